Source: an optimization exercise on an open RTL-to-GDS flow (aim: small area). Production flows keep margins and buffers that such runs may drop. In this exercise RTL edits were held to simulation tests only and were not proved equivalent to the original. Order is by start time. A run may have started before the one above it ended, and the first run may already hold edits. The series may have gaps, and a smaller design here may also do less where the tests do not look.

==> design.v <==
module multicycle_cobra_core #(
   parameter int XLEN = 32,
   parameter int PC_W = 8
) (
   input  logic            clk,
   input  logic            rst,
   output logic            imem_req,
   output logic [PC_W-1:0] imem_addr,
   input  logic            imem_ack,
   input  logic [31:0]     imem_rdata,
   input  logic            in_valid,
   output logic            in_ready,
   input  logic [XLEN-1:0] in_data,
   output logic [XLEN-1:0] out_data,
   output logic            out_valid
);
   localparam int SH_W = $clog2(XLEN);
   localparam logic [PC_W-1:0] PC_ONE = PC_W'(1);
   typedef enum logic [1:0] {S_FETCH, S_EXEC, S_WAIT, S_HALT} state_t;
   state_t            state_reg, state_next;
   logic [PC_W-1:0]   pc_reg, pc_next;
   logic [31:0]       ir_reg;
   logic [XLEN-1:0]   rf_q [32];
   logic              ir_b, ir_c;
   logic [1:0]        ir_ws;
   logic [4:0]        ir_op, ir_ra1, ir_ra2, ir_wa;
   logic [7:0]        ir_off;
   logic [XLEN-1:0]   rd1, rd2, alu_res, imm_sx, rf_wdata;
   logic              alu_flag, branch_take, rf_we, out_load;
   logic [PC_W-1:0]   off_pc;
   assign ir_b   = ir_reg[31];
   assign ir_c   = ir_reg[30];
   assign ir_ws  = ir_reg[29:28];
   assign ir_op  = ir_reg[27:23];
   assign ir_ra1 = ir_reg[22:18];
   assign ir_ra2 = ir_reg[17:13];
   assign ir_off = ir_reg[12:5];
   assign ir_wa  = ir_reg[4:0];
   assign imm_sx    = XLEN'($signed(ir_reg[27:5]));
   assign off_pc    = PC_W'($signed(ir_off));
   assign imem_addr = pc_reg;
   assign rf_q[0] = '0;
   genvar gi;
   generate
      for (gi = 1; gi < 32; gi++) begin : g_rf
         logic [XLEN-1:0] r_reg;
         always_ff @(posedge clk or posedge rst) begin
            if (rst)
               r_reg <= '0;
            else if (rf_we && ir_wa == 5'(gi))
               r_reg <= rf_wdata;
         end
         assign rf_q[gi] = r_reg;
      end
   endgenerate
   assign rd1 = rf_q[ir_ra1];
   assign rd2 = rf_q[ir_ra2];
   always_comb begin
      alu_res  = '0;
      alu_flag = 1'b0;
      case (ir_op)
         5'b00000: alu_res = rd1 + rd2;
         5'b01000: alu_res = rd1 - rd2;
         5'b00001: alu_res = rd1 << rd2[SH_W-1:0];
         5'b00010: alu_res = {{(XLEN-1){1'b0}}, $signed(rd1) < $signed(rd2)};
         5'b00011: alu_res = {{(XLEN-1){1'b0}}, rd1 < rd2};
         5'b00100: alu_res = rd1 ^ rd2;
         5'b00101: alu_res = rd1 >> rd2[SH_W-1:0];
         5'b01101: alu_res = $unsigned($signed(rd1) >>> rd2[SH_W-1:0]);
         5'b00110: alu_res = rd1 | rd2;
         5'b00111: alu_res = rd1 & rd2;
         5'b11000: alu_flag = (rd1 == rd2);
         5'b11001: alu_flag = (rd1 != rd2);
         5'b11100: alu_flag = ($signed(rd1) < $signed(rd2));
         5'b11101: alu_flag = ($signed(rd1) >= $signed(rd2));
         5'b11110: alu_flag = (rd1 < rd2);
         5'b11111: alu_flag = (rd1 >= rd2);
         default: ;
      endcase
   end
   assign branch_take = ir_b | (ir_c & alu_flag);
   always_ff @(posedge clk or posedge rst) begin
      if (rst)
         state_reg <= S_FETCH;
      else
         state_reg <= state_next;
   end
   always_comb begin
      state_next = state_reg;
      pc_next    = pc_reg;
      case (state_reg)
         S_FETCH: if (imem_ack) state_next = S_EXEC;
         S_EXEC: begin
            if (ir_ws == 2'b01 && !in_valid) begin
               state_next = S_WAIT;
            end else begin
               pc_next    = branch_take ? pc_reg + off_pc : pc_reg + PC_ONE;
               state_next = S_FETCH;
            end
         end
         S_WAIT: begin
            if (in_valid) begin
               pc_next    = branch_take ? pc_reg + off_pc : pc_reg + PC_ONE;
               state_next = S_FETCH;
            end
         end
         default: state_next = S_FETCH;
      endcase
   end
   always_comb begin
      imem_req = 1'b0;
      in_ready = 1'b0;
      rf_we    = 1'b0;
      rf_wdata = '0;
      out_load = 1'b0;
      case (state_reg)
         S_FETCH: imem_req = 1'b1;
         S_EXEC: begin
            in_ready = (ir_ws == 2'b01);
            if (!(ir_ws == 2'b01 && !in_valid)) begin
               case (ir_ws)
                  2'b01: begin rf_we = 1'b1; rf_wdata = in_data; end
                  2'b10: begin rf_we = 1'b1; rf_wdata = imm_sx;  end
                  2'b11: begin rf_we = 1'b1; rf_wdata = alu_res; out_load = 1'b1; end
                  default: ;
               endcase
            end
         end
         S_WAIT: begin
            in_ready = 1'b1;
            if (in_valid) begin
               rf_we    = 1'b1;
               rf_wdata = in_data;
            end
         end
         default: ;
      endcase
      if (rst) begin
         imem_req = 1'b0;
         in_ready = 1'b0;
      end
   end
   always_ff @(posedge clk or posedge rst) begin
      if (rst) begin
         pc_reg    <= '0;
         ir_reg    <= '0;
         out_data  <= '0;
         out_valid <= 1'b0;
      end else begin
         pc_reg    <= pc_next;
         out_valid <= out_load;
         if (state_reg == S_FETCH && imem_ack)
            ir_reg <= imem_rdata;
         if (out_load)
            out_data <= alu_res;
      end
   end
endmodule
==> run.sh <==
#!/bin/bash
# synth_recipe.tcl (not shown) runs the flow's synth.tcl, then flattens the netlist and writes it again
# the make line also repeats each setting of config.mk as NAME=value (left out here)
make -C /OpenROAD-flow-scripts/flow DESIGN_CONFIG=/design/flow/config.mk WORK_HOME=/design/flow/orfs CLKGATE_MAP_FILE= SYNTH_SCRIPT=/design/flow/synth_recipe.tcl finish
==> config.mk <==
export PLATFORM = sky130hd
export DESIGN_NAME = multicycle_cobra_core
export DESIGN_NICKNAME = multicycle_cobra_core
export VERILOG_FILES = /design/flow/design.v
export SDC_FILE = /design/flow/constraint.sdc
export NUM_CORES = 4
export LEC_CHECK = 0
export CAP_MARGIN = 20
export CORE_MARGIN = 2
export CORE_UTILIZATION = 25
export PLACE_DENSITY = 0.45
export SLEW_MARGIN = 20
==> constraint.sdc <==
create_clock -name core_clock -period 10.0 [get_ports {clk}]
set_input_delay 2.0000 -clock core_clock [delete_from_list [all_inputs] [get_ports {clk}]]
set_output_delay 2.0000 -clock core_clock [all_outputs]
set_load 0.01 [all_outputs]
==> results of run 1 <==
==> worst max-delay path: cells and delay by family, from the launching register on <==
family                     cells  cell delay, ns
buffers and inverters          5            1.34
and+or+nand+nor                9            2.90
DFF                            1            0.73
AOI/OAI and AO/OA             13            3.34
xor gates and xnor gates       1            0.14
adders and majority gates      2            0.90
==> layout make-up <==
class | count | area (um2)
Clock inverter | 56 | 866
Multi-Input combinational cell | 5372 | 33900
Sequential cell | 1067 | 26700
Fill cell | 26600 | 177000
Clock buffer | 180 | 3720
Tap cell | 3348 | 4190
Timing Repair Buffer | 496 | 4240
Antenna cell | 29 | 72.6
Inverter | 121 | 459
==> metal layers <==
layer  up-vias  part of all wire, %  track usage [%]
li1      26600                    -                -
met1     33100                   38             40.5
met2      5293                   42             47.4
met3      1554                   11             10.2
met4         8                  8.4             22.1
met5         -                0.019                0
==> placed cells by master (no fill, tap or decap), types with 35 or more instances in the layout <==
master,count
nand4_1,88
a221oi_1,53
nand3_1,114
a211oi_1,51
dfrtp_1,1059
mux2_2,189
mux2i_1,182
a2111oi_0,75
ha_1,108
and2_1,35
a21oi_1,570
nor3_1,85
clkbuf_16,134
nand2_1,776
a21o_1,35
clkdlybuf4s50_1,110
o22ai_1,47
o31ai_1,43
and3_1,248
o21ai_0,473
nor2_4,74
nor4_1,47
a31oi_1,119
buf_4,366
a22o_1,46
inv_1,114
a22oi_1,611
nor2_1,691
==> logic make-up after synthesis <==
| kind of cell | after synthesis | synth area share [%] |
|---|---|---|
| adders and majority gates | 111 | 2.24 |
| buffers and inverters | 799 | 5.25 |
| DFF | 1067 | 42.4 |
| muxes | 377 | 6.41 |
| xor gates and xnor gates | 28 | 0.389 |
| AOI/OAI and AO/OA | 2442 | 25.5 |
| and+or+nand+nor | 2414 | 17.9 |
==> metrics by stage <==
| stage | cells | setup slack, ns |
|---|---|---|
| after global routing | 10600 | 0.439 |
| after floorplan | 7238 | -6.72 |
| after CTS | 10600 | 0.868 |
| after global placement | 10400 | 0.372 |
| after detailed placement | 10400 | 0.903 |
| final | 10700 | 0.513 |
==> worst max path at each step <==
stage	start	to	slack, ns	cells past startpoint
after global routing	ir_reg[21]	pc_reg[7]	0.44	30
after global placement	ir_reg[21]	pc_reg[7]	0.37	30
final	ir_reg[21]	pc_reg[7]	0.51	30
after CTS	ir_reg[21]	pc_reg[7]	0.87	30
after detailed placement	ir_reg[21]	pc_reg[7]	0.90	30
after floorplan	rst	g_rf[10].r_reg[0]	-6.72	1
==> impl_results.md, run 1 <==
- CTS Buffer Depth: 3
- Global-route wire length before repair: 570 mm
- Total gr overflow: 0
- DIE HEIGHT: 506 um
- Die Footprint: 256000 um2
- Kind of critical path: flip-flop to flip-flop
- Yosys reg bits: 1067
- Finish-stage setup viols: 0
- Clock-pin slew on the worst setup and hold paths: 0.06 ns
- Clock latency (worst-skew pair): 0.86 ns
- Final core utilization: 29.6%
- Post-Syn Area: 63000 um2
- Hold Crit Start: out_data[25]
- Worst Tran Pin Value: 1.36 ns
- Drt total wl: 430 mm
- Initial DRC count: 11100
- Launching point of the worst reg2reg path: ir_reg[21]
- Max-Slew Margin vs Limit: 8.90%
- Largest net degree at the start of global routing: 168
- Initial Util: 25.1%
- Max reg flops: 992
- Yosys warns: 2
- FFs w/ async S/R, synth: 100%
- Most frequent cells after synthesis: dfrtp_1 (1067), nand2_1 (784), nor2_1 (773)
- Post-layout min period: 9.49 ns
- Pre-antenna DRT Iters: 10
- Count of final hold-check violations: 0
- Cell count after synthesis: 7238
- Distinct cells, synth: 103
- Max Transition Viols Final: 0
- Hold EP: out_data[25]
- Post-cts resize count: 0
- RSZ-0062 raised after global routing: no
- Synth-to-layout area growth: 17.8%
- # DRC: 0
- Setup TNS: 0 ns
- Synth top area cells: dfrtp_1 (42%), a22oi_1 (7.3%), nand2_1 (4.7%)
- Outcome: finished clean
- Sequential-to-total area share from yosys stat: 42.4%
- Startpoint class of the critical path: flip-flop
- CTS Root Cell: clkbuf_16
- Core box area: 251000 um2
- Clock sink total: 1067
- # port buffers: 110
- R2R depth: 30
- Post-cts hold buffer count: 0
- Core Rows: 184
- Avg Synthesized Cell Area: 8.70 um2
- Routed WL per cell: 40.3 um
- Most used cell, CP: a21o_1
- Fin nets: 7370
- CP max FO: 25
- WP data required: 10.73 ns
- Cell taking the most area after synthesis: dfrtp_1
- Vias per cell: 6.24
- GRT Total Usage: 32.4%
- Fin Clk Skew: 0.0569 ns
- Vias: 66600
- Cts bufs inserted: 133
- Top FF cell, synth: dfrtp_1
- Synthesized net count: 7417
- Placer Congestion: 1.07
- Most frequent cell after synthesis: dfrtp_1
- Initial antenna violation count: 34
- EDFF count, synth: 0
- H-tree Lvls: 4
- Crit path DAT: 10.22 ns
- Hold depth: 2
- HPWL Detailed: 300 mm
- Hold_ws: 0.482 ns
- R2R Path End: pc_reg[7]
- IO Count: 111
- Crit-path max cell delay: 0.74 ns
- Fin crit share: 94.9%
- Critical path's slowest cell: or3_1
- Worst hold path type: flip-flop to flip-flop
- Vias in the first global route: 61700
- R2R Setup Slk: 0.51 ns
- Max Cap Violations: 0
- CTS tree: built
- Die X: 506 um
- Max Fclk: 105 MHz
- Post-synth top area share: 42.4%
- Critical path capture point type: flip-flop
- Layout cell share with drive strength beyond 1: 14.0%
- Buffers inserted by post-CTS timing repair: 0
- Post-route ant nets: 0
- Fin area: 74200 um2
- Area after DPL: 69500 um2
Power of run 1 is not shown: the default activity estimate is doubtful for this run.
==> inputs of run 2 (changes only) <==
==> design.v (replaced) <==
module multicycle_cobra_core #(
   parameter int XLEN = 32,
   parameter int PC_W = 8
) (
   input  logic            clk,
   input  logic            rst,
   output logic            imem_req,
   output logic [PC_W-1:0] imem_addr,
   input  logic            imem_ack,
   input  logic [31:0]     imem_rdata,
   input  logic            in_valid,
   output logic            in_ready,
   input  logic [XLEN-1:0] in_data,
   output logic [XLEN-1:0] out_data,
   output logic            out_valid
);
   localparam logic [1:0] S_CLR = 2'd0, S_FETCH = 2'd1, S_READY = 2'd2;
   logic [4:0]      ph;           
   logic [1:0]      st;
   logic            act;          
   logic            r2;           
   logic [PC_W-1:0] pc;
   logic [31:0]     ir;
   logic            carry_r, neq_r;
   logic [4:0]      sh;           
   logic [31:0]     osr;          
   logic        ir_b, ir_c;
   logic [1:0]  ir_ws;
   logic [4:0]  op, ra1, ra2, wa;
   logic [7:0]  off;
   assign ir_b  = ir[31];
   assign ir_c  = ir[30];
   assign ir_ws = ir[29:28];
   assign op    = ir[27:23];
   assign ra1   = ir[22:18];
   assign ra2   = ir[17:13];
   assign off   = ir[12:5];
   assign wa    = ir[4:0];
   logic [31:0] tails;            
   logic        clr, wr_now, wbit;
   assign clr = (st == S_CLR);
   assign tails[0] = 1'b0;
   genvar gi;
   generate
      for (gi = 1; gi < 32; gi++) begin : g_rf
         logic [31:0] ring;
         logic        we;
         assign we = clr | (wr_now && wa == 5'(gi));
         always_ff @(posedge clk)
            ring <= {(we ? wbit : ring[0]), ring[31:1]};
         assign tails[gi] = ring[0];
      end
   endgenerate
   logic a, b;
   assign a = tails[ra1];
   assign b = tails[ra2];
   logic is_shl, is_shr, is_sra, is_slt, multi, sub;
   assign is_shl = (op == 5'b00001);
   assign is_shr = (op == 5'b00101) || (op == 5'b01101);
   assign is_sra = (op == 5'b01101);
   assign is_slt = (op[4:1] == 4'b0001);
   assign multi  = (ir_ws == 2'b11) && (is_shl || is_shr || is_slt);
   assign sub    = op[3] | op[1];
   logic ph0, ph31;
   logic bb, cin, sum, cout, neq_cur, ltu, lts, lt, eq, flag;
   assign ph0  = (ph == 5'd0);
   assign ph31 = (ph == 5'd31);
   assign bb      = b ^ sub;
   assign cin     = ph0 ? sub : carry_r;
   assign sum     = a ^ bb ^ cin;
   assign cout    = (a & bb) | (a & cin) | (bb & cin);
   assign neq_cur = (~ph0 & neq_r) | (a ^ b);
   assign ltu  = ~cout;
   assign lts  = (a ^ b) ? a : ltu;
   assign lt   = op[0] ? ltu : lts;
   assign eq   = ~neq_cur;
   assign flag = (op[4:3] == 2'b11) &&
                 (op[2] ? ((op[1] ? ltu : lts) ^ op[0]) : (~op[1] & (eq ^ op[0])));
   logic [4:0] tap_idx;
   logic       tap, resbit;
   assign tap_idx = is_shr ? sh : (5'd0 - sh);
   assign tap     = (is_shl && sh == 5'd0) ? a : osr[tap_idx];
   always_comb begin
      case (op)
         5'b00000, 5'b01000:          resbit = sum;
         5'b00100:                    resbit = a ^ b;
         5'b00110:                    resbit = a | b;
         5'b00111:                    resbit = a & b;
         5'b00010, 5'b00011:          resbit = ph0 & carry_r;
         5'b00001, 5'b00101, 5'b01101: resbit = tap;
         default:                     resbit = 1'b0;
      endcase
   end
   logic [31:0] imm_sx;
   assign imm_sx = {{9{ir[27]}}, ir[27:5]};
   always_comb begin
      if (clr)                    wbit = 1'b0;
      else if (ir_ws == 2'b01)    wbit = in_data[ph];
      else if (ir_ws == 2'b10)    wbit = imm_sx[ph];
      else                        wbit = resbit;
   end
   logic ins;
   assign ins = is_shl ? (r2 & a) : is_shr ? (r2 ? (is_sra & osr[31]) : a) : resbit;
   logic A, last, fire, take;
   logic [PC_W-1:0] npc;
   assign A    = act | (st == S_READY && ph0 && !(ir_ws == 2'b01 && !in_valid));
   assign last = act && ph31 && (!multi || r2);
   assign wr_now = A && (ir_ws != 2'b00) && (!multi || r2);
   always_comb begin
      fire = 1'b0;
      if (ir_ws == 2'b11 && A) begin
         if (is_shl)      fire = r2 && (ph == ~sh);
         else if (is_shr) fire = (sh == 5'd0) ? (!r2 && ph31) : (r2 && ph == sh - 5'd1);
         else if (is_slt) fire = r2 && ph31;
         else             fire = ph31;
      end
   end
   assign take = ir_b | (ir_c & flag);
   assign npc  = pc + (take ? PC_W'($signed(off)) : PC_W'(1));
   assign imem_req  = (st == S_FETCH) || (clr && ph31) || last;
   assign imem_addr = last ? npc : pc;
   assign in_ready  = act && ph31 && (ir_ws == 2'b01);
   assign out_data  = osr;
   logic got;
   assign got = imem_req & imem_ack;
   always_ff @(posedge clk or posedge rst) begin
      if (rst) begin
         ph        <= '0;
         st        <= S_CLR;
         act       <= 1'b0;
         r2        <= 1'b0;
         pc        <= '0;
         out_valid <= 1'b0;
      end else begin
         ph        <= ph + 5'd1;
         act       <= A && !ph31;
         if (act && ph31) r2 <= multi && !r2;
         pc        <= imem_addr;
         out_valid <= fire;
         case (st)
            S_CLR:   if (ph31) st <= got ? S_READY : S_FETCH;
            S_FETCH: if (got) st <= S_READY;
            default: if (last && !got) st <= S_FETCH;
         endcase
      end
   end
   always_ff @(posedge clk) begin
      if (got) ir <= imem_rdata;
      carry_r <= ph31 ? lt : cout;
      neq_r   <= neq_cur;
      if (A && !r2 && ph < 5'd5) sh <= {b, sh[4:1]};
      osr     <= {ins, osr[31:1]};
   end
endmodule
==> impl_results.md, run 2 <==
- Clock sink total: 1081
- Post-layout min period: 8.89 ns
- Core box area: 103000 um2
- H-tree Lvls: 3
- Vias per cell: 3.66
- Multi-input logic area: 3520 um2
- Drt total wl: 42.1 mm
- R2R Setup Slk: 4.23 ns
- Max reg flops: 992
- Synthesized net count: 1699
- Post-cts hold buffer count: 0
- EDFF count, synth: 37
- Critical path capture point: imem_addr[6]
- Distinct cells, synth: 79
- Clock latency (worst-skew pair): 0.66 ns
- Worst Tran Pin Value: 1.04 ns
- Initial Util: 25.2%
- Die Footprint: 107000 um2
- WP data required: 8.00 ns
- Final non-filler cell total: 3250
- Avg Synthesized Cell Area: 16.1 um2
- Placer Congestion: 0.820
- Max Transition Viols Final: 0
- R2R Path End: pc[6]
- DIE HEIGHT: 327 um
- Fin crit share: 88.9%
- Pre-antenna DRT Iters: 5
- Most frequent cells after synthesis: dfxtp_1 (1026), nand2_1 (59), a21oi_1 (51), nor2_1 (51), edfxtp_1 (37)
- Cell taking the most area after synthesis: dfxtp_1
- Global-route wire length before repair: 67.8 mm
- Fin Clk Skew: 0.0499 ns
- CP max FO: 10
- Initial DRC count: 603
- IO Count: 111
- Total gr overflow: 0
- HPWL Detailed: 25.8 mm
- Worst hold path type: flip-flop to flip-flop
- Count of final hold-check violations: 0
- Register area: 22100 um2
- Max-Slew Margin vs Limit: 30.7%
- Most common cell after layout, fill and taps aside: dfxtp_1
- Setup TNS: 0 ns
- Max Fclk: 112 MHz
- Hold_ws: 0.282 ns
- Clock-pin slew on the worst setup and hold paths: 0.07 ns
- CTS tree: built
- Synth-to-layout area growth: 24.0%
- Routed WL per cell: 12.9 um
- Outcome: finished clean
- Number of fill cells: 10000
- Core Rows: 118
- Launching point of the worst reg2reg path: ir[13]
- Vias: 11900
- Post-synth top area share: 78.9%
- GRT Total Usage: 7.98%
- Most frequent cells in the layout: dfxtp_1 (1026), clkdlybuf4s50_1 (110), clkbuf_16 (108), nand2_1 (59), a21oi_1 (51)
- Placed Cells: 3058
- Startpoint class of the critical path: flip-flop
- Finish-stage setup viols: 0
- Synth top area cells: dfxtp_1 (79%), edfxtp_1 (4.3%), mux4_2 (2.2%)
- Max Cap Violations: 0
- Initial antenna violation count: 0
- # port buffers: 110
- Final core utilization: 31.2%
- Cell count after synthesis: 1615
- Setup crit start: ir[13]
- Crit path DAT: 6.89 ns
- CTS Buffer Depth: 3
- Post-Syn Area: 26000 um2
- Yosys reg bits: 1081
- Yosys warns: 1
- Layout cell share with drive strength beyond 1: 12.3%
- Top FF cell, synth: dfxtp_1
- Post-route ant nets: 0
- Sequential-to-total area share from yosys stat: 84.9%
- Most frequent cell after synthesis: dfxtp_1
- Critical path capture point type: output port
- Largest net degree at the start of global routing: 33
- Post-cts resize count: 0
- R2R depth: 21
- Die X: 327 um
- Fin nets: 1866
- Vias in the first global route: 12200
- FFs w/ async S/R, synth: 1.67%
- Buffers inserted by post-CTS timing repair: 0
- Kind of critical path: flip-flop to output port
- RSZ-0062 raised after global routing: no
- CTS Root Cell: clkbuf_16
- Cts bufs inserted: 102
- # DRC: 0
[run 2: cell types whose count changed in the layout (fill, tap and decap cells not counted), moves of 186 or more]
cell / delta
and3_1: -242
buf_4: -360
a21oi_1: -519
nor2_1: -641
mux2_2: -186
a22oi_1: -607
dfxtp_1: +1026
dfrtp_1: -1041
nand2_1: -717
o21ai_0: -452
[run 2: worst min-delay path by stage]
stage               cells after the start              start  slack (ns)                end
floorplan                               0   g_rf[10].ring[1]        0.31   g_rf[10].ring[0]
global placement                        0   g_rf[19].ring[3]        0.31   g_rf[19].ring[2]
detailed placement                      0  g_rf[18].ring[23]        0.31  g_rf[18].ring[22]
CTS                                     0   g_rf[27].ring[2]        0.28   g_rf[27].ring[1]
global route                            0   g_rf[27].ring[2]        0.29   g_rf[27].ring[1]
finish                                  0   g_rf[27].ring[2]        0.28   g_rf[27].ring[1]
[run 2: per-layer routing]
metal	GRT usage, %	part of all wire [%]	up-vias
met3	2.13	5.5	87
met5	0	0	-
li1	-	-	5735
met1	10.5	48	5745
met2	12.0	43	314
met4	3.93	3.0	0
[run 2: critical path, stage by stage (launching register included)]
cell             delay, ns
edfxtp_1              0.71
mux4_2                0.58
mux4_2                0.49
mux2i_1               0.32
xor2_1                0.28
fa_1                  0.29
inv_1                 0.09
and3_1                0.19
a211oi_1              0.23
a21oi_1               0.13
a21oi_1               0.58
or2_2                 0.23
ha_1                  0.17
inv_1                 0.05
fa_1                  0.39
inv_1                 0.07
a21oi_1               0.06
o21bai_1              0.19
a21o_1                0.15
a21oi_1               0.07
xor2_1                0.14
o21ai_0               0.22
clkdlybuf4s50_1       0.58
[run 2: cells by family after synthesis]
| kind of cell | Yosys count | share of synthesized area, % |
|---|---|---|
| flip-flops | 1081 | 84.9 |
| AND/OR/NAND/NOR | 203 | 4.07 |
| AO/OA/AOI/OAI | 165 | 4.38 |
| buffers and inverters | 74 | 1.66 |
| multiplexers | 57 | 3.52 |
| XOR/XNOR | 19 | 0.639 |
| adder cells (fa/ha/maj) | 16 | 0.827 |
[run 2: layout make-up]
cell class	instances	area share, %
Timing Repair Buffer	116	3.55
Tap cell	1380	5.35
Multi-Input combinational cell	460	10.9
Sequential cell	1081	68.5
Clock buffer	142	9.45
Antenna cell	2	0.0155
Inverter	21	0.244
Clock inverter	48	2.04
[run 2: through the flow]
stage | cell area (um2) | setup WS (ns)
3_3_place_gp | 28600 | 1.89
2_1_floorplan | 26000 | 3.24
4_1_cts | 32300 | 0.935
3_5_place_dp | 28600 | 1.70
6_report | 32300 | 1.11
5_1_grt | 32300 | 0.532
Power of run 2 is not shown: the default activity estimate is doubtful for this run.
==> inputs of run 3 (changes only) <==
--- a/config.mk
+++ b/config.mk
@@ -9,4 +9,6 @@
 export CORE_MARGIN = 2
-export CORE_UTILIZATION = 25
-export PLACE_DENSITY = 0.45
+export CORE_UTILIZATION = 60
+export CTS_BUF_LIST = sky130_fd_sc_hd__clkbuf_4
+export CTS_CLUSTER_SIZE = 20
+export PLACE_DENSITY = 0.7
 export SLEW_MARGIN = 20
==> impl_results.md, run 3 <==
- Synth-to-layout area growth: 17.2%
- Hold_ws: 0.303 ns
- CTS Buffer Depth: 3
- IO Count: 111
- Vias: 12400
- CTS tree: built
- Layout cell share with drive strength beyond 1: 19.7%
- Core box area: 43000 um2
- Sequential-to-total area share from yosys stat: 84.9%
- Max Fclk: 109 MHz
- Max-Slew Margin vs Limit: 25.0%
- Crit path DAT: 7.20 ns
- Total gr overflow: 0
- Fin Clk Skew: 0.0392 ns
- Setup TNS: 0 ns
- Initial DRC count: 511
- Post-synth top area share: 78.9%
- Startpoint class of the critical path: flip-flop
- Worst Tran Pin Value: 1.12 ns
- Core Rows: 76
- Post-cts resize count: 0
- # port buffers: 110
- Synth top area cells: dfxtp_1 (79%), edfxtp_1 (4.3%), mux4_2 (2.2%)
- RSZ-0062 raised after global routing: no
- FFs w/ async S/R, synth: 1.67%
- Placer Congestion: 0.860
- Most frequent cells after synthesis: dfxtp_1 (1026), nand2_1 (59), a21oi_1 (51), nor2_1 (51), edfxtp_1 (37)
- Die X: 212 um
- Drt total wl: 41.5 mm
- Vias per cell: 4.67
- Post-Syn Area: 26000 um2
- Hold depth: 0
- Yosys warns: 1
- Post-layout min period: 9.20 ns
- H-tree Lvls: 4
- R2R Setup Slk: 4.29 ns
- Initial Util: 60.6%
- Synthesized net count: 1699
- Most frequent cell after synthesis: dfxtp_1
- Top FF cell, synth: dfxtp_1
- Max Transition Viols Final: 0
- Pre-antenna DRT Iters: 5
- Routed WL per cell: 15.6 um
- WP data required: 8.00 ns
- Cell count after synthesis: 1615
- Largest net degree at the start of global routing: 33
- Clock latency (worst-skew pair): 1.01 ns
- Hold EP: g_rf[24].ring[26]
- Max reg flops: 992
- Clock-pin slew on the worst setup and hold paths: 0.07 ns
- CTS Root Cell: clkbuf_4
- Most frequent cells in the layout: dfxtp_1 (1026), clkbuf_4 (336), clkdlybuf4s50_1 (110), nand2_1 (59), a21oi_1 (51)
- Cts bufs inserted: 229
- Most common cell after layout, fill and taps aside: dfxtp_1
- Global-route wire length before repair: 66.0 mm
- Post-cts hold buffer count: 0
- Fin crit share: 92.0%
- Finish-stage setup viols: 0
- Kind of critical path: flip-flop to output port
- R2R depth: 21
- CP max FO: 10
- Number of fill cells: 2868
- Outcome: finished clean
- Die Footprint: 45100 um2
- Initial antenna violation count: 4
- Critical path capture point type: output port
- GRT Total Usage: 19.3%
- Yosys reg bits: 1081
- DIE HEIGHT: 212 um
- EDFF count, synth: 37
- Fin nets: 1993
- Max Cap Violations: 0
- Distinct cells, synth: 79
- HPWL Detailed: 24.3 mm
- Hold Crit Start: g_rf[24].ring[27]
- Launching point of the worst reg2reg path: ir[13]
- Avg Synthesized Cell Area: 16.1 um2
- Vias in the first global route: 12900
- Post-route ant nets: 0
- Count of final hold-check violations: 0
- Clock sink total: 1081
- Cell taking the most area after synthesis: dfxtp_1
- R2R Path End: pc[6]
- Worst hold path type: flip-flop to flip-flop
- Buffers inserted by post-CTS timing repair: 0
- # DRC: 0
## run 3: cell count changes in the layout (fill, tap and decap cells not counted), sizes merged
cell / before / now
clkbuf: 142 / 336
clkinv: 25 / 50
bufinv: 11 / 2
diode: 2 / 5
inv: 30 / 27
## run 3: layout make-up
cell class	count	area [um2]	share of cell area, %
antenna	5	12.5	0.0410
clock buffer	336	2520	8.27
clock inverter	61	377	1.23
inverter	21	78.8	0.258
multi-input combinational	460	3530	11.6
sequential	1081	22100	72.5
tap	585	732	2.40
timing repair buffer	116	1150	3.76
## run 3: kinds of logic after synthesis
logic type / count (synthesis) / share of synthesized area [%]
compound gates: 165 / 4.38
xor+xnor: 19 / 0.639
fa+ha+maj: 16 / 0.827
buf+inv: 74 / 1.66
flops: 1081 / 84.9
mux: 57 / 3.52
simple gates: 203 / 4.07
## run 3: worst max path at each step
stage,start,end,slack [ns]
after floorplan,ir[13],imem_addr[6],3.24
after global placement,ir[13],imem_addr[6],1.90
after detailed placement,ir[13],imem_addr[6],1.82
after CTS,ir[13],imem_addr[6],0.63
after global routing,ir[13],imem_addr[6],0.24
final,ir[13],imem_addr[6],0.80
## run 3: worst max-delay path: stages (launching register included)
cell             delay, ns
edfxtp_1              0.77
mux4_2                0.60
mux4_2                0.46
mux2i_1               0.34
xor2_1                0.23
fa_1                  0.25
inv_1                 0.06
and3_1                0.17
a211oi_1              0.23
a21oi_1               0.12
a21oi_1               0.61
or2_2                 0.22
ha_1                  0.17
inv_1                 0.06
fa_1                  0.40
inv_1                 0.07
a21oi_1               0.06
o21bai_1              0.19
a21o_1                0.16
a21oi_1               0.07
xor2_1                0.14
o21ai_0               0.23
clkdlybuf4s50_1       0.60
## run 3: layer usage
metal  wire, um  vias to the layer above  GRT usage, %  part of all wire [%]
met5         27                        -             0                 0.065
met2      18400                      319          28.8                    44
li1           -                     6141             -                     -
met1      19600                     5922          25.0                    47
met3       2690                       55          7.53                   6.5
met4        740                        4          9.14                   1.8
## run 3: per-stage QoR
stage / util (%) / setup slack [ns] / instance area (um2) / std cells
2_1_floorplan: - / 3.24 / 26000 / 1615
3_3_place_gp: 64.1 / 1.90 / 27600 / 2263
3_5_place_dp: 64.2 / 1.82 / 27600 / 2263
4_1_cts: 70.9 / 0.629 / 30500 / 2660
5_1_grt: 70.9 / 0.239 / 30500 / 2664
6_report: 71.0 / 0.805 / 30500 / 2665
Power of run 3 is not shown: the default activity estimate is doubtful for this run.
==> inputs of run 4 (changes only) <==
--- a/config.mk
+++ b/config.mk
@@ -10,4 +10,4 @@
 export CORE_UTILIZATION = 60
-export CTS_BUF_LIST = sky130_fd_sc_hd__clkbuf_4
-export CTS_CLUSTER_SIZE = 20
+export CTS_BUF_LIST = sky130_fd_sc_hd__clkbuf_8
+export CTS_CLUSTER_SIZE = 30
 export PLACE_DENSITY = 0.7
==> impl_results.md, run 4 <==
- Outcome: finished clean
- Pre-antenna DRT Iters: 5
- Startpoint class of the critical path: flip-flop
- CTS Buffer Depth: 3
- Synth top area cells: dfxtp_1 (79%), edfxtp_1 (4.3%), mux4_2 (2.2%)
- Global routing usage on met3: 7.28%
- GR peak layer: met2
- Synthesized net count: 1699
- H-tree Lvls: 4
- Sequential-to-total area share from yosys stat: 84.9%
- Post-synth top area share: 78.9%
- GR Layer Usage met2: 29.3%
- Post-layout min period: 8.98 ns
- Post-cts hold buffer count: 0
- FFs w/ async S/R, synth: 1.67%
- Max Fclk: 111 MHz
- Avg Synthesized Cell Area: 16.1 um2
- Distinct cells, synth: 79
- Max Cap Violations: 0
- IO Count: 111
- Top FF cell, synth: dfxtp_1
- Layout cell share with drive strength beyond 1: 13.5%
- Kind of critical path: flip-flop to output port
- Routed WL per cell: 16.7 um
- # port buffers: 110
- Post-route ant nets: 0
- GRT Total Usage: 19.5%
- Yosys warns: 1
- Vias in the first global route: 12300
- Finish-stage setup viols: 0
- Clock sink total: 1081
- Initial Util: 60.6%
- Drt total wl: 42.1 mm
- Worst hold path type: flip-flop to flip-flop
- Most frequent cells after synthesis: dfxtp_1 (1026), nand2_1 (59), a21oi_1 (51), nor2_1 (51), edfxtp_1 (37)
- Total gr overflow: 0
- HPWL Detailed: 24.3 mm
- WP data required: 8.00 ns
- Die X: 212 um
- EDFF count, synth: 37
- Cell taking the most area after synthesis: dfxtp_1
- Count of final hold-check violations: 0
- Largest net degree at the start of global routing: 33
- Most common cell after layout, fill and taps aside: dfxtp_1
- Cts bufs inserted: 149
- Max reg flops: 992
- Fin Clk Skew: 0.0286 ns
- Core box area: 43000 um2
- Most frequent cells in the layout: dfxtp_1 (1026), clkbuf_8 (174), clkdlybuf4s50_1 (110), inv_1 (74), nand2_1 (59)
- Critical path capture point type: output port
- Placer Congestion: 0.860
- Yosys reg bits: 1081
- CP max FO: 10
- Global-route wire length before repair: 66.0 mm
- CTS Root Cell: clkbuf_8
- Buffers inserted by post-CTS timing repair: 0
- Clock latency (worst-skew pair): 0.76 ns
- Setup TNS: 0 ns
- Crit path DAT: 6.98 ns
- CTS tree: built
- DIE HEIGHT: 212 um
- Most frequent cell after synthesis: dfxtp_1
- Vias per cell: 4.72
- Worst Tran Pin Value: 1.08 ns
- Initial DRC count: 591
- Vias: 11900
- Post-cts resize count: 0
- Max Transition Viols Final: 0
- Core Rows: 76
- Fin crit share: 89.8%
- # DRC: 0
- Synth-to-layout area growth: 17.7%
- Cell count after synthesis: 1615
- Die Footprint: 45100 um2
- Met1 Use GR: 25.7%
- Initial antenna violation count: 1
- Post-Syn Area: 26000 um2
- Fin nets: 1913
- Clock-pin slew on the worst setup and hold paths: 0.06 ns
- Max-Slew Margin vs Limit: 28.1%
- RSZ-0062 raised after global routing: no
run 4: changes by cell type in the layout (fill, tap and decap cells not counted), moves of 3 or more:
cell       change
clkinv_2       +6
clkinv_1      -42
clkbuf_4     -336
diode_2        -3
inv_1         +53
bufinv_16      +6
clkbuf_8     +174
run 4: critical path, stage by stage (launching register included):
cell and delay (ns):
edfxtp_1 0.79, mux4_2 0.61, mux4_2 0.47, mux2i_1 0.33, xor2_1 0.23, fa_1 0.25, inv_1 0.06, and3_1 0.17
a211oi_1 0.22, a21oi_1 0.11, a21oi_1 0.63, or2_2 0.23, ha_1 0.17, inv_1 0.06, fa_1 0.40, inv_1 0.07
a21oi_1 0.05, o21bai_1 0.19, a21o_1 0.16, a21oi_1 0.07, xor2_1 0.14, o21ai_0 0.21, clkdlybuf4s50_1 0.59
run 4: per-stage QoR:
stage / hold slack [ns] / instances / util [%] / setup slack (ns) / cell area (um2)
2_1_floorplan: 0.310 / 1615 / - / 3.24 / 26000
3_3_place_gp: 0.310 / 2263 / 64.1 / 1.90 / 27600
3_5_place_dp: 0.312 / 2263 / 64.2 / 1.82 / 27600
4_1_cts: 0.302 / 2524 / 71.2 / 0.955 / 30600
5_1_grt: 0.306 / 2524 / 71.2 / 0.534 / 30600
6_report: 0.298 / 2526 / 71.3 / 1.02 / 30600
run 4: logic make-up after synthesis:
family	count (synthesis)	synth area share, %
fa+ha+maj	16	0.827
simple gates	203	4.07
flops	1081	84.9
xor+xnor	19	0.639
compound gates	165	4.38
mux	57	3.52
buf+inv	74	1.66
run 4: area by class of cell:
class | instances | area, um2
antenna | 2 | 5.00
clock buffer | 174 | 2390
clock inverter | 87 | 639
fill | 2776 | 12400
inverter | 21 | 78.8
multi-input combinational | 460 | 3530
sequential | 1081 | 22100
tap | 585 | 732
timing repair buffer | 116 | 1150
run 4: worst paths after layout:
path / from / endpoint / slack [ns] / cells past startpoint
setup / recovery: ir[13] / imem_addr[6] / 1.02 / 22
hold / removal: g_rf[25].ring[17] / g_rf[25].ring[16] / 0.30 / 0
hold reg to reg: g_rf[25].ring[17] / g_rf[25].ring[16] / 0.30 / 0
min in group asynchronous: rst / pc[3] / 1.73 / 2
setup reg to reg: ir[13] / pc[6] / 4.26 / 21
max in group asynchronous: rst / pc[6] / 7.77 / 2
run 4: routing by layer:
metal | up-vias | part of all wire [%]
li1 | 5850 | -
met1 | 5668 | 47
met2 | 340 | 44
met3 | 58 | 7.0
met4 | 2 | 1.7
met5 | - | 0.031
Power of run 4 is not shown: the default activity estimate is doubtful for this run.
==> inputs of run 5 (changes only) <==
==> flow/run.sh (new file) <==
#!/bin/bash
# Standard ORFS layout; only the clock-tree options and the port buffer cell are changed.
set -euo pipefail
export CTS_ARGS="-sink_clustering_enable -repair_clock_nets -dont_use_dummy_load -sink_clustering_size 40 -sink_clustering_max_diameter 50 -buf_list sky130_fd_sc_hd__clkbuf_16"
export BUFFER_PORTS_ARGS="-buffer_cell sky130_fd_sc_hd__buf_1"
bash standard.sh > standard.log 2>&1
==> standard.sh (new file) <==
#!/bin/bash
# synth_recipe.tcl (not shown) runs the flow's synth.tcl, then flattens the netlist and writes it again
# the make line also repeats each setting of config.mk as NAME=value (left out here)
make -C /OpenROAD-flow-scripts/flow DESIGN_CONFIG=/design/flow/config.mk WORK_HOME=/design/flow/orfs CLKGATE_MAP_FILE= SYNTH_SCRIPT=/design/flow/synth_recipe.tcl "${@:-finish}"
--- a/config.mk
+++ b/config.mk
@@ -10,4 +10,2 @@
 export CORE_UTILIZATION = 60
-export CTS_BUF_LIST = sky130_fd_sc_hd__clkbuf_8
-export CTS_CLUSTER_SIZE = 30
 export PLACE_DENSITY = 0.7
removed: run.sh
==> impl_results.md, run 5 <==
- EDFF count, synth: 37
- HPWL Detailed: 23.7 mm
- Post-synth top area share: 78.9%
- Core Rows: 76
- Post-cts hold buffer count: 0
- Yosys reg bits: 1081
- Clock-pin slew on the worst setup and hold paths: 0.12 ns
- Vias per cell: 4.86
- WP data required: 8.00 ns
- Most common cell after layout, fill and taps aside: dfxtp_1
- Critical path capture point type: output port
- Synthesized net count: 1699
- Global-route wire length before repair: 60.5 mm
- Cell count after synthesis: 1615
- Outcome: finished clean
- Max Fclk: 119 MHz
- Distinct cells, synth: 79
- Yosys warns: 1
- FFs w/ async S/R, synth: 1.67%
- Initial DRC count: 704
- Worst Tran Pin Value: 1.05 ns
- CTS Root Cell: clkbuf_16
- Fin nets: 1814
- Core box area: 43000 um2
- Clock latency (worst-skew pair): 0.63 ns
- Fin crit share: 83.7%
- Routed WL per cell: 16.6 um
- IO Count: 111
- Max-Slew Margin vs Limit: 29.7%
- Worst hold path type: flip-flop to flip-flop
- Die X: 212 um
- Die Footprint: 45100 um2
- Vias: 11300
- Initial antenna violation count: 2
- Total gr overflow: 0
- Max reg flops: 992
- # port buffers: 110
- Pre-antenna DRT Iters: 5
- CP max FO: 10
- Crit path DAT: 6.37 ns
- RSZ-0062 raised after global routing: no
- Cell taking the most area after synthesis: dfxtp_1
- Buffers inserted by post-CTS timing repair: 0
- Initial Util: 60.6%
- Most frequent cells in the layout: dfxtp_1 (1026), buf_1 (110), nand2_1 (59), a21oi_1 (51)
- Fin Clk Skew: 0.0689 ns
- Sequential-to-total area share from yosys stat: 84.9%
- Kind of critical path: flip-flop to output port
- Top FF cell, synth: dfxtp_1
- H-tree Lvls: 2
- Avg Synthesized Cell Area: 16.1 um2
- CTS tree: built
- Post-route ant nets: 0
- Most frequent cells after synthesis: dfxtp_1 (1026), nand2_1 (59), a21oi_1 (51), nor2_1 (51), edfxtp_1 (37)
- Synth top area cells: dfxtp_1 (79%), edfxtp_1 (4.3%), mux4_2 (2.2%)
- DIE HEIGHT: 212 um
- CTS Buffer Depth: 3
- Most frequent cell after synthesis: dfxtp_1
- # DRC: 0
- Post-layout min period: 8.37 ns
- Startpoint class of the critical path: flip-flop
- Drt total wl: 38.5 mm
- Number of fill cells: 3023
- Setup TNS: 0 ns
- Vias in the first global route: 11100
- Cts bufs inserted: 50
- Finish-stage setup viols: 0
- Post-cts resize count: 0
- Largest net degree at the start of global routing: 41
- Max Cap Violations: 0
- Count of final hold-check violations: 0
- Layout cell share with drive strength beyond 1: 5.90%
- Synth-to-layout area growth: 8.15%
- GRT Total Usage: 17.4%
- Max Transition Viols Final: 0
- Post-Syn Area: 26000 um2
- Placer Congestion: 0.823
- Clock sink total: 1081
[run 5: cell counts after synthesis]
No cell type changed its count.
[run 5: final cells by class]
class	count	area, um2	share of cell area, %
Inverter	21	78.8	0.280
Sequential cell	1081	22100	78.5
Antenna cell	2	5.00	0.0178
Clock buffer	50	1250	4.44
Multi-Input combinational cell	460	3520	12.5
Timing Repair Buffer	116	458	1.63
Tap cell	585	732	2.60
[run 5: cells by family (layout without fill, tap and decap cells)]
family	count (synthesis)	in the layout	synth area share, %
AND/OR/NAND/NOR	203	203	4.07
multiplexers	57	57	3.52
other	0	2	0
buffers and inverters	74	187	1.66
AO/OA/AOI/OAI	165	165	4.38
XOR/XNOR	19	19	0.639
adder cells (fa/ha/maj)	16	16	0.827
flip-flops	1081	1081	84.9
[run 5: final timing paths]
kind                                  startpoint          endpoint  slack, ns  cells after the start
worst max-delay path                      ir[13]      imem_addr[7]       1.63                     21
worst min-delay path            g_rf[6].ring[27]  g_rf[6].ring[26]       0.26                      0
worst max register to register            ir[13]             pc[6]       4.29                     21
worst min register to register  g_rf[6].ring[27]  g_rf[6].ring[26]       0.26                      0
max in group asynchronous                    rst             st[1]       7.96                      2
min in group asynchronous                    rst             pc[2]       1.50                      2
[run 5: routing by layer]
metal | vias to the layer above | global-route usage, % | routed length, um
li1 | 5543 | - | -
met1 | 5368 | 24.8 | 18700
met2 | 272 | 27.0 | 16600
met3 | 69 | 3.72 | 2310
met4 | 2 | 5.50 | 884
met5 | - | 0 | 14
[run 5: critical path: stages, from the launching register on]
cell and delay [ns]:
edfxtp_1 0.77, mux4_2 0.61, mux4_2 0.47, mux2i_1 0.34
xor2_1 0.23, fa_1 0.25, inv_1 0.06, and3_1 0.17
a211oi_1 0.23, a21oi_1 0.12, a21oi_1 0.57, nor2b_1 0.11
ha_1 0.30, a21o_1 0.18, a21oi_1 0.22, o21bai_1 0.09
a21oi_1 0.23, nand3b_1 0.15, and3b_1 0.17, mux2i_1 0.08
xnor2_1 0.23, buf_1 0.19
[run 5: per-stage QoR]
stage / util (%) / cell area, um2 / worst slack, ns / hold slack [ns] / instances
after floorplan: - / 26000 / 3.24 / 0.310 / 1615
after global placement: 62.5 / 26900 / 2.34 / 0.309 / 2263
after detailed placement: 62.6 / 26900 / 2.21 / 0.312 / 2263
after CTS: 65.5 / 28100 / 1.55 / 0.262 / 2313
after global routing: 65.5 / 28100 / 1.07 / 0.256 / 2313
final: 65.5 / 28200 / 1.63 / 0.260 / 2315
Power of run 5 is not shown: the default activity estimate is doubtful for this run.
==> inputs of run 6 (changes only) <==
==> flow/run.sh (replaced) <==
#!/bin/bash
# Standard ORFS layout; only the clock-tree options and the port buffer cell are changed.
set -euo pipefail
export CTS_ARGS="-sink_clustering_enable -repair_clock_nets -dont_use_dummy_load -sink_clustering_size 32 -sink_clustering_max_diameter 50 -buf_list sky130_fd_sc_hd__clkbuf_16"
export BUFFER_PORTS_ARGS="-buffer_cell sky130_fd_sc_hd__buf_1"
bash standard.sh > standard.log 2>&1
--- a/config.mk
+++ b/config.mk
@@ -7,2 +7,3 @@
 export LEC_CHECK = 0
+export ABC_AREA = 1
 export CAP_MARGIN = 20
==> impl_results.md, run 6 <==
- Outcome: finished clean
- Worst Tran Pin Value: 0.786 ns
- Kind of critical path: flip-flop to output port
- Core box area: 42000 um2
- Pre-antenna DRT Iters: 7
- CTS tree: built
- Fin nets: 1977
- # DRC: 0
- Hold Crit Start: g_rf[2].ring[22]
- Final core utilization: 66.2%
- H-tree Lvls: 2
- Initial DRC count: 827
- PnR worst setup slack: 2.33 ns
- Max Transition Viols Final: 0
- Distinct cells, synth: 47
- Finish-stage setup viols: 0
- WP data required: 8.00 ns
- Synthesized net count: 1847
- HPWL Detailed: 24.4 mm
- IO Count: 111
- Critical path capture point type: output port
- Max reg flops: 992
- Yosys reg bits: 1081
- Top FF cell, synth: dfxtp_1
- EDFF count, synth: 37
- Cell count after synthesis: 1763
- Most frequent cells after synthesis: dfxtp_1 (1026), nand2_1 (162), nand3_1 (105)
- Pre-CTS WS: 2.77 ns
- Vias in the first global route: 11300
- Total gr overflow: 0
- Count of final hold-check violations: 0
- Initial antenna violation count: 2
- CP max FO: 17
- Max-Slew Margin vs Limit: 47.5%
- Fin crit share: 76.7%
- Fin Clk Skew: 0.0811 ns
- RSZ-0062 raised after global routing: no
- Cts bufs inserted: 53
- Max Fclk: 130 MHz
- Worst hold path type: flip-flop to flip-flop
- Post-cts resize count: 0
- GRT Total Usage: 17.4%
- Initial Util: 60.8%
- Clock-pin slew on the worst setup and hold paths: 0.10 ns
- Sequential-to-total area share from yosys stat: 86.5%
- Drt total wl: 38.5 mm
- Die Footprint: 44300 um2
- Most frequent cell after synthesis: dfxtp_1
- R2R Setup Slk: 4.89 ns
- DIE HEIGHT: 210 um
- Post-route ant nets: 0
- Hold depth: 0
- Vias per cell: 4.81
- CTS Root Cell: clkbuf_16
- Vias: 11700
- Avg Synthesized Cell Area: 14.5 um2
- Core Rows: 75
- Register area: 22100 um2
- CTS Buffer Depth: 3
- Synth top area cells: dfxtp_1 (80%), edfxtp_1 (4.3%), nand2_1 (2.4%)
- R2R depth: 32
- Hold EP: g_rf[2].ring[21]
- Yosys warns: 1
- Die X: 210 um
- Number of fill cells: 3004
- Global-route wire length before repair: 59.7 mm
- Max Cap Violations: 0
- Startpoint class of the critical path: flip-flop
- Layout cell share with drive strength beyond 1: 4.44%
- Most common cell after layout, fill and taps aside: dfxtp_1
- Synth-to-layout area growth: 8.87%
- Cell taking the most area after synthesis: dfxtp_1
- Launching point of the worst reg2reg path: ir[13]
- Post-synth top area share: 80.4%
- Post-cts hold buffer count: 0
- Routed WL per cell: 15.8 um
- R2R Path End: pc[7]
- Post-Syn Area: 25600 um2
- Largest net degree at the start of global routing: 36
- Buffers inserted by post-CTS timing repair: 0
- Crit path DAT: 5.67 ns
- Post-layout min period: 7.67 ns
- Placer Congestion: 0.854
- Clock sink total: 1081
- FFs w/ async S/R, synth: 1.67%
- Multi-input logic area: 3030 um2
- Most frequent cells in the layout: dfxtp_1 (1026), nand2_1 (162), buf_1 (110), nand3_1 (104), nor2_1 (82)
- Setup TNS: 0 ns
- Clock latency (worst-skew pair): 0.62 ns
- # port buffers: 110
run 6: changes by cell type after synthesis, moves of 15 or more:
cell     delta
nor2_1     +31
nand3_1    +93
inv_1      +44
nand2_1   +103
o31a_1     -31
mux2i_1    -27
mux4_2     -26
o21ai_0    +36
nor2b_1    -15
run 6: cell type report:
| class | instances | share of cell area, % |
|---|---|---|
| Antenna cell | 1 | 0.00899 |
| Clock buffer | 53 | 4.77 |
| Inverter | 71 | 0.958 |
| Multi-Input combinational cell | 575 | 10.9 |
| Sequential cell | 1081 | 79.4 |
| Tap cell | 539 | 2.42 |
| Timing Repair Buffer | 111 | 1.51 |
run 6: worst max path at each step:
stage / from / endpoint / slack (ns) / cells past startpoint
3_5_place_dp: ph[0] / imem_addr[7] / 2.77 / 29
3_3_place_gp: ph[0] / imem_addr[7] / 2.90 / 29
5_1_grt: ir[13] / imem_addr[6] / 1.77 / 26
6_report: ir[13] / imem_addr[6] / 2.33 / 26
2_1_floorplan: ir[13] / imem_addr[6] / 3.91 / 26
4_1_cts: ph[0] / imem_addr[7] / 2.12 / 29
run 6: critical path, stage by stage, from the launching register on:
cell,delay (ns)
edfxtp_1,0.61
inv_1,0.46
o21ai_0,0.14
o221ai_1,0.20
nand3_1,0.11
nand3_1,0.09
nand2_1,0.15
xor2_1,0.19
fa_1,0.46
inv_1,0.13
nand2_1,0.06
nand3_1,0.09
nand3_1,0.07
nand2_1,0.13
nand2_1,0.14
inv_1,0.18
or2_1,0.13
ha_1,0.16
inv_1,0.06
fa_1,0.39
o21ai_0,0.31
a21oi_1,0.11
nor2_1,0.10
nor2_1,0.05
xor2_1,0.13
o21ai_0,0.23
buf_1,0.20
run 6: metal layers:
layer | vias to the layer above | track usage [%] | routed length, um
met5 | - | 0 | 13
met4 | 2 | 5.63 | 816
met3 | 70 | 3.78 | 2320
met2 | 278 | 26.7 | 16500
met1 | 5454 | 25.1 | 18800
li1 | 5896 | - | -
run 6: logic make-up after synthesis:
family,count (synthesis),synth area share (%)
xor+xnor,14,0.480
simple gates,366,6.14
fa+ha+maj,16,0.842
compound gates,179,4.33
buf+inv,107,1.73
flops,1081,86.5
run 6: through the flow:
step / hold WS (ns) / instance area (um2) / std cells
6_report: 0.258 / 27800 / 2431
5_1_grt: 0.263 / 27800 / 2430
4_1_cts: 0.261 / 27800 / 2430
3_5_place_dp: 0.312 / 26500 / 2377
3_3_place_gp: 0.310 / 26500 / 2377
2_1_floorplan: 0.310 / 25600 / 1763
Power of run 6 is not shown: the default activity estimate is doubtful for this run.
==> inputs of run 7 (changes only) <==
==> flow/run.sh (replaced) <==
#!/bin/bash
# Standard ORFS layout; only the clock-tree options and the port buffer cell are changed.
set -euo pipefail
export CTS_ARGS="-sink_clustering_enable -repair_clock_nets -dont_use_dummy_load -sink_clustering_size 18 -sink_clustering_max_diameter 40 -buf_list sky130_fd_sc_hd__clkbuf_8"
export BUFFER_PORTS_ARGS="-buffer_cell sky130_fd_sc_hd__buf_1"
bash standard.sh > standard.log 2>&1
==> impl_results.md, run 7 <==
- Outcome: finished clean
- Max Transition Viols Final: 0
- Max Cap Violations: 0
- Clock latency (worst-skew pair): 0.69 ns
- Vias per cell: 4.82
- Vias: 11900
- Sequential-to-total area share from yosys stat: 86.5%
- Cts bufs inserted: 90
- Post-synth top area share: 80.4%
- Yosys reg bits: 1081
- FFs w/ async S/R, synth: 1.67%
- IO Count: 111
- Die Footprint: 44300 um2
- # port buffers: 110
- Crit path DAT: 5.75 ns
- Most frequent cells after synthesis: dfxtp_1 (1026), nand2_1 (162), nand3_1 (105)
- Cell taking the most area after synthesis: dfxtp_1
- Fin Clk Skew: 0.0906 ns
- Die X: 210 um
- Distinct cells, synth: 47
- Register area: 22100 um2
- Cell count after synthesis: 1763
- Worst Tran Pin Value: 0.781 ns
- Multi-input logic area: 3030 um2
- WP data required: 8.00 ns
- Fin nets: 2014
- Critical path capture point type: output port
- Initial DRC count: 760
- Post-layout min period: 7.75 ns
- GRT Total Usage: 17.5%
- Post-Syn Area: 25600 um2
- Top FF cell, synth: dfxtp_1
- Initial Util: 60.8%
- Layout cell share with drive strength beyond 1: 6.28%
- Vias in the first global route: 11700
- Clock sink total: 1081
- CTS tree: built
- Finish-stage setup viols: 0
- Most frequent cells in the layout: dfxtp_1 (1026), nand2_1 (162), buf_1 (110), nand3_1 (104), clkbuf_8 (90)
- Fin crit share: 77.5%
- Max Fclk: 129 MHz
- CTS Root Cell: clkbuf_8
- Global-route wire length before repair: 59.7 mm
- Buffers inserted by post-CTS timing repair: 0
- H-tree Lvls: 3
- Clock-pin slew on the worst setup and hold paths: 0.09 ns
- Final core utilization: 66.0%
- Most common cell after layout, fill and taps aside: dfxtp_1
- Avg Synthesized Cell Area: 14.5 um2
- Placer Congestion: 0.854
- Max-Slew Margin vs Limit: 47.9%
- Synth top area cells: dfxtp_1 (80%), edfxtp_1 (4.3%), nand2_1 (2.4%)
- Setup TNS: 0 ns
- Drt total wl: 38.2 mm
- Number of fill cells: 3051
- Max reg flops: 992
- Worst hold path type: flip-flop to flip-flop
- Routed WL per cell: 15.4 um
- # DRC: 0
- CP max FO: 17
- RSZ-0062 raised after global routing: no
- Startpoint class of the critical path: flip-flop
- Placed Cells: 2377
- Most frequent cell after synthesis: dfxtp_1
- Initial antenna violation count: 4
- Yosys warns: 1
- Total gr overflow: 0
- Largest net degree at the start of global routing: 36
- Post-cts resize count: 0
- Post-cts hold buffer count: 0
- Count of final hold-check violations: 0
- Core Rows: 75
- HPWL Detailed: 24.4 mm
- CTS Buffer Depth: 3
- Core box area: 42000 um2
- EDFF count, synth: 37
- Synth-to-layout area growth: 8.55%
- Synthesized net count: 1847
- DIE HEIGHT: 210 um
- Pre-antenna DRT Iters: 5
- Kind of critical path: flip-flop to output port
- Final non-filler cell total: 2471
- Post-route ant nets: 0
-- run 7: cell types whose count changed in the layout (fill, tap and decap cells not counted) --
cell	previous run	this run
clkbuf_8	0	90
diode_2	1	4
clkbuf_16	53	0
-- run 7: path summary, 6_finish.rpt --
kind / endpoint / depth (start not counted) / slack [ns] / from
min in group asynchronous: st[1] / 2 / 1.41 / rst
min reg2reg: g_rf[25].ring[1] / 0 / 0.28 / g_rf[25].ring[2]
max in group asynchronous: pc[0] / 2 / 8.00 / rst
min: g_rf[25].ring[1] / 0 / 0.28 / g_rf[25].ring[2]
max: imem_addr[6] / 26 / 2.25 / ir[13]
max reg2reg: pc[7] / 32 / 4.89 / ir[13]
-- run 7: layout make-up --
cell class | instances | share of cell area, %
sequential | 1081 | 79.7
multi-input combinational | 575 | 10.9
clock buffer | 90 | 4.47
tap | 539 | 2.43
timing repair buffer | 111 | 1.52
inverter | 71 | 0.961
antenna | 4 | 0.0361
-- run 7: layer usage --
layer / track usage (%) / routed length [um] / up-vias
li1: - / - / 5961
met1: 24.3 / 18600 / 5569
met2: 26.5 / 16300 / 302
met3: 4.42 / 2230 / 82
met4: 7.70 / 1090 / 0
met5: 0 / 0 / -
-- run 7: cell families (layout without fill, tap and decap cells) --
group	Yosys count	after routing	synth area share, %
DFF	1081	1081	86.5
AOI/OAI and AO/OA	179	179	4.33
other	0	4	0
xor gates and xnor gates	14	14	0.480
buffers and inverters	107	272	1.73
adders and majority gates	16	16	0.842
and+or+nand+nor	366	366	6.14
-- run 7: critical path, cell delays in order (launching register included) --
cell and delay, ns:
edfxtp_1 0.61, inv_1 0.47, o21ai_0 0.14, o221ai_1 0.19, nand3_1 0.11, nand3_1 0.09
nand2_1 0.14, xor2_1 0.19, fa_1 0.46, inv_1 0.13, nand2_1 0.06, nand3_1 0.09
nand3_1 0.07, nand2_1 0.13, nand2_1 0.13, inv_1 0.18, or2_1 0.13, ha_1 0.17
inv_1 0.06, fa_1 0.39, o21ai_0 0.31, a21oi_1 0.11, nor2_1 0.10, nor2_1 0.05
xor2_1 0.13, o21ai_0 0.24, buf_1 0.20
-- run 7: stage by stage --
step	hold slack, ns	area (um2)	setup slack, ns
finish	0.276	27700	2.25
global route	0.284	27700	1.64
CTS	0.277	27700	1.97
detailed placement	0.312	26500	2.77
global placement	0.310	26500	2.90
floorplan	0.310	25600	3.91
Power of run 7 is not shown: the default activity estimate is doubtful for this run.
==> inputs of run 8 (changes only) <==
==> flow/run.sh (replaced) <==
#!/bin/bash
# Standard ORFS layout; only the clock-tree options and the port buffer cell are changed.
set -euo pipefail
export CTS_ARGS="-sink_clustering_enable -repair_clock_nets -dont_use_dummy_load -sink_clustering_size 21 -sink_clustering_max_diameter 50 -buf_list sky130_fd_sc_hd__clkbuf_8 -root_buf sky130_fd_sc_hd__clkbuf_16 -tree_buf sky130_fd_sc_hd__clkbuf_16"
export BUFFER_PORTS_ARGS="-buffer_cell sky130_fd_sc_hd__buf_1"
bash standard.sh > standard.log 2>&1
==> impl_results.md, run 8 <==
- Fin crit share: 76.3%
- DIE HEIGHT: 210 um
- Yosys reg bits: 1081
- Number of fill cells: 3087
- Initial DRC count: 766
- Drt total wl: 38.2 mm
- CP max FO: 17
- Post-synth top area share: 80.4%
- Die X: 210 um
- Worst hold path type: flip-flop to flip-flop
- Global-route wire length before repair: 59.2 mm
- Most frequent cell after synthesis: dfxtp_1
- H-tree Lvls: 3
- Post-route ant nets: 0
- Cell count after synthesis: 1763
- Synth-to-layout area growth: 7.68%
- Fin Clk Skew: 0.0755 ns
- Multi-input logic area: 3030 um2
- Max-Slew Margin vs Limit: 48.2%
- Cts bufs inserted: 67
- Max Cap Violations: 0
- Top FF cell, synth: dfxtp_1
- # DRC: 0
- Post-cts hold buffer count: 0
- Initial Util: 60.8%
- Distinct cells, synth: 47
- Total gr overflow: 0
- Outcome: finished clean
- Clock latency (worst-skew pair): 0.57 ns
- Final non-filler cell total: 2445
- Core box area: 42000 um2
- Post-layout min period: 7.63 ns
- Synthesized net count: 1847
- Setup TNS: 0 ns
- Most common cell after layout, fill and taps aside: dfxtp_1
- Layout cell share with drive strength beyond 1: 5.14%
- Vias: 11700
- Worst Tran Pin Value: 0.776 ns
- Fin nets: 1991
- Avg Synthesized Cell Area: 14.5 um2
- Vias per cell: 4.80
- Core Rows: 75
- Largest delay share family, worst path: simple AND/OR/NAND/NOR gates
- Largest net degree at the start of global routing: 36
- Setup crit start: ir[13]
- Hold Crit Start: g_rf[6].ring[19]
- IO Count: 111
- Critical path's slowest cell: edfxtp_1
- R2R Setup Slk: 4.89 ns
- RSZ-0062 raised after global routing: no
- GRT Total Usage: 17.3%
- Sequential-to-total area share from yosys stat: 86.5%
- Finish-stage setup viols: 0
- CTS Root Cell: clkbuf_16
- Die Footprint: 44300 um2
- R2R Path End: pc[7]
- Vias in the first global route: 11400
- EDFF count, synth: 37
- Pre-CTS WS: 2.77 ns
- Pre-antenna DRT Iters: 5
- HPWL Detailed: 24.4 mm
- # port buffers: 110
- FFs w/ async S/R, synth: 1.67%
- Max Transition Viols Final: 0
- Placer Congestion: 0.854
- Hold EP: g_rf[6].ring[18]
- Launching point of the worst reg2reg path: ir[13]
- Cell taking the most area after synthesis: dfxtp_1
- Most frequent cells after synthesis: dfxtp_1 (1026), nand2_1 (162), nand3_1 (105)
- Crit path DAT: 5.63 ns
- Crit path buf inv count: 5
- PnR worst setup slack: 2.37 ns
- Register area: 22100 um2
- Max reg flops: 992
- Routed WL per cell: 15.6 um
- Startpoint class of the critical path: flip-flop
- Buffers inserted by post-CTS timing repair: 0
- Placed Cells: 2377
- Kind of critical path: flip-flop to output port
- Hold depth: 0
- R2R depth: 32
- Post-Syn Area: 25600 um2
- Yosys warns: 1
- Clock-pin slew on the worst setup and hold paths: 0.11 ns
- Most frequent cells in the layout: dfxtp_1 (1026), nand2_1 (162), buf_1 (110), nand3_1 (104), nor2_1 (82)
- CTS tree: built
- CTS Buffer Depth: 3
- Synth top area cells: dfxtp_1 (80%), edfxtp_1 (4.3%), nand2_1 (2.4%)
- Max Fclk: 131 MHz
- Initial antenna violation count: 4
- Clock sink total: 1081
- Crit-path max cell delay: 0.61 ns
- Critical path capture point type: output port
- Count of final hold-check violations: 0
- WP data required: 8.00 ns
- Post-cts resize count: 0
## run 8: cell count changes in the layout (fill, tap and decap cells not counted), sizes merged
cell and change:
diode -3, clkbuf -23
## run 8: logic make-up after synthesis
kind of cell	after synthesis	synth area share [%]
compound gates	179	4.33
xor+xnor	14	0.480
fa+ha+maj	16	0.842
buf+inv	107	1.73
flops	1081	86.5
simple gates	366	6.14
## run 8: per-stage QoR
stage | util, % | area, um2 | hold WS (ns)
2_1_floorplan | - | 25600 | 0.310
3_3_place_gp | 63.0 | 26500 | 0.310
3_5_place_dp | 63.0 | 26500 | 0.312
4_1_cts | 65.4 | 27500 | 0.281
5_1_grt | 65.5 | 27500 | 0.272
6_report | 65.5 | 27500 | 0.273
## run 8: worst max-delay path by stage
stage	to	cells after the start	slack, ns
6_report	imem_addr[6]	26	2.37
5_1_grt	imem_addr[6]	26	1.80
4_1_cts	imem_addr[7]	29	2.13
3_5_place_dp	imem_addr[7]	29	2.77
3_3_place_gp	imem_addr[7]	29	2.90
2_1_floorplan	imem_addr[6]	26	3.91
## run 8: layout make-up
cell class	instances	share of cell area, %
tap	539	2.45
sequential	1081	80.3
antenna	1	0.00909
clock buffer	67	3.72
timing repair buffer	111	1.53
inverter	71	0.968
multi-input combinational	575	11.0
## run 8: worst register-to-register path, delay by kind of cell, from the launching register on
kind | cells | cell delay, ns
flip-flops | 1 | 0.61
XOR/XNOR | 1 | 0.19
AO/OA/AOI/OAI | 5 | 0.78
AND/OR/NAND/NOR | 19 | 1.79
adder cells (fa/ha/maj) | 2 | 0.74
buffers and inverters | 5 | 0.83
## run 8: per-layer routing
layer	vias to the layer above	routed length (um)	track usage (%)
met5	-	26	0
met4	4	945	6.24
met3	71	2220	4.42
met2	305	16200	26.4
met1	5438	18700	24.3
li1	5910	-	-
Power of run 8 is not shown: the default activity estimate is doubtful for this run.
==> inputs of run 9 (changes only) <==
==> flow/run.sh (replaced) <==
#!/bin/bash
# Standard ORFS layout with three changes: an area-oriented ABC script for the combinational
# logic (flow/abc_area.script, used through ABC_AREA=1 from a copy of the ORFS scripts folder),
# smaller clock-tree clusters without dummy loads, and buf_1 as the port buffer cell.
set -euo pipefail
rm -rf scripts_abc
cp -r "$FLOW_HOME/scripts" scripts_abc
chmod -R u+w scripts_abc
cp flow/abc_area.script scripts_abc/abc_area.script
export SCRIPTS_DIR="$PWD/scripts_abc"
export CTS_ARGS="-sink_clustering_enable -repair_clock_nets -dont_use_dummy_load -sink_clustering_size 21 -sink_clustering_max_diameter 50 -buf_list sky130_fd_sc_hd__clkbuf_8 -root_buf sky130_fd_sc_hd__clkbuf_16 -tree_buf sky130_fd_sc_hd__clkbuf_16"
export BUFFER_PORTS_ARGS="-buffer_cell sky130_fd_sc_hd__buf_1"
bash standard.sh > standard.log 2>&1
==> flow/abc_area.script (new file) <==
strash
&get -n
&deepsyn -T 60
&put
dc2
&get -n
&dch -f
&nf -a
&put
topo
stime -c
==> impl_results.md, run 9 <==
- Buffers inserted by post-CTS timing repair: 0
- Initial Util: 60.7%
- Max Fclk: 111 MHz
- Number of fill cells: 2842
- Distinct cells, synth: 51
- Clock latency (worst-skew pair): 0.59 ns
- Global-route wire length before repair: 57.6 mm
- Yosys warns: 1
- Clock sink total: 1081
- CTS tree: built
- Post-layout min period: 8.98 ns
- Max Transition Viols Final: 0
- Finish-stage setup viols: 0
- Critical path capture point type: output port
- Cts bufs inserted: 61
- Sequential-to-total area share from yosys stat: 89.2%
- Core box area: 40800 um2
- Max reg flops: 992
- Post-cts hold buffer count: 0
- GRT Total Usage: 17.3%
- Drt total wl: 37.1 mm
- EDFF count, synth: 37
- # port buffers: 110
- WP data required: 8.00 ns
- Fin Clk Skew: 0.0926 ns
- Worst hold path type: flip-flop to flip-flop
- Clock-pin slew on the worst setup and hold paths: 0.11 ns
- Most frequent cell after synthesis: dfxtp_1
- CTS Buffer Depth: 3
- Count of final hold-check violations: 0
- Vias: 10900
- IO Count: 111
- Post-route ant nets: 0
- Outcome: finished clean
- Most common cell after layout, fill and taps aside: dfxtp_1
- Total gr overflow: 0
- Final non-filler cell total: 2228
- Largest net degree at the start of global routing: 22
- Max-Slew Margin vs Limit: 29.5%
- CP max FO: 9
- H-tree Lvls: 2
- Routed WL per cell: 16.6 um
- FFs w/ async S/R, synth: 1.67%
- Synthesized net count: 1604
- Startpoint class of the critical path: flip-flop
- Synth top area cells: dfxtp_1 (83%), edfxtp_1 (4.5%), dfrtp_1 (1.8%)
- # DRC: 0
- Vias in the first global route: 10600
- Worst Tran Pin Value: 1.05 ns
- Kind of critical path: flip-flop to output port
- Crit path DAT: 6.98 ns
- Post-cts resize count: 0
- Most frequent cells in the layout: dfxtp_1 (1026), buf_1 (110), o21ai_0 (80), clkbuf_8 (56), nor2_1 (44)
- Initial antenna violation count: 0
- Setup TNS: 0 ns
- Top FF cell, synth: dfxtp_1
- Fin crit share: 89.8%
- Placer Congestion: 0.850
- Die Footprint: 43000 um2
- Cell count after synthesis: 1520
- Post-Syn Area: 24800 um2
- Max Cap Violations: 0
- Fin nets: 1781
- Avg Synthesized Cell Area: 16.3 um2
- Register area: 22100 um2
- Most frequent cells after synthesis: dfxtp_1 (1026), o21ai_0 (80), nor2_1 (44)
- DIE HEIGHT: 207 um
- Layout cell share with drive strength beyond 1: 4.01%
- Initial DRC count: 712
- Yosys reg bits: 1081
- Post-synth top area share: 82.9%
- Die X: 207 um
- HPWL Detailed: 24.6 mm
- Placed Cells: 2166
- Vias per cell: 4.90
- CTS Root Cell: clkbuf_16
- Cell taking the most area after synthesis: dfxtp_1
- Pre-antenna DRT Iters: 5
- RSZ-0062 raised after global routing: no
- Synth-to-layout area growth: 8.10%
- Core Rows: 74
- Multi-input logic area: 2560 um2
==> run 9: worst max-delay path: stages, from the launching register on <==
cell	delay [ns]
edfxtp_1	0.50
nor2b_1	0.56
a222oi_1	0.17
a22o_1	0.27
a22o_1	0.22
a21oi_1	0.40
xor2_1	0.16
fa_1	0.50
mux2i_1	0.25
a2111o_1	0.17
o311ai_0	0.12
a41oi_1	0.68
nand2b_1	0.25
clkinv_1	0.09
ha_1	0.28
a21o_1	0.18
a21oi_1	0.24
o21bai_1	0.12
a21oi_1	0.26
o21bai_1	0.10
a21oi_1	0.20
or3_1	0.13
nand3_1	0.09
xnor2_1	0.28
buf_1	0.18
==> run 9: area by class of cell <==
cell class,instances,share of cell area [%]
tap,532,2.48
multi-input combinational,406,9.55
sequential,1081,82.5
timing repair buffer,114,1.65
antenna,1,0.00934
clock buffer,61,3.34
inverter,33,0.462
==> run 9: path summary, 6_finish.rpt <==
kind                                     end  slack, ns               from  cells past startpoint
max                             imem_addr[7]       1.02             ir[13]                     24
min                        g_rf[20].ring[27]       0.28  g_rf[20].ring[28]                      0
max reg2reg                            pc[7]       3.66             ir[13]                     23
min reg2reg                g_rf[20].ring[27]       0.28  g_rf[20].ring[28]                      0
max in group asynchronous              ph[1]       8.11                rst                      2
min in group asynchronous              ph[4]       1.44                rst                      2
==> run 9: kinds of logic (layout without fill, tap and decap cells) <==
family / after synthesis / in the layout / share of synthesized area, %
other cells: 0 / 1 / 0
mux: 8 / 8 / 0.480
buf+inv: 33 / 208 / 0.500
flops: 1081 / 1081 / 89.2
xor+xnor: 18 / 18 / 0.636
simple gates: 164 / 164 / 3.31
fa+ha+maj: 16 / 16 / 0.868
compound gates: 200 / 200 / 5.04
==> run 9: through the flow <==
step	hold WS (ns)	cell area, um2	util [%]	worst slack (ns)
final	0.283	26800	65.6	1.02
after global routing	0.290	26800	65.6	0.458
after floorplan	0.310	24800	-	2.97
after detailed placement	0.312	25900	63.4	1.67
after global placement	0.310	25900	63.4	1.91
after CTS	0.286	26800	65.6	0.971
==> run 9: routing by layer <==
layer / part of all wire (%) / up-vias / track usage [%]
met1: 49 / 5190 / 24.5
li1: - / 5379 / -
met3: 4.5 / 87 / 3.30
met4: 3.2 / 0 / 7.09
met2: 44 / 255 / 26.6
met5: 0 / - / 0
Power of run 9 is not shown: the default activity estimate is doubtful for this run.
==> inputs of run 10 (changes only) <==
--- a/flow/run.sh
+++ b/flow/run.sh
@@ -3,2 +3,3 @@
 # logic (flow/abc_area.script, used through ABC_AREA=1 from a copy of the ORFS scripts folder),
+# no hard adder cells (ADDER_MAP_FILE empty, so ABC maps the adders with the rest),
 # smaller clock-tree clusters without dummy loads, and buf_1 as the port buffer cell.
@@ -11,2 +12,3 @@
 export CTS_ARGS="-sink_clustering_enable -repair_clock_nets -dont_use_dummy_load -sink_clustering_size 21 -sink_clustering_max_diameter 50 -buf_list sky130_fd_sc_hd__clkbuf_8 -root_buf sky130_fd_sc_hd__clkbuf_16 -tree_buf sky130_fd_sc_hd__clkbuf_16"
+export ADDER_MAP_FILE=
 export BUFFER_PORTS_ARGS="-buffer_cell sky130_fd_sc_hd__buf_1"
==> impl_results.md, run 10 <==
- Outcome: finished clean
- Yosys warns: 1
- Clock sink total: 1081
- # DRC: 0
- Startpoint class of the critical path: flip-flop
- Count of final hold-check violations: 0
- Synthesized net count: 1566
- # port buffers: 110
- Worst hold path type: flip-flop to flip-flop
- Most used cell, CP: o21ai_0
- Worst Tran Pin Value: 1.13 ns
- Routed WL per cell: 16.7 um
- H-tree Lvls: 3
- Most frequent cells in the layout: dfxtp_1 (1026), buf_1 (110), o21ai_0 (74), clkbuf_8 (57), nand2_1 (47)
- Distinct cells, synth: 55
- Max Fclk: 111 MHz
- Global-route wire length before repair: 56.0 mm
- CP max FO: 15
- Pre-antenna DRT Iters: 6
- Die X: 207 um
- Post-cts resize count: 0
- R2R Path End: pc[7]
- R2R Setup Slk: 3.63 ns
- Vias in the first global route: 10300
- Setup crit start: ir[18]
- Cells along the critical path: mux4_2 -> nor2_1 -> a31oi_1 -> o21ai_0 -> nand2_1 -> a211oi_1 -> o311ai_0 -> a21o_1 -> a31oi_1 -> or2_0 -> a41o_1 -> a21boi_0 -> o31ai_1 -> a21oi_1 -> o21ai_0 -> a32oi_1 -> o21ai_0 -> mux2i_1 -> xor2_1 -> buf_1
- Kind of critical path: flip-flop to output port
- Initial Util: 60.6%
- IO Count: 111
- Post-synth top area share: 83.2%
- Most frequent cells after synthesis: dfxtp_1 (1026), o21ai_0 (74), nand2_1 (47)
- Max Transition Viols Final: 0
- Fin nets: 1746
- Vias: 10900
- Buffers inserted by post-CTS timing repair: 0
- Placer Congestion: 0.858
- Die Footprint: 42800 um2
- Post-layout min period: 9.01 ns
- Drt total wl: 36.8 mm
- Core Rows: 74
- GRT Total Usage: 17.2%
- Critical path capture point type: output port
- Core box area: 40700 um2
- RSZ-0062 raised after global routing: no
- R2R depth: 19
- Post-Syn Area: 24700 um2
- Max Cap Violations: 0
- Cts bufs inserted: 66
- Fin crit share: 90.1%
- Clock latency (worst-skew pair): 0.57 ns
- Initial antenna violation count: 0
- CTS Buffer Depth: 3
- WP data required: 8.00 ns
- Most common cell after layout, fill and taps aside: dfxtp_1
- Sequential-to-total area share from yosys stat: 89.5%
- CTS Root Cell: clkbuf_16
- Yosys reg bits: 1081
- Synth-to-layout area growth: 8.57%
- Finish-stage setup viols: 0
- Total gr overflow: 0
- Critical path's slowest cell: edfxtp_1
- Launching point of the worst reg2reg path: ir[18]
- Initial DRC count: 868
- Crit-path max cell delay: 0.78 ns
- Post-route ant nets: 0
- Synth top area cells: dfxtp_1 (83%), edfxtp_1 (4.5%), dfrtp_1 (1.8%)
- Hold EP: g_rf[16].ring[2]
- Layout cell share with drive strength beyond 1: 4.71%
- Max reg flops: 992
- HPWL Detailed: 23.8 mm
- CTS tree: built
- Fin Clk Skew: 0.0795 ns
- Largest net degree at the start of global routing: 34
- Top FF cell, synth: dfxtp_1
- Vias per cell: 4.94
- Hold_ws: 0.282 ns
- Most frequent cell after synthesis: dfxtp_1
- Final non-filler cell total: 2210
- Avg Synthesized Cell Area: 16.5 um2
- EDFF count, synth: 37
- FFs w/ async S/R, synth: 1.67%
- Cell count after synthesis: 1498
- Crit path DAT: 7.01 ns
- Cell taking the most area after synthesis: dfxtp_1
- Setup TNS: 0 ns
- Post-cts hold buffer count: 0
- Placed Cells: 2142
- Hold depth: 0
- Hold Crit Start: g_rf[16].ring[3]
- Clock-pin slew on the worst setup and hold paths: 0.12 ns
- Max-Slew Margin vs Limit: 23.8%
- DIE HEIGHT: 207 um
## run 10: cell types whose count changed after synthesis, moves of 6 or more
cell,change
a21oi_1,-6
a31oi_1,+7
clkinv_1,-16
ha_1,-14
mux4_2,+6
nand2_1,+10
nand3_1,+11
nor2_1,-8
o21ai_0,-6
o221ai_1,-6
o22ai_1,-13
## run 10: per-stage QoR
stage,setup slack [ns],instance area [um2],util [%]
final,0.988,26800,65.8
after global routing,0.356,26800,65.8
after CTS,0.922,26800,65.8
after detailed placement,1.61,25800,63.3
after global placement,1.93,25800,63.3
after floorplan,2.76,24700,-
## run 10: how the worst max path moves through the flow
stage / end / slack (ns) / depth (start not counted)
4_1_cts: imem_addr[7] / 0.92 / 20
5_1_grt: imem_addr[7] / 0.36 / 20
3_5_place_dp: imem_addr[7] / 1.61 / 20
6_report: imem_addr[7] / 0.99 / 20
2_1_floorplan: imem_addr[7] / 2.76 / 19
3_3_place_gp: imem_addr[7] / 1.93 / 20
## run 10: routing by layer
metal  part of all wire, %  global-route usage [%]  vias up
met5                     0                       0        -
met1                    49                    25.0     5206
li1                      -                       -     5332
met4                   3.2                    7.55        0
met3                   5.3                    3.80       75
met2                    43                    25.1      306
## run 10: area by class of cell
class,instances,area [um2]
diodes,2,5.00
multi-input cells,400,2530
fillers,2836,13900
inverters,17,63.8
clock buffers,66,1010
repair buffers,112,428
well taps,532,666
flip-flops and latches,1081,22100
## run 10: cell families after synthesis
family | count (synthesis) | synth area share [%]
buffers and inverters | 17 | 0.258
multiplexers | 11 | 0.907
AND/OR/NAND/NOR | 177 | 3.57
flip-flops | 1081 | 89.5
AO/OA/AOI/OAI | 189 | 4.92
XOR/XNOR | 23 | 0.816
## run 10: critical path: cells and delay by family (launching register included)
| family | cells | cell delay [ns] |
|---|---|---|
| xor gates and xnor gates | 1 | 0.19 |
| and+or+nand+nor | 3 | 0.79 |
| AOI/OAI and AO/OA | 13 | 3.66 |
| buffers and inverters | 1 | 0.20 |
| DFF | 1 | 0.78 |
| muxes | 2 | 0.81 |
Power of run 10 is not shown: the default activity estimate is doubtful for this run.
==> inputs of run 11 (changes only) <==
--- a/flow/run.sh
+++ b/flow/run.sh
@@ -11,3 +11,3 @@
 export SCRIPTS_DIR="$PWD/scripts_abc"
-export CTS_ARGS="-sink_clustering_enable -repair_clock_nets -dont_use_dummy_load -sink_clustering_size 21 -sink_clustering_max_diameter 50 -buf_list sky130_fd_sc_hd__clkbuf_8 -root_buf sky130_fd_sc_hd__clkbuf_16 -tree_buf sky130_fd_sc_hd__clkbuf_16"
+export CTS_ARGS="-sink_clustering_enable -repair_clock_nets -dont_use_dummy_load -sink_clustering_size 21 -sink_clustering_max_diameter 45 -buf_list sky130_fd_sc_hd__clkbuf_8 -root_buf sky130_fd_sc_hd__clkbuf_16 -tree_buf sky130_fd_sc_hd__clkbuf_8"
 export ADDER_MAP_FILE=
==> impl_results.md, run 11 <==
- Placer Congestion: 0.858
- Hold Crit Start: g_rf[20].ring[18]
- Most frequent cells after synthesis: dfxtp_1 (1026), o21ai_0 (74), nand2_1 (47)
- Hold EP: g_rf[20].ring[17]
- Global-route wire length before repair: 56.3 mm
- Core Rows: 74
- Fin Clk Skew: 0.0848 ns
- Crit path DAT: 7.00 ns
- Final core utilization: 66.0%
- Avg Synthesized Cell Area: 16.5 um2
- Die Footprint: 42800 um2
- Drt total wl: 37.0 mm
- EDFF count, synth: 37
- Critical path capture point type: output port
- Post-synth top area share: 83.2%
- Number of fill cells: 2841
- Cts bufs inserted: 72
- Max-Slew Margin vs Limit: 23.9%
- RSZ-0062 raised after global routing: no
- Post-cts resize count: 0
- IO Count: 111
- Initial Util: 60.6%
- Clock sink total: 1081
- Fin nets: 1752
- Vias: 11000
- R2R depth: 19
- Synth top area cells: dfxtp_1 (83%), edfxtp_1 (4.5%), dfrtp_1 (1.8%)
- Finish-stage setup viols: 0
- Max reg flops: 992
- Initial antenna violation count: 0
- Post-layout min period: 9.00 ns
- Outcome: finished clean
- CTS Buffer Depth: 3
- Sequential-to-total area share from yosys stat: 89.5%
- Routed WL per cell: 16.7 um
- FFs w/ async S/R, synth: 1.67%
- CTS tree: built
- Initial DRC count: 843
- Worst Tran Pin Value: 1.13 ns
- Hold depth: 0
- Top FF cell, synth: dfxtp_1
- H-tree Lvls: 3
- WP data required: 8.00 ns
- Most common cell after layout, fill and taps aside: dfxtp_1
- Most frequent cells in the layout: dfxtp_1 (1026), buf_1 (110), o21ai_0 (74), clkbuf_8 (63), nand2_1 (47)
- Post-cts hold buffer count: 0
- Pre-antenna DRT Iters: 7
- Clock latency (worst-skew pair): 0.58 ns
- Synth-to-layout area growth: 8.92%
- Yosys reg bits: 1081
- Launching point of the worst reg2reg path: ir[18]
- Max Cap Violations: 0
- Clock-pin slew on the worst setup and hold paths: 0.11 ns
- Startpoint class of the critical path: flip-flop
- Core box area: 40700 um2
- R2R Setup Slk: 3.66 ns
- Buffers inserted by post-CTS timing repair: 0
- Synthesized net count: 1566
- CTS Root Cell: clkbuf_16
- Die X: 207 um
- Largest net degree at the start of global routing: 34
- Total gr overflow: 0
- Worst hold path type: flip-flop to flip-flop
- Count of final hold-check violations: 0
- Yosys warns: 1
- # DRC: 0
- # port buffers: 110
- Fin crit share: 90.0%
- CP max FO: 15
- Max Fclk: 111 MHz
- Most frequent cell after synthesis: dfxtp_1
- Cell count after synthesis: 1498
- Kind of critical path: flip-flop to output port
- R2R Path End: pc[7]
- Max Transition Viols Final: 0
- Cell taking the most area after synthesis: dfxtp_1
- Distinct cells, synth: 55
- Setup TNS: 0 ns
- Vias in the first global route: 10400
- DIE HEIGHT: 207 um
- HPWL Detailed: 23.8 mm
- Post-route ant nets: 0
- GRT Total Usage: 17.3%
- Post-Syn Area: 24700 um2
- Layout cell share with drive strength beyond 1: 5.11%
- Vias per cell: 4.94
-- run 11: cell type report --
class                      instances  area (um2)  share of cell area (%)
timing repair buffer             112         428                    1.59
tap                              532         666                    2.48
inverter                          17        63.8                   0.237
antenna                            2        5.00                  0.0186
sequential                      1081       22100                    82.2
multi-input combinational        400        2530                    9.41
clock buffer                      72        1090                    4.06
-- run 11: critical path, stage by stage (launching register included) --
cell      delay, ns
edfxtp_1       0.78
mux4_2         0.57
nor2_1         0.14
a31oi_1        0.08
o21ai_0        0.40
nand2_1        0.22
a211oi_1       0.47
o311ai_0       0.21
a21o_1         0.19
a31oi_1        0.30
or2_0          0.43
a41o_1         0.28
a21boi_0       0.17
o31ai_1        0.39
a21oi_1        0.18
o31ai_1        0.50
a32oi_1        0.23
o21ai_0        0.26
mux2i_1        0.24
xor2_1         0.19
buf_1          0.19
-- run 11: per-layer routing --
layer	GRT usage (%)	vias to the layer above	share of wire (%)
li1	-	5347	-
met1	24.8	5205	48
met2	25.3	310	43
met3	3.74	90	5.4
met4	8.03	0	3.5
met5	0	-	0
-- run 11: per-stage QoR --
stage / cells / setup WS, ns / instance area, um2 / hold WS [ns]
floorplan: 1498 / 2.76 / 24700 / 0.310
global placement: 2142 / 1.93 / 25800 / 0.310
detailed placement: 2142 / 1.61 / 25800 / 0.312
CTS: 2214 / 0.930 / 26900 / 0.286
global route: 2214 / 0.365 / 26900 / 0.283
finish: 2216 / 1.00 / 26900 / 0.288
-- run 11: kinds of logic (layout without fill, tap and decap cells) --
| logic type | after synthesis | count (layout) | share of synthesized area, % |
|---|---|---|---|
| compound gates | 189 | 189 | 4.92 |
| simple gates | 177 | 177 | 3.57 |
| buf+inv | 17 | 201 | 0.258 |
| other cells | 0 | 2 | 0 |
| flops | 1081 | 1081 | 89.5 |
| mux | 11 | 11 | 0.907 |
| xor+xnor | 23 | 23 | 0.816 |
-- run 11: worst max-delay path by stage --
stage / slack (ns) / endpoint / start
final: 1.00 / imem_addr[7] / ir[18]
after global routing: 0.37 / imem_addr[7] / ir[18]
after CTS: 0.93 / imem_addr[7] / ir[18]
after detailed placement: 1.61 / imem_addr[7] / ir[18]
after global placement: 1.93 / imem_addr[7] / ir[18]
after floorplan: 2.76 / imem_addr[7] / ir[13]
Power of run 11 is not shown: the default activity estimate is doubtful for this run.
==> inputs of run 12 (changes only) <==
--- a/flow/run.sh
+++ b/flow/run.sh
@@ -11,3 +11,3 @@
 export SCRIPTS_DIR="$PWD/scripts_abc"
-export CTS_ARGS="-sink_clustering_enable -repair_clock_nets -dont_use_dummy_load -sink_clustering_size 21 -sink_clustering_max_diameter 45 -buf_list sky130_fd_sc_hd__clkbuf_8 -root_buf sky130_fd_sc_hd__clkbuf_16 -tree_buf sky130_fd_sc_hd__clkbuf_8"
+export CTS_ARGS="-sink_clustering_enable -repair_clock_nets -dont_use_dummy_load -sink_clustering_size 21 -sink_clustering_max_diameter 50 -buf_list sky130_fd_sc_hd__clkbuf_8 -root_buf sky130_fd_sc_hd__clkbuf_16 -tree_buf sky130_fd_sc_hd__clkbuf_16"
 export ADDER_MAP_FILE=
--- a/config.mk
+++ b/config.mk
@@ -10,4 +10,4 @@
 export CORE_MARGIN = 2
-export CORE_UTILIZATION = 60
-export PLACE_DENSITY = 0.7
+export CORE_UTILIZATION = 68
+export PLACE_DENSITY = 0.78
 export SLEW_MARGIN = 20
==> impl_results.md, run 12 <==
- Routed WL per cell: 18.7 um
- Post-cts hold buffer count: 0
- FFs w/ async S/R, synth: 1.67%
- CTS tree: built
- # DRC: 0
- Clock sink total: 1081
- RSZ-0062 raised after global routing: no
- Finish-stage setup viols: 0
- Fin Clk Skew: 0.103 ns
- Synth top area cells: dfxtp_1 (83%), edfxtp_1 (4.5%), dfrtp_1 (1.8%)
- WP data required: 8.00 ns
- Count of final hold-check violations: 0
- Vias: 11000
- CP max FO: 15
- Global-route wire length before repair: 61.8 mm
- Fin crit share: 89.0%
- Pre-antenna DRT Iters: 5
- Max reg flops: 992
- Most frequent cell after synthesis: dfxtp_1
- Cts bufs inserted: 61
- CTS Buffer Depth: 3
- Initial antenna violation count: 3
- Yosys reg bits: 1081
- Kind of critical path: flip-flop to output port
- Worst Tran Pin Value: 1.08 ns
- IO Count: 111
- Layout cell share with drive strength beyond 1: 4.49%
- Global routing usage on met3: 4.11%
- Distinct cells, synth: 55
- Post-route ant nets: 0
- HPWL Detailed: 26.6 mm
- Critical path's slowest cell: edfxtp_1
- Critical path capture point type: output port
- Sequential-to-total area share from yosys stat: 89.5%
- Crit-path max cell delay: 0.80 ns
- Synthesized net count: 1566
- Max Cap Violations: 0
- Setup TNS: 0 ns
- H-tree Lvls: 2
- Post-Syn Area: 24700 um2
- GR peak layer: met2
- EDFF count, synth: 37
- Fin nets: 1742
- GRT Total Usage: 21.5%
- Most common cell after layout, fill and taps aside: dfxtp_1
- Post-synth top area share: 83.2%
- Post-cts resize count: 0
- Placer Congestion: 0.869
- Met1 Use GR: 28.9%
- Crit path DAT: 6.90 ns
- Total gr overflow: 0
- Most used cell, CP: o21ai_0
- Outcome: finished clean
- Die Footprint: 37800 um2
- Max Transition Viols Final: 0
- Initial DRC count: 617
- Cells along the critical path: mux4_2 -> nor2_1 -> a31oi_1 -> o21ai_0 -> nand2_1 -> a211oi_1 -> o311ai_0 -> a21o_1 -> a31oi_1 -> or2_0 -> a22o_1 -> a21boi_0 -> o31ai_1 -> a21oi_1 -> o21ai_0 -> a32oi_1 -> o21ai_0 -> mux2i_1 -> xor2_1 -> buf_1
- Post-layout min period: 8.90 ns
- CTS Root Cell: clkbuf_16
- Initial Util: 69.2%
- Worst hold path type: flip-flop to flip-flop
- Avg Synthesized Cell Area: 16.5 um2
- Most frequent cells in the layout: dfxtp_1 (1026), buf_1 (110), o21ai_0 (74), clkbuf_8 (56), nand2_1 (47)
- Largest net degree at the start of global routing: 34
- Cell count after synthesis: 1498
- Clock latency (worst-skew pair): 0.61 ns
- # port buffers: 110
- Max-Slew Margin vs Limit: 27.7%
- Most frequent cells after synthesis: dfxtp_1 (1026), o21ai_0 (74), nand2_1 (47)
- Top FF cell, synth: dfxtp_1
- Startpoint class of the critical path: flip-flop
- Die X: 195 um
- Vias per cell: 5.16
- Number of fill cells: 2009
- Max Fclk: 112 MHz
- Core Rows: 69
- Crit path buf inv count: 1
- Clock-pin slew on the worst setup and hold paths: 0.11 ns
- Largest delay share family, worst path: compound AO/OA/AOI/OAI gates
- DIE HEIGHT: 195 um
- Core box area: 35700 um2
- Vias in the first global route: 11300
- Drt total wl: 39.8 mm
- GR Layer Usage met2: 34.9%
- Cell taking the most area after synthesis: dfxtp_1
- Yosys warns: 1
- Synth-to-layout area growth: 7.75%
- Buffers inserted by post-CTS timing repair: 0
[run 12: cell counts after synthesis]
Identical to the previous run, type by type.
[run 12: metrics by stage]
step | hold WS [ns] | setup slack, ns | util (%) | instances | area (um2)
detailed placement | 0.312 | 1.66 | 72.1 | 2072 | 25700
global placement | 0.310 | 1.95 | 72.1 | 2072 | 25700
CTS | 0.288 | 1.06 | 74.6 | 2133 | 26600
floorplan | 0.310 | 2.76 | - | 1498 | 24700
finish | 0.289 | 1.10 | 74.6 | 2134 | 26600
global route | 0.292 | 0.324 | 74.6 | 2133 | 26600
[run 12: cells by family after synthesis]
group,count (synthesis),share of synthesized area (%)
DFF,1081,89.5
AOI/OAI and AO/OA,189,4.92
and+or+nand+nor,177,3.57
xor gates and xnor gates,23,0.816
buffers and inverters,17,0.258
muxes,11,0.907
[run 12: cell type report]
class	instances	area, um2	share of cell area [%]
Sequential cell	1081	22100	83.1
Multi-Input combinational cell	400	2520	9.49
Clock buffer	61	896	3.37
Tap cell	461	577	2.17
Timing Repair Buffer	113	435	1.64
Inverter	17	63.8	0.240
Antenna cell	1	2.50	0.00941
[run 12: path summary, 6_finish.rpt]
| path | depth (start not counted) | end | slack [ns] | startpoint |
|---|---|---|---|---|
| hold reg to reg | 0 | g_rf[1].ring[20] | 0.29 | g_rf[1].ring[21] |
| setup / recovery | 20 | imem_addr[7] | 1.10 | ir[18] |
| setup reg to reg | 19 | pc[7] | 3.72 | ir[18] |
| max in group asynchronous | 2 | act | 8.16 | rst |
| hold / removal | 0 | g_rf[1].ring[20] | 0.29 | g_rf[1].ring[21] |
| min in group asynchronous | 2 | ph[2] | 1.43 | rst |
[run 12: layer usage]
metal / vias up / wire length (um)
met5: - / 0
met4: 0 / 1310
met3: 89 / 2010
met2: 350 / 18800
met1: 5258 / 17700
li1: 5325 / -
Power of run 12 is not shown: the default activity estimate is doubtful for this run.
==> inputs of run 13 (changes only) <==
--- a/flow/run.sh
+++ b/flow/run.sh
@@ -11,3 +11,3 @@
 export SCRIPTS_DIR="$PWD/scripts_abc"
-export CTS_ARGS="-sink_clustering_enable -repair_clock_nets -dont_use_dummy_load -sink_clustering_size 21 -sink_clustering_max_diameter 50 -buf_list sky130_fd_sc_hd__clkbuf_8 -root_buf sky130_fd_sc_hd__clkbuf_16 -tree_buf sky130_fd_sc_hd__clkbuf_16"
+export CTS_ARGS="-sink_clustering_enable -repair_clock_nets -dont_use_dummy_load -sink_clustering_size 21 -sink_clustering_max_diameter 60 -buf_list sky130_fd_sc_hd__clkbuf_8 -root_buf sky130_fd_sc_hd__clkbuf_16 -tree_buf sky130_fd_sc_hd__clkbuf_16"
 export ADDER_MAP_FILE=
==> impl_results.md, run 13 <==
- Max Transition Viols Final: 0
- Layout cell share with drive strength beyond 1: 4.37%
- Distinct cells, synth: 55
- # DRC: 0
- Crit path depth: 20
- Worst Tran Pin Value: 1.07 ns
- Most common cell after layout, fill and taps aside: dfxtp_1
- Yosys warns: 1
- Core box area: 35700 um2
- Max-Slew Margin vs Limit: 28.2%
- Post-route ant nets: 0
- H-tree Lvls: 2
- Number of fill cells: 2017
- Vias per cell: 5.15
- Hold depth: 0
- Crit path DAT: 6.90 ns
- Setup TNS: 0 ns
- FFs w/ async S/R, synth: 1.67%
- IO Count: 111
- Clock latency (worst-skew pair): 0.59 ns
- Die X: 195 um
- Register area: 22100 um2
- Fin Clk Skew: 0.0663 ns
- Max reg flops: 992
- Critical path's slowest cell: edfxtp_1
- Critical path capture point type: output port
- Area after DPL: 25700 um2
- R2R depth: 19
- Largest net degree at the start of global routing: 34
- Post-Syn Area: 24700 um2
- Avg Synthesized Cell Area: 16.5 um2
- Multi-input logic area: 2520 um2
- Max Cap Violations: 0
- Sequential-to-total area share from yosys stat: 89.5%
- Initial Util: 69.2%
- Fin nets: 1740
- Synthesized net count: 1566
- Drt total wl: 40.2 mm
- Top FF cell, synth: dfxtp_1
- # port buffers: 110
- Most frequent cell after synthesis: dfxtp_1
- Max Fclk: 112 MHz
- Synth-to-layout area growth: 7.65%
- Hold_ws: 0.314 ns
- Initial antenna violation count: 3
- Outcome: finished clean
- Cts bufs inserted: 59
- Clock-pin slew on the worst setup and hold paths: 0.11 ns
- Cell count after synthesis: 1498
- Largest delay share family, worst path: compound AO/OA/AOI/OAI gates
- EDFF count, synth: 37
- Initial DRC count: 686
- Crit-path max cell delay: 0.79 ns
- CTS Buffer Depth: 3
- Most used cell, CP: o21ai_0
- Buffers inserted by post-CTS timing repair: 0
- Core Rows: 69
- Finish-stage setup viols: 0
- CTS Root Cell: clkbuf_16
- CTS tree: built
- GRT Total Usage: 21.5%
- HPWL Detailed: 26.6 mm
- Global-route wire length before repair: 61.9 mm
- Cell taking the most area after synthesis: dfxtp_1
- Clock sink total: 1081
- Die Footprint: 37800 um2
- Fin area: 26600 um2
- Yosys reg bits: 1081
- Most frequent cells after synthesis: dfxtp_1 (1026), o21ai_0 (74), nand2_1 (47)
- Post-layout min period: 8.90 ns
- Placer Congestion: 0.869
- Routed WL per cell: 18.8 um
- Cells along the critical path: mux4_2 -> nor2_1 -> a31oi_1 -> o21ai_0 -> nand2_1 -> a211oi_1 -> o311ai_0 -> a21o_1 -> a31oi_1 -> or2_0 -> a22o_1 -> a21boi_0 -> o31ai_1 -> a21oi_1 -> o21ai_0 -> a32oi_1 -> o21ai_0 -> mux2i_1 -> xor2_1 -> buf_1
- Count of final hold-check violations: 0
- Vias in the first global route: 11300
- Vias: 11000
- Total gr overflow: 0
- Kind of critical path: flip-flop to output port
- Pre-antenna DRT Iters: 6
- Post-cts resize count: 0
- Synth top area cells: dfxtp_1 (83%), edfxtp_1 (4.5%), dfrtp_1 (1.8%)
- Most frequent cells in the layout: dfxtp_1 (1026), buf_1 (110), o21ai_0 (74), clkbuf_8 (54), nand2_1 (47)
- DIE HEIGHT: 195 um
- Worst hold path type: flip-flop to flip-flop
- Post-cts hold buffer count: 0
- Fin crit share: 89.0%
- Crit path buf inv count: 1
- CP max FO: 15
- Final core utilization: 74.5%
- Post-synth top area share: 83.2%
- RSZ-0062 raised after global routing: no
- Startpoint class of the critical path: flip-flop
- WP data required: 8.00 ns
## run 13: layout make-up
cell class                      count  share of cell area (%)
Multi-Input combinational cell    400                    9.50
Inverter                           17                   0.240
Timing Repair Buffer              113                    1.64
Sequential cell                  1081                    83.2
Clock buffer                       59                    3.27
Tap cell                          461                    2.17
Antenna cell                        2                  0.0188
## run 13: worst register-to-register path, delay by kind of cell (launching register included)
family / cells / cell delay [ns]
AOI/OAI and AO/OA: 13 / 3.54
xor gates and xnor gates: 1 / 0.21
muxes: 2 / 0.86
DFF: 1 / 0.79
and+or+nand+nor: 3 / 0.75
## run 13: kinds of logic after synthesis
kind of cell           after synthesis  synth area share [%]
buffers and inverters               17                 0.258
AO/OA/AOI/OAI                      189                  4.92
multiplexers                        11                 0.907
AND/OR/NAND/NOR                    177                  3.57
flip-flops                        1081                  89.5
XOR/XNOR                            23                 0.816
## run 13: final timing paths
kind	startpoint	to	slack [ns]
max in group asynchronous	rst	act	8.18
hold / removal	g_rf[24].ring[3]	g_rf[24].ring[2]	0.31
min in group asynchronous	rst	pc[1]	1.41
hold reg to reg	g_rf[24].ring[3]	g_rf[24].ring[2]	0.31
setup reg to reg	ir[18]	pc[7]	3.78
setup / recovery	ir[18]	imem_addr[7]	1.10
## run 13: through the flow
stage	setup WS (ns)	std cells
finish	1.10	2133
global route	0.313	2131
CTS	1.02	2131
detailed placement	1.66	2072
global placement	1.95	2072
floorplan	2.76	1498
## run 13: per-layer routing
layer / share of wire, % / GRT usage [%] / vias to the layer above / routed length (um)
met1: 44 / 29.0 / 5210 / 17700
li1: - / - / 5321 / -
met2: 48 / 35.2 / 359 / 19100
met5: 0 / 0 / - / 0
met4: 2.9 / 7.92 / 0 / 1160
met3: 5.3 / 4.15 / 85 / 2140
Power of run 13 is not shown: the default activity estimate is doubtful for this run.

## re-timing with driven ports
Ports are ideal in the flow. The routed layouts listed here were re-timed in OpenROAD. Step 1 (the two cells are an assumption about what drives the block):
set clk [get_ports {clk}]
set_driving_cell -lib_cell sky130_fd_sc_hd__clkbuf_16 $clk
set_driving_cell -lib_cell sky130_fd_sc_hd__buf_2 [delete_from_list [all_inputs] $clk]
Step 2 also shifts input and output timing later by t, the mid clock arrival at the registers, as if the neighbouring blocks saw the same clock. a / b / c = ideal / step 1 / step 2; a / b = the first two.
| run | shift t [ns] | setup slack, ns | worst data-port slew with drivers (ns) |
|---|---|---|---|
| run 1 | 0.920 | 0.513 / 0.513 / 0.513 | 0.11 |
| run 2 | 0.692 | 1.106 / 1.048 / 1.740 | 0.10 |
| run 3 | 1.037 | 0.805 / 0.757 / 1.794 | 0.09 |
| run 4 | 0.796 | 1.025 / 0.973 / 1.769 | 0.09 |
| run 5 | 0.645 | 1.631 / 1.579 / 2.224 | 0.08 |
| run 6 | 0.635 | 2.335 / 2.281 / 2.916 | 0.10 |
| run 7 | 0.697 | 2.249 / 2.201 / 2.897 | 0.10 |
| run 8 | 0.590 | 2.370 / 2.319 / 2.909 | 0.09 |
| run 9 | 0.602 | 1.022 / 0.967 / 1.569 | 0.06 |
| run 10 | 0.588 | 0.988 / 0.932 / 1.520 | 0.07 |
| run 11 | 0.595 | 1.005 / 0.951 / 1.546 | 0.07 |
| run 12 | 0.609 | 1.095 / 1.044 / 1.652 | 0.06 |
| run 13 | 0.607 | 1.099 / 1.047 / 1.655 | 0.06 |
After both steps setup and hold are still met in every run listed.
